This design comes from an exercise in tuning for small area on the open sky130 flow, not from production work.
RTL that was checked went through simulation tests only; none was proved equivalent to the original.
Runs are listed by start time; runs that overlapped did not see each other's results, and the first one shown may already differ from the original design.
Some runs may be left out. An edit can pass the tests and still lose a function that they never use.
No functional check of the RTL was part of run 1.
Power figures rest on the tool's default switching activity, not on a simulated workload.

`flow/design.v`:
```
package pacPkg;
  typedef enum logic [1:0] {
    rotUp    = 2'd0,
    rotLeft  = 2'd1,
    rotDown  = 2'd2,
    rotRight = 2'd3
  } rotT;
  typedef enum logic [3:0] {
    cBlack  = 4'd0,
    cBlue   = 4'd1,
    cYellow = 4'd6,
    cWhite  = 4'd7
  } colorT;
  typedef enum logic [5:0] {
    aPacX        = 6'd0,
    aPacY        = 6'd1,
    aFrameSync   = 6'd36,
    aPelletX     = 6'd37,
    aPelletY     = 6'd38,
    aPelletClear = 6'd39,
    aPlayerRot   = 6'd49,
    aPelletData  = 6'd51
  } regAddrT;
  typedef struct packed {
    logic [9:0] hpos;
    logic [9:0] vpos;
    logic       hsync;        
    logic       vsync;        
    logic       frameStart;
  } videoPosT;
  typedef struct packed {
    logic [5:0]  addr;
    logic [15:0] wrData;
    logic        we;
  } hostBusT;
  typedef struct packed {
    logic [4:0] pacX;
    logic [4:0] pacY;
    logic [4:0] pelletX;
    logic [4:0] pelletY;
  } spriteRegsT;
  typedef struct packed {
    logic [4:0] x;
    logic [4:0] y;
  } cellT;
endpackage
module pacmanTop (
  input  logic            clk,
  input  logic            rst,
  input  logic [7:0]      keycode,
  input  logic [5:0]      hostAddr,
  input  logic [15:0]     hostWrData,
  input  logic            hostWe,
  output logic [15:0]     rdData,
  output logic            hsync,
  output logic            vsync,
  output logic [3:0]      rgb,
  output logic            keystrobe
);
  logic [9:0] hCnt, vCnt;
  logic       hEnd, vEnd;
  assign hEnd = hCnt == 10'(800 - 1);
  assign vEnd = vCnt == 10'(525 - 1);
  always_ff @(posedge clk) begin
    if (rst) begin
      hCnt <= '0;
      vCnt <= '0;
    end else if (hEnd) begin
      hCnt <= '0;
      vCnt <= vEnd ? '0 : vCnt + 10'd1;
    end else begin
      hCnt <= hCnt + 10'd1;
    end
  end
  logic [4:0] cellX, cellY;
  logic [3:0] offX, offY;
  assign cellX = hCnt[8:4];
  assign cellY = vCnt[8:4];
  assign offX  = hCnt[3:0];
  assign offY  = vCnt[3:0];
  logic [1:0] dir;
  logic       hit;
  logic [1:0] newDir;
  always_comb begin
    hit    = 1'b1;
    newDir = dir;
    case (keycode)
      8'hf7:   newDir = 2'd0;
      8'hf3:   newDir = 2'd2;
      8'he1:   newDir = 2'd1;
      8'he4:   newDir = 2'd3;
      default: hit = 1'b0;
    endcase
  end
  always_ff @(posedge clk) begin
    if (rst) begin
      dir       <= 2'd1;
      keystrobe <= 1'b0;
    end else begin
      keystrobe <= hit;
      if (hit) dir <= newDir;
    end
  end
  logic [4:0] pacX, pacY, pelX, pelY;
  logic       frameSync;
  logic       wrPelX, wrPelY, pelletClear;
  assign wrPelX      = hostWe && hostAddr == 6'd37;
  assign wrPelY      = hostWe && hostAddr == 6'd38;
  assign pelletClear = hostWe && hostAddr == 6'd39 && hostWrData[0];
  always_ff @(posedge clk) begin
    if (rst) begin
      pacX      <= '0;
      pacY      <= '0;
      pelX      <= '0;
      pelY      <= '0;
      frameSync <= 1'b0;
    end else begin
      if (hostWe && hostAddr == 6'd0) pacX <= hostWrData[4:0];
      if (hostWe && hostAddr == 6'd1) pacY <= hostWrData[4:0];
      if (wrPelX) pelX <= hostWrData[4:0];
      if (wrPelY) pelY <= hostWrData[4:0];
      if (hCnt == '0 && vCnt == '0)        frameSync <= 1'b1;
      else if (hostWe && hostAddr == 6'd36) frameSync <= hostWrData[0];
    end
  end
  logic [27:1] bm [1:28];
  logic [27:1] clrCol;
  logic [28:1] clrRow;
  always_comb begin
    for (int x = 1; x <= 27; x++) clrCol[x] = pelX == 5'(x);
    for (int y = 1; y <= 28; y++) clrRow[y] = pelletClear && pelY == 5'(y);
  end
  always_ff @(posedge clk) begin
    for (int y = 1; y <= 28; y++)
      for (int x = 1; x <= 27; x++)
        if (rst)                         bm[y][x] <= 1'b1;
        else if (clrRow[y] && clrCol[x]) bm[y][x] <= 1'b0;
  end
  logic       hostPres, hostValid, hostDemand;
  logic [4:0] rdX, rdY;
  logic       portBit;
  logic [27:1] rdCol;
  logic [28:1] rdRow;
  logic [28:1] rowBit;
  assign hostDemand = hostAddr == 6'd51 && !hostValid;
  assign rdX = hostDemand ? pelX : cellX;
  assign rdY = hostDemand ? pelY : cellY;
  always_comb begin
    for (int x = 1; x <= 27; x++) rdCol[x] = rdX == 5'(x);
    for (int y = 1; y <= 28; y++) rdRow[y] = rdY == 5'(y);
    for (int y = 1; y <= 28; y++) rowBit[y] = |(bm[y] & rdCol);
    portBit = |(rowBit & rdRow);
  end
  logic present, corner;
  assign present = hostValid ? hostPres : portBit;
  assign corner  = (pelX == 5'd2 || pelX == 5'd27) && (pelY == 5'd4 || pelY == 5'd24);
  always_ff @(posedge clk) begin
    if (rst) begin
      hostPres  <= 1'b0;   
      hostValid <= 1'b1;
    end else if (pelletClear) begin
      hostPres  <= 1'b0;
      hostValid <= 1'b1;
    end else if (wrPelX || wrPelY) begin
      hostValid <= 1'b0;
    end else if (hostDemand) begin
      hostPres  <= portBit;
      hostValid <= 1'b1;
    end
  end
  logic renderBit, renderClr;
  assign renderClr = pelletClear && pelX == cellX && pelY == cellY;
  always_ff @(posedge clk) begin
    if (hostDemand) renderBit <= renderBit && !renderClr;
    else            renderBit <= portBit && !renderClr;
  end
  logic [4:0] rdMux;
  always_comb begin
    case (hostAddr)
      6'd0:    rdMux = pacX;
      6'd1:    rdMux = pacY;
      6'd36:   rdMux = {4'd0, frameSync};
      6'd37:   rdMux = pelX;
      6'd38:   rdMux = pelY;
      6'd49:   rdMux = {3'd0, dir};
      6'd51:   rdMux = {3'd0, present && corner, present};
      default: rdMux = '0;
    endcase
  end
  logic [4:0] rdLow;
  always_ff @(posedge clk) begin
    if (rst) rdLow <= '0;
    else     rdLow <= rdMux;
  end
  assign rdData = {11'd0, rdLow};
  logic inPlay, wall, dotArea, isPac;
  logic [1:0] color;   
  assign inPlay  = hCnt < 448 && vCnt < 480;
  assign wall    = cellX == '0 || cellY == '0 || cellY == 5'd29;
  assign dotArea = offX >= 6 && offX <= 9 &&
                   offY >= 6 && offY <= 9;
  assign isPac   = cellX == pacX && cellY == pacY;
  always_comb begin
    color = 2'd0;
    if (inPlay) begin
      if (isPac)                       color = 2'd2;
      else if (wall)                   color = 2'd1;
      else if (renderBit && dotArea)   color = 2'd3;
    end
  end
  logic [1:0] colorQ;
  always_ff @(posedge clk) begin
    if (rst) begin
      hsync  <= 1'b1;
      vsync  <= 1'b1;
      colorQ <= 2'd0;
    end else begin
      hsync  <= !(hCnt >= 656 && hCnt <= 751);
      vsync  <= !(vCnt >= 490 && vCnt <= 491);
      colorQ <= color;
    end
  end
  assign rgb = {1'b0, colorQ[1], colorQ[1], colorQ[0]};
endmodule
```
`flow/constraint.sdc`:
```
create_clock -name core_clock -period 10.0 [get_ports {clk}]
set_input_delay 2.0000 -clock core_clock [delete_from_list [all_inputs] [get_ports {clk}]]
set_output_delay 2.0000 -clock core_clock [all_outputs]
set_load 0.01 [all_outputs]
```
`flow/config.mk`:
```
export PLATFORM = sky130hd
export DESIGN_NAME = pacmanTop
export DESIGN_NICKNAME = pacmanTop
export VERILOG_FILES = /design/flow/design.v
export SDC_FILE = /design/flow/constraint.sdc
export NUM_CORES = 4
export LEC_CHECK = 0
export CAP_MARGIN = 20
export CORE_MARGIN = 2
export CORE_UTILIZATION = 40
export SLEW_MARGIN = 20
```
`flow/run.sh`:
```
#!/bin/bash
# synth_recipe.tcl (not shown) runs the flow's synth.tcl, then flattens the netlist and writes it again
# the make line also repeats each setting of config.mk as NAME=value (left out here)
make -C /OpenROAD-flow-scripts/flow DESIGN_CONFIG=/design/flow/config.mk WORK_HOME=/design/flow/orfs CLKGATE_MAP_FILE= SYNTH_SCRIPT=/design/flow/synth_recipe.tcl finish
```
==> impl_results.md, run 1 <==
* Run status: finished clean
* Hpwl dp at 78800 um
* Post-synthesis register bit count at 812
* Crit Reg-Reg Startpoint: pelX[4]
* Pwr dens at 169 mW/mm2
* I/O pins at 56
* Initial antenna violation count at 1
* Worst-path clk slew at 0.06 ns
* Routed vias at 30800
* Postcts setup bufs at 0
* CTS max path bufs at 3
* Clock skew at 0.0328 ns
* F_max at 145 MHz
* RSZ-0062 raised after global routing: false
* Root buffer cell: clkbuf_16
* R2R depth at 13
* Maximum fanout along the worst path at 15
* Die footprint at 0.0879 mm2
* Met1 Routed Length at 55000 um
* Worst IR drop on VDD at 115 uV
* # rows at 107
* Post-Route WL at 133000 um
* CP arrival at 7.39 ns
* Hold Path Stages at 1
* Die width at 297 um
* First-pass GRT wire length at 193000 um
* Post-synth cell types at 81
* Synth Warn # at 2
* Initial cell density of the core at 40.3%
* Vias in the first global route at 27900
* DR iter-0 viols at 3997
* GRT Total Usage at 29.7%
* Final core occ at 45.6%
* # port buffers at 32
* Antenna viol nets, final at 0
* Crit path capture type: flop
* Sequential area share after synthesis at 47.5%
* Die H at 297 um
* Vias per cell at 6.18
* Drt wl/cell at 26.7 um
* Crit path launch type: input pin
* Fin nets at 3823
* Hold Crit Class: reg -> reg
* Number of gates resized after cts at 0
* Headroom to the max-slew limit at 20.8%
* Uppermost layer routed: met5
* Avg Inst Size Synth at 8.81 um2
* Top_reg_cell synth: dfxtp_1
* P&R area growth vs syn at 13.1%
* H-tree depth at 3
* RR Endpoint: renderBit
* Largest net degree at the start of global routing at 168
* WL met3 at 13300 um
* Post-synth top area cell: dfxtp_1
* Ys async rst share at 0%
* DRC at 0
* Mapped cell area at 0.0342 mm2
* Number of fillers in the final layout at 8159
* Share of cells above drive strength 1 at 8.25%
* Synth top area share at 47.5%
* Number of buffers created by CTS at 85
* Endpoints failing hold at 0
* CTS tree: done
* Hold endpoint: bm[12][22]
* Slew @ Worst Pin at 1.18 ns
* Min-delay src: bm[12][22]
* Required @ worst endpoint at 10.49 ns
* Worst Setup SP: hostAddr[0]
* Setup TNS at 0 ns
* Lkg Pwr at 12.7 nW
* Largest cells by area after synthesis: dfxtp_1, a21o_1, nand2_1
* Core area at 0.0850 mm2
* EDFF count, synth at 0
* Hold buffer count at CTS at 0
* Clk Latency, worst-skew pair at 0.67 ns
* GPL Wtd Cong at 0.991
* Synth Instances at 3886
* Max-cap violations at 0
* Pre-antenna DRT Iters at 9
* R2r setup slk at 4.66 ns
* Crit share post-route at 69.0%
* Clock Sinks at 812
* Setup Viol. Count Final at 0
* Slew Limit Fails at 0
* ANT cells at 0
* Final min period at 6.90 ns
* DR WL met2 at 58600 um
* Grt ovf at 0
* Setup CP Type: in -> reg
==> power by group <==
group	leakage (nW)	internal (mW)	switching, mW
Combinational	4.75	0.0361	0.0747
Sequential	6.57	3.24	0.00269
Clock	1.35	1.81	1.38
Total	12.7	5.08	1.45
==> layout by cell type, fill, tap and decap left out, drive strengths merged, types with 30 or more instances in the layout <==
master	count
dfxtp	812
nand2	659
a21o	517
o21ai	288
nand2b	262
a22oi	150
nor2	132
clkbuf	128
buf	87
a22o	84
a221oi	82
nand3	74
a21oi	67
nand4	57
mux2i	48
nor3	34
clkdlybuf4s50	31
a222oi	30
==> metal layers <==
layer,vias to the layer above,track usage [%]
li1,13600,-
met5,-,0.610
met2,1669,46.1
met3,342,4.86
met1,15200,40.5
met4,2,13.3
==> sequential cells by signal, indices dropped and copies added, names as in the netlist <==
register / cells
bm: 756
hCnt: 10
vCnt: 10
pacX: 5
pacY: 5
pelX: 5
pelY: 5
rdLow: 5
colorQ: 2
dir: 2
frameSync: 1
hostPres: 1
hostValid: 1
hsync: 1
keystrobe: 1
renderBit: 1
vsync: 1
==> how the worst max path moves through the flow <==
| stage | end | slack [ns] | cells past startpoint |
|---|---|---|---|
| floorplan | rdLow[0] | 5.24 | 14 |
| global placement | renderBit | 2.26 | 14 |
| detailed placement | renderBit | 2.22 | 14 |
| CTS | renderBit | 2.89 | 14 |
| global route | renderBit | 2.99 | 14 |
| finish | renderBit | 3.10 | 14 |
==> kinds of logic (layout without fill, tap and decap cells) <==
family | after synthesis | in the layout | share of synthesized area, %
mux | 54 | 54 | 1.63
simple gates | 1331 | 1331 | 18.6
buf+inv | 335 | 282 | 3.99
xor+xnor | 36 | 36 | 0.921
fa+ha+maj | 8 | 8 | 0.292
other cells | 1 | 12 | 0.0110
flops | 812 | 812 | 47.5
compound gates | 1309 | 1309 | 27.1
==> synth_stat cells (all sizes together) (67+ instances only) <==
cell type  instances
dfxtp            812
nand2            659
a21o             517
o21ai            288
clkbuf           267
nand2b           262
a22oi            150
nor2             132
a22o              84
a221oi            82
nand3             74
a21oi             67
==> area by class of cell <==
class / instances / area (um2) / area share [%]
Multi-Input combinational cell: 2750 / 17200 / 44.4
Sequential cell: 812 / 16300 / 42.0
Clock buffer: 128 / 2530 / 6.54
Clock inverter: 21 / 240 / 0.620
Inverter: 15 / 56.3 / 0.145
Timing Repair Buffer: 118 / 1000 / 2.58
Tap cell: 1144 / 1430 / 3.70
==> metrics by stage <==
step | setup slack, ns | instance area (um2) | power (mW) | hold slack [ns] | cells
2_1_floorplan | 5.24 | 34300 | 3.39 | 0.420 | 3897
3_3_place_gp | 2.26 | 35900 | 3.42 | 0.428 | 4838
3_5_place_dp | 2.22 | 35900 | 3.42 | 0.435 | 4839
4_1_cts | 2.89 | 38700 | 6.56 | 0.451 | 4988
5_1_grt | 2.99 | 38700 | 6.69 | 0.463 | 4988
6_report | 3.10 | 38700 | 6.53 | 0.448 | 4988
==> critical path: stages <==
cell and delay [ns]:
clkdlybuf4s50_1 0.76, nand3b_2 0.31, nor2_4 0.66, buf_4 0.47, mux2i_4 0.24, buf_4 0.37, a22o_1 0.27, a221oi_1 0.20
nand3_1 0.13, or4_1 0.66, a2111oi_2 0.33, nand4b_1 0.43, nor2_1 0.37, a21oi_1 0.10
==> run 2: changes to the inputs <==
--- a/flow/design.v
+++ b/flow/design.v
@@ -123,18 +123,11 @@
       else if (hostWe && hostAddr == 6'd36) frameSync <= hostWrData[0];
     end
   end
-  logic [27:1] bm [1:28];
   logic [27:1] clrCol;
   logic [28:1] clrRow;
   always_comb begin
     for (int x = 1; x <= 27; x++) clrCol[x] = pelX == 5'(x);
     for (int y = 1; y <= 28; y++) clrRow[y] = pelletClear && pelY == 5'(y);
-  end
-  always_ff @(posedge clk) begin
-    for (int y = 1; y <= 28; y++)
-      for (int x = 1; x <= 27; x++)
-        if (rst)                         bm[y][x] <= 1'b1;
-        else if (clrRow[y] && clrCol[x]) bm[y][x] <= 1'b0;
   end
   logic       hostPres, hostValid, hostDemand;
   logic [4:0] rdX, rdY;
@@ -148,9 +141,18 @@
   always_comb begin
     for (int x = 1; x <= 27; x++) rdCol[x] = rdX == 5'(x);
     for (int y = 1; y <= 28; y++) rdRow[y] = rdY == 5'(y);
-    for (int y = 1; y <= 28; y++) rowBit[y] = |(bm[y] & rdCol);
-    portBit = |(rowBit & rdRow);
-  end
+  end
+  for (genvar y = 1; y <= 28; y++) begin : row
+    pelletRow cells (
+      .clk    (clk),
+      .rstN   (!rst),
+      .clrRowN(!clrRow[y]),
+      .clrColN(~clrCol),
+      .rdCol  (rdCol),
+      .hit    (rowBit[y])
+    );
+  end
+  assign portBit = |(rowBit & rdRow);
   logic present, corner;
   assign present = hostValid ? hostPres : portBit;
   assign corner  = (pelX == 5'd2 || pelX == 5'd27) && (pelY == 5'd4 || pelY == 5'd24);
@@ -168,11 +170,9 @@
       hostValid <= 1'b1;
     end
   end
-  logic renderBit, renderClr;
-  assign renderClr = pelletClear && pelX == cellX && pelY == cellY;
-  always_ff @(posedge clk) begin
-    if (hostDemand) renderBit <= renderBit && !renderClr;
-    else            renderBit <= portBit && !renderClr;
+  logic renderBit;
+  always_ff @(posedge clk) begin
+    if (!hostDemand) renderBit <= portBit;
   end
   logic [4:0] rdMux;
   always_comb begin
@@ -222,3 +222,34 @@
   end
   assign rgb = {1'b0, colorQ[1], colorQ[1], colorQ[0]};
 endmodule
+module pelletRow (
+  input  logic        clk,
+  input  logic        rstN,
+  input  logic        clrRowN,
+  input  logic [27:1] clrColN,
+  input  logic [27:1] rdCol,
+  output logic        hit
+);
+  logic [27:1] bits, nxt;
+  always_comb begin
+    for (int x = 1; x <= 27; x++)
+      nxt[x] = !(rstN && !(bits[x] && (clrRowN || clrColN[x])));
+  end
+  always_ff @(posedge clk) bits <= nxt;
+  logic [8:0] grpN;
+  for (genvar g = 0; g < 9; g++) begin : grp
+    selectOr3 sel (
+      .bits (nxt[3*g+3:3*g+1]),
+      .sel  (rdCol[3*g+3:3*g+1]),
+      .hitN (grpN[g])
+    );
+  end
+  assign hit = !(&grpN);
+endmodule
+module selectOr3 (
+  input  logic [2:0] bits,
+  input  logic [2:0] sel,
+  output logic       hitN
+);
+  assign hitN = !(|(bits & sel));
+endmodule
--- a/flow/config.mk
+++ b/flow/config.mk
@@ -9,3 +9,5 @@
 export CORE_MARGIN = 2
 export CORE_UTILIZATION = 40
 export SLEW_MARGIN = 20
+export SYNTH_HIERARCHICAL = 1
+export SYNTH_MINIMUM_KEEP_SIZE = 0
==> run 2 against run 1 <==
Wire length decreased by 27%. Clock skew shrank 0.0090 ns. Critical path type unchanged. Hold slack better by 0.0067 ns. Highest routed layer is now met4.
==> impl_results.md, run 2 <==
* Run status: finished clean
* Initial cell density of the core at 40.5% (+0.24 points)
* Max FFs per register at 756 (unchanged)
* Post-Route WL at 97300 um (-27%)
* CP max stage delay at 0.84 ns (+0.08 ns)
* Setup CP Type: in -> reg
* Mapped cell area at 0.0302 mm2 (-12%)
* Max-cap violations at 0 (unchanged)
* # rows at 100 (-6.5%)
* Hold buffer count at CTS at 0 (unchanged)
* Hold Crit Class: reg -> reg
* Antenna viol nets, final at 0 (unchanged)
* Setup TNS at 0 ns (unchanged)
* Cell mode on critical path: nand2_1
* Lkg Pwr at 12.0 nW (-5.7%)
* Worst-path clk slew at 0.06 ns (about the same)
* Root buffer cell: clkbuf_16
* Number of buffers created by CTS at 81 (-4.7%)
* Die width at 279 um (-6.0%)
* Clock Sinks at 812 (unchanged)
* Top cells by count, synth: nand2_1, dfxtp_1, o21ai_0, a222oi_1, o21ai_1
* First-pass GRT wire length at 147000 um (-24%)
* Sequential area share after synthesis at 53.8% (+6.4 points)
* Maximum fanout along the worst path at 27 (+12)
* Final min period at 7.58 ns (+0.686 ns)
* H-tree depth at 3 (unchanged)
* Core area at 0.0746 mm2 (-12%)
* Top_reg_cell synth: dfxtp_1
* DRC at 0 (unchanged)
* Largest family of logic cells by synthesized area: compound AO/OA/AOI/OAI gates
* Number of gates resized after cts at 0 (unchanged)
* Slew @ Worst Pin at 1.17 ns (-0.0185 ns)
* Pre-antenna DRT Iters at 10 (+1)
* Synth top area share at 53.7% (+6.3 points)
* Initial antenna violation count at 0 (-1)
* Fin nets at 3432 (-10%)
* Avg Inst Size Synth at 8.92 um2 (+1.3%)
* Number of fillers in the final layout at 7252 (-11%)
* Post-synthesis compound-gate area fraction at 23.2% (-3.9 points)
* Synth Instances at 3385 (-13%)
* Clock skew at 0.0237 ns (-0.00905 ns)
* EDFF count, synth at 1 (+1)
* Share of cells above drive strength 1 at 7.55% (-0.69 points)
* Placed cell area at 0.0312 mm2 (-13%)
* ANT cells at 0 (unchanged)
* Drt wl/cell at 22.0 um (-18%)
* Routed vias at 26300 (-15%)
* Crit path launch type: input pin
* Crit share post-route at 75.8% (+6.9 points)
* Largest net degree at the start of global routing at 140 (-17%)
* GRT Total Usage at 24.2% (-5.6 points)
* Slew Limit Fails at 0 (unchanged)
* Layout Cells excl Fill at 4424 (-11%)
* Leading registers by flop count: row.cells.bits: 756 flops, hCnt: 10 flops, vCnt: 10 flops
* Most frequent cells in the layout: nand2_1, dfxtp_1, o21ai_0
* Place WS at 1.95 ns (-0.266 ns)
* Die footprint at 0.0777 mm2 (-12%)
* Critical path's slowest cell: nand2_1
* Most frequent cell after synthesis: nand2_1
* Commonest non-fill, non-tap cell in the layout: nand2_1
* Storage element area at 0.0163 mm2 (about the same)
* Multi-input logic area at 0.0127 mm2 (-26%)
* Vias in the first global route at 24800 (-11%)
* # port buffers at 32 (unchanged)
* Final WS setup at 2.42 ns (-0.686 ns)
* Post-synth cell types at 67 (-17%)
* CTS tree: done
* Post-synth top area cell: dfxtp_1
* Post-synthesis register bit count at 812 (unchanged)
* Worst IR drop on VDD at 106 uV (-7.7%)
* Final Instance Area at 0.0341 mm2 (-12%)
* Vias per cell at 5.95 (-3.8%)
* Reg with most FFs: row.cells.bits
* Hpwl dp at 54800 um (-30%)
* Final core occ at 45.7% (+0.18 points)
* XOR/XNOR Fraction of Synth Area at 0.754% (-0.17 points)
* Post-synthesis mux area share at 0.485% (-1.1 points)
* CP cell instances: clkdlybuf4s50_1 > nand2_1 > nor3_1 > nand2_1 > nor2_1 > nand2_1 > nor3_1 > nand2_1 > o21ai_0 > nand2_1 > a222oi_1 > nand4_1 > or3_1 > mux2i_1 > o21ai_0 > a211oi_1 > a22o_1 > a21o_1 > inv_1
* Die H at 279 um (-6.0%)
* Pwr dens at 193 mW/mm2 (+15%)
* Ys async rst share at 0% (unchanged)
* CTS max path bufs at 3 (unchanged)
* Headroom to the max-slew limit at 22.0% (+1.2 points)
* Adder-cell share of the synthesized area at 0.331% (+0.039 points)
* RSZ-0062 raised after global routing: false
* Endpoints failing hold at 0 (unchanged)
* Synth Warn # at 8 (+6)
* GPL Wtd Cong at 0.924 (-6.8%)
* Postcts setup bufs at 0 (unchanged)
* Largest cells by area after synthesis: dfxtp_1, nand2_1, o21ai_0
* Setup Viol. Count Final at 0 (unchanged)
* DR iter-0 viols at 3898 (-2.5%)
* CP arrival at 7.97 ns (+0.58 ns)
* Crit path capture type: flop
* Grt ovf at 0 (unchanged)
* F_max at 132 MHz (-9.1%)
* Required @ worst endpoint at 10.39 ns (-0.10 ns)
* P&R area growth vs syn at 12.9%
* I/O pins at 56 (unchanged)
* Placed insts at 4274 (-12%)
* Simple-gate share of the synthesized area at 16.8% (-1.8 points)
* Clk Latency, worst-skew pair at 0.63 ns (-0.04 ns)
==> run 2: changes by cell type in the layout (fill, tap and decap cells not counted), moves of 79 or more <==
cell      delta
a221oi_1    -80
a22oi_1    -140
nand2_1    +228
a222oi_1   +223
a22o_1      -79
o21ai_1    +192
o21ai_0    +292
a21o_1     -516
nand2b_1   -254
==> run 2: cell type report <==
class,count,area share [%]
clock buffer,115,6.97
timing repair buffer,108,2.86
clock inverter,32,1.43
inverter,17,0.209
multi-input combinational,2371,37.3
tap,969,3.56
sequential,812,47.7
==> run 2: metrics by stage <==
stage / power (mW) / hold slack [ns]
after detailed placement: 3.41 / 0.446
after global routing: 6.76 / 0.471
after floorplan: 3.38 / 0.430
after CTS: 6.63 / 0.458
after global placement: 3.41 / 0.441
final: 6.59 / 0.454
==> run 2: per-module statistics from Yosys (local to each module, per instance) <==
module	copies in the design	area [um2]	flip-flops and latches	cells
pelletRow	28	836	27	90
selectOr3	252	10.0	0	1
pacmanTop	1	4280	56	613
==> run 2: layer usage <==
layer	global-route usage [%]	wire length, um
met2	38.3	44000
met4	10.3	3600
met3	3.35	7680
met1	33.0	42100
met5	0	0
==> run 2: path summary, 6_finish.rpt <==
kind	startpoint	to	slack [ns]	cells past startpoint
min reg2reg	hostPres	hostPres	0.45	2
max reg2reg	hostValid	rdLow[1]	4.34	16
min	hostPres	hostPres	0.45	2
max	hostAddr[5]	renderBit	2.42	19
==> run 2: critical path: cells and delay by family <==
| kind | cells | cell delay [ns] |
|---|---|---|
| multiplexers | 1 | 0.16 |
| AND/OR/NAND/NOR | 10 | 3.44 |
| AO/OA/AOI/OAI | 6 | 1.68 |
| buffers and inverters | 2 | 0.67 |
==> run 2: kinds of logic (layout without fill, tap and decap cells) <==
kind of cell,Yosys count,in the layout
xor+xnor,26,26
fa+ha+maj,8,8
other cells,1,12
mux,14,14
compound gates,1119,1119
flops,812,812
simple gates,1192,1192
buf+inv,213,272
==> run 2: power by group <==
part	total, mW	internal (mW)	switching [mW]
Sequential	3.24	3.24	0.00269
Combinational	0.0961	0.0253	0.0709
Clock	3.26	1.95	1.31
Total	6.59	5.21	1.38
==> run 3: changes to the inputs <==
--- a/flow/config.mk
+++ b/flow/config.mk
@@ -8,6 +8,9 @@
 export CAP_MARGIN = 20
 export CORE_MARGIN = 2
 export CORE_UTILIZATION = 40
+export CTS_BUF_LIST = sky130_fd_sc_hd__clkbuf_8
+export CTS_CLUSTER_DIAMETER = 200
+export CTS_CLUSTER_SIZE = 12
 export SLEW_MARGIN = 20
 export SYNTH_HIERARCHICAL = 1
 export SYNTH_MINIMUM_KEEP_SIZE = 0
==> run 3 against run 2 <==
Still clean on timing, DRC and antenna. Clock-buffer cell count is 35 lower. Power decreased by 22%. Register-to-register slack hardly changed. Combinational power about the same. Utilization down 2.3 points. Sequential share of layout area increased by 2.5 points. Hold slack improved by 0.0030 ns. Setup slack improved by 0.054 ns. Critical path depth unchanged. Cell area is 5.0% lower. Non-clock buffer count unchanged.
==> impl_results.md, run 3 <==
* Run status: finished clean
* CP max stage delay at 0.83 ns (about the same)
* GPL Wtd Cong at 0.924 (unchanged)
* Crit Reg-Reg Startpoint: hostValid
* Headroom to the max-slew limit at 23.0% (+0.95 points)
* Bufs and invs on worst path at 2 (unchanged)
* Clk Latency, worst-skew pair at 0.69 ns (+0.06 ns)
* Largest cells by area after synthesis: dfxtp_1, nand2_1, o21ai_0
* Post-synth top area cell: dfxtp_1
* Mapped cell area at 0.0302 mm2 (unchanged)
* Synth Warn # at 8 (unchanged)
* Most frequent cell after synthesis: nand2_1
* Hold Path Stages at 2 (unchanged)
* Sequential area share after synthesis at 53.8% (unchanged)
* Hpwl dp at 54800 um (unchanged)
* Crit share post-route at 75.3% (-0.54 points)
* Max FFs per register at 756 (unchanged)
* Ys async rst share at 0% (unchanged)
* Hold buffer count at CTS at 0 (unchanged)
* Required @ worst endpoint at 10.44 ns (+0.05 ns)
* Worst Hold Slack at 0.457 ns (+0.00301 ns)
* # rows at 100 (unchanged)
* Top cells by count, synth: nand2_1, dfxtp_1, o21ai_0, a222oi_1, o21ai_1
* Setup CP Type: in -> reg
* Worst IR drop on VDD at 86.8 uV (-18%)
* CTS max path bufs at 3 (unchanged)
* Initial cell density of the core at 40.5% (unchanged)
* Top_reg_cell synth: dfxtp_1
* Vias per cell at 6.00 (+0.89%)
* Leading registers by flop count: row.cells.bits: 756 flops, hCnt: 10 flops, vCnt: 10 flops
* Final core occ at 43.5% (-2.3 points)
* Endpoints failing hold at 0 (unchanged)
* Setup Viol. Count Final at 0 (unchanged)
* Final Instance Area at 0.0324 mm2 (-5.0%)
* Antenna viol nets, final at 0 (unchanged)
* Vias in the first global route at 24600 (-0.88%)
* EDFF count, synth at 1 (unchanged)
* Critical path's slowest cell: nand2_1
* Placed cell area at 0.0312 mm2 (unchanged)
* First-pass GRT wire length at 147000 um (-0.26%)
* Worst-path clk slew at 0.09 ns (+0.03 ns)
* P&R area growth vs syn at 7.29%
* Multi-input logic area at 0.0127 mm2 (unchanged)
* RSZ-0062 raised after global routing: false
* Met2 usage at 38.4% (+0.096 points)
* Core area at 0.0746 mm2 (unchanged)
* DRC at 0 (unchanged)
* Number of fillers in the final layout at 7428 (+2.4%)
* Clock Sinks at 812 (unchanged)
* Grt ovf at 0 (unchanged)
* Largest net degree at the start of global routing at 140 (unchanged)
* Synth top area share at 53.7% (unchanged)
* Post-Route WL at 97100 um (-0.26%)
* Number of gates resized after cts at 0 (unchanged)
* # port buffers at 32 (unchanged)
* CP cell instances: clkdlybuf4s50_1 > nand2_1 > nor3_1 > nand2_1 > nor2_1 > nand2_1 > nor3_1 > nand2_1 > o21ai_0 > nand2_1 > a222oi_1 > nand4_1 > or3_1 > mux2i_1 > o21ai_0 > a211oi_1 > a22o_1 > a21o_1 > inv_1
* Hold endpoint: hostPres
* Clock skew at 0.0310 ns (+0.00728 ns)
* Root buffer cell: clkbuf_8
* Post-synth cell types at 67 (unchanged)
* Min-delay src: hostPres
* Crit path launch type: input pin
* Number of buffers created by CTS at 77 (-4.9%)
* Postcts setup bufs at 0 (unchanged)
* Share of cells above drive strength 1 at 6.25% (-1.3 points)
* DR iter-0 viols at 3909 (+0.28%)
* CTS tree: done
* Cell mode on critical path: nand2_1
* Storage element area at 0.0163 mm2 (unchanged)
* Die H at 279 um (unchanged)
* Max-cap violations at 0 (unchanged)
* Final min period at 7.53 ns (-0.0543 ns)
* Maximum fanout along the worst path at 27 (unchanged)
* H-tree depth at 3 (unchanged)
* Avg Inst Size Synth at 8.92 um2 (unchanged)
* Routed vias at 26200 (-0.43%)
* Met1 usage at 32.9% (-0.12 points)
* Pre-antenna DRT Iters at 8 (-2)
* F_max at 133 MHz (+0.72%)
* Place WS at 1.95 ns (unchanged)
* Reg with most FFs: row.cells.bits
* GRT Total Usage at 24.1% (-0.037 points)
* Drt wl/cell at 22.2 um (+1.1%)
* Crit path capture type: flop
* Setup TNS at 0 ns (unchanged)
* Most frequent cells in the layout: nand2_1, dfxtp_1, o21ai_0
* Busiest metal layer after global routing: met2
* Synth Instances at 3385 (unchanged)
* Initial antenna violation count at 1 (+1)
* I/O pins at 56 (unchanged)
* CP top delay family: simple AND/OR/NAND/NOR gates
* Pwr dens at 159 mW/mm2 (-18%)
* Die footprint at 0.0777 mm2 (unchanged)
* Lkg Pwr at 11.2 nW (-6.7%)
* RR Endpoint: rdLow[1]
* Post-synthesis register bit count at 812 (unchanged)
* R2R depth at 16 (unchanged)
* Die width at 279 um (unchanged)
* Commonest non-fill, non-tap cell in the layout: nand2_1
* Met3 usage at 3.49% (+0.14 points)
* Slew Limit Fails at 0 (unchanged)
* R2r setup slk at 4.34 ns (about the same)
* Fin nets at 3428 (-0.12%)
* CP arrival at 7.97 ns (about the same)
* Hold Crit Class: reg -> reg
* Final WS setup at 2.47 ns (+0.0543 ns)
* Slew @ Worst Pin at 1.15 ns (-0.0137 ns)
[run 3: cell counts after synthesis]
Identical to the previous run, type by type.
[run 3: Yosys stat by module, one instance, submodules excluded]
module / times used / flops+latches
pelletRow: 28 / 27
pacmanTop: 1 / 56
selectOr3: 252 / 0
[run 3: logic make-up (layout without fill, tap and decap cells)]
group                    count (synthesis)  count (layout)  synth area share, %
flip-flops                             812             812                 53.8
AND/OR/NAND/NOR                       1192            1192                 16.8
buffers and inverters                  213             211                 4.64
adder cells (fa/ha/maj)                  8               8                0.331
XOR/XNOR                                26              26                0.754
other                                    1              15               0.0124
multiplexers                            14              14                0.485
AO/OA/AOI/OAI                         1119            1119                 23.2
[run 3: worst max path at each step]
stage / start / to / slack, ns / cells past startpoint
floorplan: hostAddr[0] / hostPres / 3.84 / 16
global placement: hostAddr[5] / renderBit / 1.87 / 20
detailed placement: hostAddr[5] / renderBit / 1.95 / 20
CTS: hostAddr[5] / renderBit / 2.71 / 20
global route: hostAddr[5] / renderBit / 2.18 / 21
finish: hostAddr[5] / renderBit / 2.47 / 19
[run 3: worst min-delay path, cell delays in order, from the launching register on]
cell,delay (ns)
dfxtp_1,0.31
nand3_1,0.06
o21ai_1,0.05
[run 3: stage by stage]
step                      instances  total power, mW
after global routing           4365             5.33
after global placement         4274             3.41
after CTS                      4360             5.20
final                          4366             5.16
after floorplan                3396             3.38
after detailed placement       4274             3.41
[run 3: metal layers]
| metal | routed length, um | vias up |
|---|---|---|
| met4 | 3310 | 0 |
| met5 | 0 | - |
| met1 | 41600 | 12600 |
| met2 | 44200 | 1151 |
| met3 | 8020 | 156 |
| li1 | - | 12300 |
[run 3: power by group]
group | switching (mW) | internal (mW)
Clock | 1.09 | 0.745
Combinational | 0.0707 | 0.0252
Sequential | 0.00271 | 3.23
[run 3: area by class of cell]
cell class              count  area share, %
flip-flops and latches    812           50.2
multi-input cells        2371           39.2
well taps                 969           3.74
clock buffers              80           3.40
repair buffers            108           3.01
inverters                  17          0.220
clock inverters             6          0.201
diodes                      3         0.0232
==> run 4: changes to the inputs <==
==> flow/flow/run.sh (new file) <==
#!/bin/bash
# Standard layout, with the port buffers made from the smallest buffer cell.
cp standard.sh standard_sh.log
export BUFFER_PORTS_ARGS="-buffer_cell sky130_fd_sc_hd__buf_1"
bash standard.sh > standard.log 2>&1
==> flow/standard.sh (new file) <==
#!/bin/bash
# synth_recipe.tcl (not shown) runs the flow's synth.tcl, then flattens the netlist and writes it again
# the make line also repeats each setting of config.mk as NAME=value (left out here)
make -C /OpenROAD-flow-scripts/flow DESIGN_CONFIG=/design/flow/config.mk WORK_HOME=/design/flow/orfs CLKGATE_MAP_FILE= SYNTH_SCRIPT=/design/flow/synth_recipe.tcl "${@:-finish}"
removed: flow/run.sh
==> run 4 against run 3 <==
Still clean on timing, DRC and antenna. Die area stayed put. Sequential cell count is the same. Clock-buffer cell count is 1 higher. Power barely moved. Clock skew about the same. Setup slack improved by 0.31 ns. Register-to-register slack improved by 0.02 ns. Cell area decreased by 0.76%. Hold slack gained 0.0044 ns. Sequential share of layout area is 0.38 points higher. Via count is 0.47% lower. Cell count about the same. Critical path type unchanged. Largest cell class unchanged.
==> impl_results.md, run 4 <==
* Pwr dens at 161 mW/mm2 (+0.83%)
* Crit path launch type: input pin
* Worst-path clk slew at 0.09 ns (about the same)
* Drt wl/cell at 22.0 um (-1.1%)
* Final core occ at 43.1% (-0.33 points)
* Most frequent cells in the layout: nand2_1, dfxtp_1, o21ai_0
* Max FFs per register at 756 (unchanged)
* Hpwl dp at 52900 um (-3.5%)
* Fin nets at 3427 (-0.029%)
* Routed vias at 26100 (-0.47%)
* Endpoints failing hold at 0 (unchanged)
* Placed cell area at 0.0310 mm2 (-0.69%)
* Worst Setup SP: hostAddr[5]
* Number of gates resized after cts at 0 (unchanged)
* Core area at 0.0746 mm2 (unchanged)
* DRC at 0 (unchanged)
* CTS max path bufs at 3 (unchanged)
* Initial cell density of the core at 40.5% (unchanged)
* Grt ovf at 0 (unchanged)
* Mapped cell area at 0.0302 mm2 (unchanged)
* # port buffers at 32 (unchanged)
* Number of buffers created by CTS at 77 (unchanged)
* Die width at 279 um (unchanged)
* Most frequent cell after synthesis: nand2_1
* Leading registers by flop count: row.cells.bits: 756 flops, hCnt: 10 flops, vCnt: 10 flops
* Clock Sinks at 812 (unchanged)
* Synth top area share at 53.7% (unchanged)
* Share of cells above drive strength 1 at 6.16% (-0.087 points)
* Vias in the first global route at 24300 (-1.0%)
* CTS tree: done
* Post-synth top area cell: dfxtp_1
* RSZ-0062 raised after global routing: false
* Run status: finished clean
* Post-Route WL at 96000 um (-1.1%)
* Hold Crit Class: reg -> reg
* Setup Viol. Count Final at 0 (unchanged)
* EDFF count, synth at 1 (unchanged)
* Slew @ Worst Pin at 1.15 ns (-0.00197 ns)
* Met1 Routed Length at 41600 um (about the same)
* DR iter-0 viols at 4068 (+4.1%)
* Uppermost layer routed: met4
* Crit path capture type: flop
* Avg Inst Size Synth at 8.92 um2 (unchanged)
* Top cells by count, synth: nand2_1, dfxtp_1, o21ai_0, a222oi_1, o21ai_1
* Placed insts at 4275 (+0.023%)
* Synth Instances at 3385 (unchanged)
* Maximum fanout along the worst path at 27 (unchanged)
* Setup TNS at 0 ns (unchanged)
* Post-synthesis register bit count at 812 (unchanged)
* Crit share post-route at 72.1% (-3.1 points)
* Synth Warn # at 8 (unchanged)
* Antenna viol nets, final at 0 (unchanged)
* Final min period at 7.21 ns (-0.314 ns)
* DR WL met2 at 42900 um (-2.9%)
* # rows at 100 (unchanged)
* F_max at 139 MHz (+4.3%)
* Number of fillers in the final layout at 7446 (+0.24%)
* GRT Total Usage at 23.8% (-0.33 points)
* H-tree depth at 3 (unchanged)
* Vias per cell at 5.97 (-0.42%)
* Commonest non-fill, non-tap cell in the layout: nand2_1
* CP arrival at 7.66 ns (-0.31 ns)
* Largest cells by area after synthesis: dfxtp_1, nand2_1, o21ai_0
* Layout Cells excl Fill at 4364 (-0.046%)
* Clock skew at 0.0311 ns (+0.000117 ns)
* Hold buffer count at CTS at 0 (unchanged)
* Setup CP Type: in -> reg
* Post-synth cell types at 67 (unchanged)
* Top_reg_cell synth: dfxtp_1
* WL met3 at 7710 um (-3.8%)
* Slew Limit Fails at 0 (unchanged)
* Die footprint at 0.0777 mm2 (unchanged)
* Die H at 279 um (unchanged)
* Sequential area share after synthesis at 53.8% (unchanged)
* I/O pins at 56 (unchanged)
* Min-delay src: hostPres
* Lkg Pwr at 11.1 nW (-0.85%)
* Headroom to the max-slew limit at 22.9% (-0.044 points)
* Clk Latency, worst-skew pair at 0.69 ns (about the same)
* P&R area growth vs syn at 6.48%
* Postcts setup bufs at 0 (unchanged)
* Final Instance Area at 0.0322 mm2 (-0.76%)
* Ys async rst share at 0% (unchanged)
* First-pass GRT wire length at 145000 um (-1.2%)
* Crit Reg-Reg Startpoint: pelY[3]
* Worst IR drop on VDD at 84.0 uV (-3.3%)
* Reg with most FFs: row.cells.bits
* Initial antenna violation count at 1 (unchanged)
* GPL Wtd Cong at 0.920 (-0.43%)
* Largest net degree at the start of global routing at 147 (+5.0%)
* Max-cap violations at 0 (unchanged)
* Root buffer cell: clkbuf_8
* Required @ worst endpoint at 10.45 ns (about the same)
* Pre-antenna DRT Iters at 10 (+2)
-- run 4: cell counts after synthesis --
Identical to the previous run, type by type.
-- run 4: per-module statistics from Yosys (local to each module, per instance) --
module,cell area [um2],flip-flops and latches,copies in the design
selectOr3,10.0,0,252
pelletRow,836,27,28
pacmanTop,4280,56,1
-- run 4: final timing paths --
kind,to,slack [ns],cells after the start
worst max-delay path,renderBit,2.79,19
worst max register to register,renderBit,4.36,14
worst min register to register,hostPres,0.46,2
worst min-delay path,hostPres,0.46,2
-- run 4: where the power goes --
part	switching [mW]	internal [mW]	leakage (nW)
logic	0.0694	0.0176	3.87
registers	0.00278	3.23	6.58
clock network	1.09	0.753	0.611
-- run 4: routing by layer --
metal  track usage (%)  up-vias
met1              32.9    12500
met2              36.8     1171
met5                 0        -
met3              3.58      171
met4              10.5        0
li1                  -    12300
-- run 4: logic make-up (layout without fill, tap and decap cells) --
group                    Yosys count  count (layout)  share of synthesized area (%)
AND/OR/NAND/NOR                 1192            1192                           16.8
AO/OA/AOI/OAI                   1119            1119                           23.2
flip-flops                       812             812                           53.8
buffers and inverters            213             210                           4.64
XOR/XNOR                          26              26                          0.754
multiplexers                      14              14                          0.485
adder cells (fa/ha/maj)            8               8                          0.331
other                              1              14                         0.0124
-- run 4: critical path, cell delays in order --
cell and delay, ns:
buf_1 0.24, nand2_1 0.13, nor3_1 0.27, nand2_1 0.13, nor2_1 0.52, nand2_1 0.19
nor3_1 0.56, nand2_1 0.81, o21ai_0 0.40, nand2_1 0.10, a222oi_1 0.41, nand4_1 0.30
or3_1 0.54, mux2i_1 0.16, o21ai_0 0.13, a211oi_1 0.25, a22o_1 0.16, a21o_1 0.25
inv_1 0.07
-- run 4: metrics by stage --
stage          total power, mW  setup slack (ns)  hold WS, ns
2_1_floorplan             3.38              3.84        0.430
3_3_place_gp              3.40              2.35        0.440
3_5_place_dp              3.40              2.35        0.446
4_1_cts                   5.20              3.08        0.465
5_1_grt                   5.33              2.45        0.480
6_report                  5.17              2.79        0.462
-- run 4: final cells by class --
type | instances | area (um2) | area share (%)
clock inverter | 5 | 58.8 | 0.183
sequential | 812 | 16300 | 50.6
antenna | 2 | 5.00 | 0.0156
multi-input combinational | 2371 | 12700 | 39.5
clock buffer | 81 | 1110 | 3.47
inverter | 17 | 71.3 | 0.222
timing repair buffer | 107 | 737 | 2.29
tap | 969 | 1210 | 3.77
==> run 5: changes to the inputs <==
==> flow/run.sh (new file) <==
#!/bin/bash
# synth_recipe.tcl (not shown) runs the flow's synth.tcl, then flattens the netlist and writes it again
# the make line also repeats each setting of config.mk as NAME=value (left out here)
make -C /OpenROAD-flow-scripts/flow DESIGN_CONFIG=/design/flow/config.mk WORK_HOME=/design/flow/orfs CLKGATE_MAP_FILE= SYNTH_SCRIPT=/design/flow/synth_recipe.tcl finish
--- a/flow/config.mk
+++ b/flow/config.mk
@@ -7,10 +7,10 @@
 export LEC_CHECK = 0
 export CAP_MARGIN = 20
 export CORE_MARGIN = 2
-export CORE_UTILIZATION = 40
-export CTS_BUF_LIST = sky130_fd_sc_hd__clkbuf_8
+export CORE_UTILIZATION = 65
+export CTS_BUF_LIST = sky130_fd_sc_hd__clkbuf_4
 export CTS_CLUSTER_DIAMETER = 200
-export CTS_CLUSTER_SIZE = 12
+export CTS_CLUSTER_SIZE = 8
 export SLEW_MARGIN = 20
 export SYNTH_HIERARCHICAL = 1
 export SYNTH_MINIMUM_KEEP_SIZE = 0
removed: flow/flow/run.sh
removed: flow/standard.sh
==> run 5 against run 4 <==
Sequential power about the same. Via count up 5.9%. Wire length down 0.85%. Hold slack better by 0.0078 ns. Clock power down 12%. Non-clock buffer count down 9.
==> impl_results.md, run 5 <==
* Post-synth top area cell: dfxtp_1
* Largest cells by area after synthesis: dfxtp_1, nand2_1, o21ai_0
* Crit Reg-Reg Startpoint: pelY[0]
* Routed vias at 27600 (+5.9%)
* Sequential area share after synthesis at 53.8% (unchanged)
* Pwr dens at 157 mW/mm2 (-2.5%)
* GRT Total Usage at 38.2% (+14 points)
* Crit path launch type: input pin
* Worst-path clk slew at 0.10 ns (about the same)
* Most frequent cells in the layout: nand2_1, dfxtp_1, o21ai_0
* Hpwl dp at 56400 um (+6.6%)
* Slew Limit Fails at 0 (unchanged)
* Hold endpoint: row[25].cells.bits[13]
* Max-cap violations at 0 (unchanged)
* CTS max path bufs at 3 (unchanged)
* Largest net degree at the start of global routing at 195 (+33%)
* Commonest non-fill, non-tap cell in the layout: nand2_1
* Mapped cell area at 0.0302 mm2 (unchanged)
* EDFF count, synth at 1 (unchanged)
* Storage element area at 0.0163 mm2 (unchanged)
* Ys async rst share at 0% (unchanged)
* Grt ovf at 0 (unchanged)
* CP top delay family: simple AND/OR/NAND/NOR gates
* # port buffers at 32 (unchanged)
* Post-Route WL at 95200 um (-0.85%)
* Final min period at 7.63 ns (+0.420 ns)
* Crit path capture type: flop
* RSZ-0062 raised after global routing: false
* P&R area growth vs syn at 4.58%
* Hold buffer count at CTS at 0 (unchanged)
* Hold Crit Class: reg -> reg
* Synth Warn # at 8 (unchanged)
* CP max stage delay at 1.04 ns (+0.23 ns)
* Antenna viol nets, final at 0 (unchanged)
* Lkg Pwr at 11.1 nW (about the same)
* Hold Path Stages at 2 (unchanged)
* Total power at 4.94 mW (-4.3%)
* Synth top area share at 53.7% (unchanged)
* Clock Sinks at 812 (unchanged)
* Pre-antenna DRT Iters at 13 (+3)
* Core area at 0.0456 mm2 (-39%)
* CP arrival at 8.29 ns (+0.63 ns)
* Clock skew at 0.0492 ns (+0.0181 ns)
* Setup CP Type: in -> reg
* # rows at 78 (-22%)
* Required @ worst endpoint at 10.65 ns (+0.20 ns)
* Multi-input logic area at 0.0127 mm2 (about the same)
* Drt wl/cell at 23.7 um (+7.6%)
* Vias per cell at 6.86 (+15%)
* Setup TNS at 0 ns (unchanged)
* Leading registers by flop count: row.cells.bits: 756 flops, hCnt: 10 flops, vCnt: 10 flops
* Bufs and invs on worst path at 2 (unchanged)
* Avg Inst Size Synth at 8.92 um2 (unchanged)
* Die footprint at 0.0482 mm2 (-38%)
* Setup Viol. Count Final at 0 (unchanged)
* Maximum fanout along the worst path at 27 (unchanged)
* Critical path's slowest cell: clkdlybuf4s50_1
* Max FFs per register at 756 (unchanged)
* R2r setup slk at 4.25 ns (-0.11 ns)
* Top cells by count, synth: nand2_1, dfxtp_1, o21ai_0, a222oi_1, o21ai_1
* F_max at 131 MHz (-5.5%)
* Die H at 220 um (-21%)
* Postcts setup bufs at 0 (unchanged)
* I/O pins at 56 (unchanged)
* Fin nets at 3452 (+0.73%)
* DR iter-0 viols at 4866 (+20%)
* Post-synthesis register bit count at 812 (unchanged)
* R2R depth at 15 (+1)
* Most frequent cell after synthesis: nand2_1
* First-pass GRT wire length at 143000 um (-1.4%)
* Initial cell density of the core at 66.3% (+26 points)
* Number of buffers created by CTS at 111 (+44%)
* Slew @ Worst Pin at 1.15 ns (+0.00200 ns)
* Share of cells above drive strength 1 at 7.02% (+0.86 points)
* Vias in the first global route at 25900 (+6.7%)
* Synth Instances at 3385 (unchanged)
* Placed cell area at 0.0306 mm2 (-1.2%)
* Run status: finished clean
* Final Instance Area at 0.0316 mm2 (-1.8%)
* CTS tree: done
* Cell mode on critical path: nand2_1
* Reg with most FFs: row.cells.bits
* Worst IR drop on VDD at 142 uV (+69%)
* Die width at 220 um (-21%)
* CP cell instances: clkdlybuf4s50_1 > nand2_1 > nor2_1 > nand2_1 > nor2_1 > nand2_1 > o21ai_0 > nand2_1 > a222oi_1 > nand3_1 > or3_1 > and4b_1 > a31o_2 > a211oi_1 > a31oi_1 > a211oi_1 > a21o_1 > inv_1
* RR Endpoint: renderBit
* GPL Wtd Cong at 1.03 (+12%)
* H-tree depth at 3 (unchanged)
* Number of fillers in the final layout at 3659 (-51%)
* Headroom to the max-slew limit at 22.8% (-0.13 points)
* Top_reg_cell synth: dfxtp_1
* Post-synth cell types at 67 (unchanged)
* Crit share post-route at 76.3% (+4.2 points)
* Endpoints failing hold at 0 (unchanged)
* Number of gates resized after cts at 0 (unchanged)
* DRC at 0 (unchanged)
* Initial antenna violation count at 2 (+1)
* Root buffer cell: clkbuf_4
* Clk Latency, worst-skew pair at 0.90 ns (+0.21 ns)
* Min-delay src: row[25].cells.bits[13]
-- run 5: cell count changes in the layout (fill, tap and decap cells not counted), sizes merged --
| cell | previous run | this run |
|---|---|---|
| bufinv | 1 | 2 |
| clkinv | 0 | 1 |
| inv | 20 | 19 |
| diode | 2 | 5 |
| clkdlybuf4s50 | 0 | 32 |
| buf | 107 | 66 |
| clkbuf | 81 | 114 |
-- run 5: kinds of logic (layout without fill, tap and decap cells) --
logic type / Yosys count / count (layout) / share of synthesized area, %
buffers and inverters: 213 / 235 / 4.64
muxes: 14 / 14 / 0.485
DFF: 812 / 812 / 53.8
xor gates and xnor gates: 26 / 26 / 0.754
and+or+nand+nor: 1192 / 1192 / 16.8
adders and majority gates: 8 / 8 / 0.331
other: 1 / 17 / 0.0124
AOI/OAI and AO/OA: 1119 / 1119 / 23.2
-- run 5: area by class of cell --
cell class / instances / share of cell area, %
multi-input cells: 2371 / 40.2
repair buffers: 98 / 2.71
inverters: 17 / 0.226
clock buffers: 114 / 2.71
well taps: 600 / 2.38
flip-flops and latches: 812 / 51.5
diodes: 5 / 0.0396
clock inverters: 6 / 0.265
-- run 5: modules after synthesis (local to each module, per instance) --
module	area (um2)	times used	flip-flops and latches	cells
selectOr3	10.0	252	0	1
pacmanTop	4280	1	56	613
pelletRow	836	28	27	90
-- run 5: per-layer routing --
metal | global-route usage (%) | share of wire [%] | up-vias
met2 | 61.1 | 46 | 1819
li1 | - | - | 12400
met1 | 49.0 | 38 | 13100
met5 | 0 | 0 | -
met4 | 21.5 | 5.7 | 0
met3 | 7.04 | 11 | 346
-- run 5: worst max path at each step --
stage,depth (start not counted),to,from
2_1_floorplan,16,hostPres,hostAddr[0]
3_3_place_gp,16,renderBit,hostWe
3_5_place_dp,18,renderBit,hostWe
4_1_cts,18,renderBit,hostWe
5_1_grt,18,renderBit,hostWe
6_report,18,renderBit,hostWe
-- run 5: report_power, final --
group / internal (mW) / total (mW) / switching [mW] / leakage (nW)
clock network: 0.575 / 1.62 / 1.04 / 0.566
registers: 3.23 / 3.24 / 0.00267 / 6.58
logic: 0.0232 / 0.0910 / 0.0678 / 3.92
total: 3.83 / 4.94 / 1.11 / 11.1
-- run 5: through the flow --
step | hold WS, ns | setup slack, ns | utilization, % | std cells
2_1_floorplan | 0.430 | 3.84 | - | 3396
3_3_place_gp | 0.440 | 1.91 | 67.1 | 3897
3_5_place_dp | 0.446 | 1.81 | 67.1 | 3897
4_1_cts | 0.470 | 2.76 | 69.2 | 4017
5_1_grt | 0.485 | 2.19 | 69.3 | 4022
6_report | 0.470 | 2.37 | 69.3 | 4023
-- run 5: worst register-to-register path, stage by stage (launching register included) --
cell,delay [ns]
dfxtp_1,0.88
nand2_1,0.30
nor2_1,0.42
nand2_1,0.72
o21ai_0,0.40
nand2_1,0.12
a222oi_1,0.56
nand3_1,0.30
or3_1,0.40
and4b_1,0.21
a31o_2,0.21
a211oi_1,0.26
a31oi_1,0.11
a211oi_1,0.25
a21o_1,0.28
inv_1,0.09
==> run 6: changes to the inputs <==
==> flow/flow/run.sh (new file) <==
#!/bin/bash
# The standard layout (standard.sh, unchanged synthesis), with two ORFS
# options set: the port buffers use the smallest buffer cell, and after global
# routing the resizer downsizes gates off the critical paths.
set -euo pipefail
export BUFFER_PORTS_ARGS="-buffer_cell sky130_fd_sc_hd__buf_1"
export RECOVER_POWER=100
bash standard.sh > standard.log 2>&1
==> flow/standard.sh (new file) <==
#!/bin/bash
# synth_recipe.tcl (not shown) runs the flow's synth.tcl, then flattens the netlist and writes it again
# the make line also repeats each setting of config.mk as NAME=value (left out here)
make -C /OpenROAD-flow-scripts/flow DESIGN_CONFIG=/design/flow/config.mk WORK_HOME=/design/flow/orfs CLKGATE_MAP_FILE= SYNTH_SCRIPT=/design/flow/synth_recipe.tcl "${@:-finish}"
removed: flow/run.sh
==> run 6 against run 5 <==
The layout now fails its checks (capacitance limit, slew limit). Non-clock buffer count rose by 3. Cell area decreased by 0.89%. Global-route usage decreased by 0.70 points. Clock skew increased by 0.0055 ns. Largest power group unchanged.
==> impl_results.md, run 6 <==
* Number of gates resized after cts at 0 (unchanged)
* Largest cells by area after synthesis: dfxtp_1, nand2_1, o21ai_0
* CTS max path bufs at 3 (unchanged)
* Placed cell area at 0.0304 mm2 (-0.56%)
* Vias in the first global route at 25700 (-0.91%)
* Crit path capture type: flop
* Initial antenna violation count at 2 (unchanged)
* Hpwl dp at 55200 um (-2.1%)
* DR iter-0 viols at 5129 (+5.4%)
* Pwr dens at 157 mW/mm2 (about the same)
* Synth Instances at 3385 (unchanged)
* Most frequent cells in the layout: nand2_1, dfxtp_1, o21ai_0
* F_max at 117 MHz (-11%)
* Die H at 220 um (unchanged)
* Lkg Pwr at 11.1 nW (about the same)
* # port buffers at 32 (unchanged)
* Required @ worst endpoint at 10.81 ns (+0.16 ns)
* DRC at 0 (unchanged)
* CP top delay family: simple AND/OR/NAND/NOR gates
* GPL Wtd Cong at 0.935 (-8.9%)
* First-pass GRT wire length at 141000 um (-1.8%)
* CP max stage delay at 1.16 ns (+0.12 ns)
* Drt wl/cell at 23.1 um (-2.4%)
* CP cell instances: buf_1 > nand3b_1 > nor2_1 > inv_1 > mux2i_1 > nand2b_1 > nor2_1 > buf_4 > a222oi_1 > nand4_1 > or3_1 > mux2i_1 > a2111oi_0 > a211oi_1 > a22o_1 > a21o_1 > o21ai_1
* Die width at 220 um (unchanged)
* Leading registers by flop count: row.cells.bits: 756 flops, hCnt: 10 flops, vCnt: 10 flops
* Avg Inst Size Synth at 8.92 um2 (unchanged)
* Top cells by count, synth: nand2_1, dfxtp_1, o21ai_0, a222oi_1, o21ai_1
* Largest net degree at the start of global routing at 243 (+25%)
* Setup Viol. Count Final at 0 (unchanged)
* Synth Warn # at 8 (unchanged)
* Post-Route WL at 92900 um (-2.4%)
* RSZ-0062 raised after global routing: false
* Most frequent cell after synthesis: nand2_1
* Share of cells above drive strength 1 at 6.64% (-0.39 points)
* Max-cap violations at 1 (+1)
* Hold Crit Class: reg -> reg
* Mapped cell area at 0.0302 mm2 (unchanged)
* Clk Latency, worst-skew pair at 0.93 ns (+0.03 ns)
* Hold buffer count at CTS at 0 (unchanged)
* Sequential area share after synthesis at 53.8% (unchanged)
* Ys async rst share at 0% (unchanged)
* Final min period at 8.53 ns (+0.900 ns)
* Hold Path Stages at 2 (unchanged)
* Initial cell density of the core at 66.3% (unchanged)
* Routed vias at 27300 (-1.1%)
* CTS tree: done
* Setup TNS at 0 ns (unchanged)
* Critical path's slowest cell: nor2_1
* Number of buffers created by CTS at 111 (unchanged)
* Setup CP Type: in -> reg
* Worst-path clk slew at 0.10 ns (about the same)
* Antenna viol nets, final at 0 (unchanged)
* Clock Sinks at 812 (unchanged)
* Slew @ Worst Pin at 1.72 ns (+0.564 ns)
* Run status: complete, but fails checks
* I/O pins at 56 (unchanged)
* Fin nets at 3455 (+0.087%)
* Synth top area share at 53.7% (unchanged)
* H-tree depth at 3 (unchanged)
* Pre-antenna DRT Iters at 9 (-4)
* Endpoints failing hold at 0 (unchanged)
* Worst IR drop on VDD at 140 uV (-1.2%)
* Layout check faults: capacitance limit, slew limit
* Grt ovf at 0 (unchanged)
* Post-synth top area cell: dfxtp_1
* Bufs and invs on worst path at 3 (+1)
* P&R area growth vs syn at 3.65%
* Headroom to the max-slew limit at -14.5% (-37 points)
* Die footprint at 0.0482 mm2 (unchanged)
* Reg with most FFs: row.cells.bits
* EDFF count, synth at 1 (unchanged)
* Number of fillers in the final layout at 3737 (+2.1%)
* Root buffer cell: clkbuf_4
* Max FFs per register at 756 (unchanged)
* Postcts setup bufs at 0 (unchanged)
* Top_reg_cell synth: dfxtp_1
* Maximum fanout along the worst path at 18 (-33%)
* Crit share post-route at 85.3% (+9.0 points)
* GRT Total Usage at 37.5% (-0.70 points)
* Core area at 0.0456 mm2 (unchanged)
* Crit path launch type: input pin
* CP Depth at 17 (-1)
* Final Instance Area at 0.0313 mm2 (-0.89%)
* Post-synthesis register bit count at 812 (unchanged)
* Commonest non-fill, non-tap cell in the layout: nand2_1
* # rows at 78 (unchanged)
* Vias per cell at 6.78 (-1.2%)
* CP arrival at 9.35 ns (+1.06 ns)
* R2R depth at 16 (+1)
* Slew Limit Fails at 33 (+33)
* Clock skew at 0.0546 ns (+0.00546 ns)
* Post-synth cell types at 67 (unchanged)
## run 6: cell types whose count changed in the layout (fill, tap and decap cells not counted), moves of 5 or more
cell,previous run,this run
clkbuf_1,0,5
o21ai_1,200,10
buf_1,0,30
clkdlybuf4s50_1,32,0
o21ai_0,572,762
## run 6: kinds of logic (layout without fill, tap and decap cells)
logic type               count (synthesis)  in the layout  synth area share [%]
buffers and inverters                  213            238                  4.64
other                                    1             17                0.0124
multiplexers                            14             14                 0.485
adder cells (fa/ha/maj)                  8              8                 0.331
AO/OA/AOI/OAI                         1119           1119                  23.2
AND/OR/NAND/NOR                       1192           1192                  16.8
flip-flops                             812            812                  53.8
XOR/XNOR                                26             26                 0.754
## run 6: layout make-up
cell class | instances | area (um2) | area share [%]
Sequential cell | 812 | 16300 | 52.0
Multi-Input combinational cell | 2371 | 12600 | 40.4
Clock buffer | 112 | 841 | 2.69
Tap cell | 600 | 751 | 2.40
Timing Repair Buffer | 101 | 664 | 2.12
Inverter | 17 | 71.3 | 0.228
Clock inverter | 8 | 63.8 | 0.204
Antenna cell | 5 | 12.5 | 0.0400
## run 6: where the power goes
part / internal [mW] / switching [mW]
clock network: 0.543 / 1.04
logic: 0.0163 / 0.0677
registers: 3.23 / 0.00250
## run 6: final timing paths
kind                     from       end  slack [ns]
setup / recovery  hostAddr[0]  rdLow[0]        1.47
hold / removal       hostPres  hostPres        0.47
setup reg to reg    hostValid  rdLow[0]        2.56
hold reg to reg      hostPres  hostPres        0.47
## run 6: through the flow
step	utilization [%]	total power [mW]	hold WS [ns]	worst slack [ns]	std cells
after floorplan	-	3.38	0.430	3.84	3396
after global placement	66.8	3.39	0.440	2.13	3901
after detailed placement	66.8	3.39	0.447	1.93	3901
after CTS	68.7	4.92	0.465	2.90	4021
after global routing	68.7	5.06	0.483	1.28	4024
final	68.7	4.90	0.466	1.47	4026
## run 6: modules after synthesis (local to each module, per instance)
module	flops+latches	cells
selectOr3	0	1
pacmanTop	56	613
pelletRow	27	90
## run 6: layer usage
| metal | global-route usage, % | wire length [um] | vias up |
|---|---|---|---|
| li1 | - | - | 12400 |
| met1 | 47.9 | 35800 | 13000 |
| met2 | 60.4 | 42500 | 1684 |
| met3 | 7.73 | 10100 | 286 |
| met4 | 19.3 | 4610 | 0 |
| met5 | 0 | 0 | - |
## run 6: worst reg2reg max path, stage by stage (launching register included)
cell and delay (ns):
dfxtp_1 0.33, nand3b_1 0.19, nor2_1 1.12, inv_1 0.73, mux2i_1 0.92, nand2b_1 0.44
nor2_1 1.16, buf_4 0.46, a222oi_1 0.16, nand4_1 0.17, or3_1 0.23, mux2i_1 0.15
a2111oi_0 0.52, a211oi_1 0.08, a22o_1 0.23, a21o_1 0.27, o21ai_1 0.20
==> run 7: changes to the inputs <==
==> flow/flow/run.sh (replaced) <==
#!/bin/bash
# The standard layout (standard.sh, unchanged synthesis) with one ORFS
# option set: the port buffers use the smallest buffer cell.
set -euo pipefail
export BUFFER_PORTS_ARGS="-buffer_cell sky130_fd_sc_hd__buf_1"
bash standard.sh > standard.log 2>&1
==> run 7 against run 6 <==
The run now finishes clean. Non-clock buffer count did not move. Wire length barely moved. Die area did not move. Synthesized area did not move. Power barely moved. Clock power barely moved. Synthesized cell count did not move. Cell area rose by 0.14%. Critical path depth rose by 1. Hold slack got worse by 0.0015 ns. Critical endpoint unchanged. Highest routed layer unchanged.
==> impl_results.md, run 7 <==
* CP cell instances: buf_1 > nand2_1 > nor2_1 > nand2_1 > nor2_1 > nand2_1 > o21ai_0 > nand2_1 > a222oi_1 > nand4_1 > or3_1 > and4b_1 > a31o_2 > a211oi_1 > a31oi_1 > a211oi_1 > a21o_1 > o21ai_1
* Routed vias at 27300 (-0.015%)
* Post-synthesis register bit count at 812 (unchanged)
* WL met3 at 10000 um (about the same)
* Commonest non-fill, non-tap cell in the layout: nand2_1
* # rows at 78 (unchanged)
* Setup TNS at 0 ns (unchanged)
* Number of buffers created by CTS at 111 (unchanged)
* Initial antenna violation count at 2 (unchanged)
* Endpoints failing hold at 0 (unchanged)
* Vias in the first global route at 25700 (unchanged)
* Final core occ at 68.8% (+0.099 points)
* Crit path launch type: input pin
* Most frequent cells in the layout: nand2_1, dfxtp_1, o21ai_0
* CTS tree: done
* Number of gates resized after cts at 0 (unchanged)
* H-tree depth at 3 (unchanged)
* Reg with most FFs: row.cells.bits
* Largest net degree at the start of global routing at 243 (unchanged)
* Cell mode on critical path: nand2_1
* Max FFs per register at 756 (unchanged)
* Required @ worst endpoint at 10.76 ns (-0.05 ns)
* Slew Limit Fails at 0 (-100%)
* Slew @ Worst Pin at 1.19 ns (-0.528 ns)
* Crit path capture type: flop
* DR WL met2 at 42700 um (+0.46%)
* Root buffer cell: clkbuf_4
* Critical path's slowest cell: buf_1
* Max-cap violations at 0 (-1)
* CP top delay family: simple AND/OR/NAND/NOR gates
* Sequential area share after synthesis at 53.8% (unchanged)
* Pre-antenna DRT Iters at 14 (+5)
* Drt wl/cell at 23.1 um (about the same)
* Avg Inst Size Synth at 8.92 um2 (unchanged)
* Leading registers by flop count: row.cells.bits: 756 flops, hCnt: 10 flops, vCnt: 10 flops
* Maximum fanout along the worst path at 27 (+9)
* Run status: finished clean
* R2r setup slk at 4.00 ns (+1.44 ns)
* GRT Total Usage at 37.5% (unchanged)
* Postcts setup bufs at 0 (unchanged)
* Lkg Pwr at 11.0 nW (-0.91%)
* DR iter-0 viols at 5111 (-0.35%)
* Hpwl dp at 55200 um (unchanged)
* Uppermost layer routed: met4
* Post-Route WL at 93000 um (about the same)
* Largest cells by area after synthesis: dfxtp_1, nand2_1, o21ai_0
* Initial cell density of the core at 66.3% (unchanged)
* Pwr dens at 156 mW/mm2 (about the same)
* Most frequent cell after synthesis: nand2_1
* GPL Wtd Cong at 0.935 (unchanged)
* Die H at 220 um (unchanged)
* Die width at 220 um (unchanged)
* First-pass GRT wire length at 141000 um (unchanged)
* Setup CP Type: in -> reg
* Met1 Routed Length at 35700 um (-0.18%)
* Grt ovf at 0 (unchanged)
* Ys async rst share at 0% (unchanged)
* Core area at 0.0456 mm2 (unchanged)
* Place WS at 1.93 ns (unchanged)
* CTS max path bufs at 3 (unchanged)
* Final WS setup at 2.40 ns (+0.931 ns)
* F_max at 132 MHz (+12%)
* Worst-path clk slew at 0.09 ns (about the same)
* Worst IR drop on VDD at 140 uV (about the same)
* Top cells by count, synth: nand2_1, dfxtp_1, o21ai_0, a222oi_1, o21ai_1
* Final min period at 7.60 ns (-0.931 ns)
* # port buffers at 32 (unchanged)
* Clock Sinks at 812 (unchanged)
* Hold Crit Class: reg -> reg
* Die footprint at 0.0482 mm2 (unchanged)
* Setup Viol. Count Final at 0 (unchanged)
* Share of cells above drive strength 1 at 6.96% (+0.32 points)
* RSZ-0062 raised after global routing: false
* Hold buffer count at CTS at 0 (unchanged)
* Antenna viol nets, final at 0 (unchanged)
* CP max stage delay at 0.76 ns (-0.40 ns)
* P&R area growth vs syn at 3.80%
* Mapped cell area at 0.0302 mm2 (unchanged)
* Clock skew at 0.0578 ns (+0.00314 ns)
* Post-synth top area cell: dfxtp_1
* I/O pins at 56 (unchanged)
* CP arrival at 8.37 ns (-0.98 ns)
* Clk Latency, worst-skew pair at 0.94 ns (about the same)
* Bufs and invs on worst path at 1 (-2)
* Synth Warn # at 8 (unchanged)
* Post-synth cell types at 67 (unchanged)
* Fin nets at 3455 (unchanged)
* Worst Hold Slack at 0.465 ns (-0.00148 ns)
* Synth Instances at 3385 (unchanged)
* Headroom to the max-slew limit at 20.3% (+35 points)
* EDFF count, synth at 1 (unchanged)
* Synth top area share at 53.7% (unchanged)
* Total power at 4.91 mW (about the same)
* Top_reg_cell synth: dfxtp_1
* DRC at 0 (unchanged)
* Crit share post-route at 76.0% (-9.3 points)
* Vias per cell at 6.78 (about the same)
-- run 7: changes by cell type in the layout (fill, tap and decap cells not counted), moves of 2 or more --
| cell | previous run | this run |
|---|---|---|
| buf_4 | 63 | 66 |
| o21ai_1 | 10 | 200 |
| nor2_1 | 54 | 52 |
| buf_1 | 30 | 32 |
| nand3_1 | 75 | 72 |
| o21ai_0 | 762 | 572 |
| nand3_2 | 0 | 3 |
| clkbuf_1 | 5 | 0 |
-- run 7: path summary, 6_finish.rpt --
check                    startpoint                     end  depth (start not counted)
max                          hostWe                rdLow[0]                         18
min          row[26].cells.bits[13]  row[26].cells.bits[13]                          2
max reg2reg                 pelY[1]                rdLow[0]                         15
min reg2reg  row[26].cells.bits[13]  row[26].cells.bits[13]                          2
-- run 7: stage by stage --
stage                     instance area [um2]  cells
after floorplan                         30200   3396
after global placement                  30400   3901
after detailed placement                30400   3901
after CTS                               31300   4021
after global routing                    31400   4024
final                                   31400   4026
-- run 7: cell type report --
type	instances	area, um2
antenna	5	12.5
clock buffer	112	841
clock inverter	8	63.8
fill	3727	14200
inverter	17	71.3
multi-input combinational	2371	12700
sequential	812	16300
tap	600	751
timing repair buffer	101	676
-- run 7: tightest hold or removal path: cells and delay by family (launching register included) --
| kind | cells | cell delay [ns] |
|---|---|---|
| AND/OR/NAND/NOR | 1 | 0.07 |
| flip-flops | 1 | 0.31 |
| AO/OA/AOI/OAI | 1 | 0.05 |
-- run 7: per-module statistics from Yosys (local to each module, per instance) --
module / copies in the design / flip-flops and latches
pelletRow: 28 / 27
pacmanTop: 1 / 56
selectOr3: 252 / 0
-- run 7: power breakdown --
group          switching, mW  leakage, nW  internal [mW]  total (mW)
clock                   1.04        0.551          0.543        1.59
combinational         0.0679         3.84         0.0165      0.0843
sequential           0.00251         6.58           3.23        3.24
total                   1.11         11.0           3.79        4.91
-- run 7: logic make-up after synthesis --
group,count (synthesis),share of synthesized area (%)
flip-flops,812,53.8
AND/OR/NAND/NOR,1192,16.8
other,1,0.0124
buffers and inverters,213,4.64
multiplexers,14,0.485
adder cells (fa/ha/maj),8,0.331
AO/OA/AOI/OAI,1119,23.2
XOR/XNOR,26,0.754
-- run 7: metal layers --
| layer | up-vias | GRT usage [%] |
|---|---|---|
| li1 | 12400 | - |
| met1 | 13000 | 47.9 |
| met2 | 1696 | 60.4 |
| met3 | 282 | 7.73 |
| met4 | 0 | 19.3 |
| met5 | - | 0 |
==> run 8: changes to the inputs <==
--- a/flow/config.mk
+++ b/flow/config.mk
@@ -7,7 +7,7 @@
 export LEC_CHECK = 0
 export CAP_MARGIN = 20
 export CORE_MARGIN = 2
-export CORE_UTILIZATION = 65
+export CORE_UTILIZATION = 50
 export CTS_BUF_LIST = sky130_fd_sc_hd__clkbuf_4
 export CTS_CLUSTER_DIAMETER = 200
 export CTS_CLUSTER_SIZE = 8
==> run 8 against run 7 <==
Sequential power about the same. Cell count up 4.5%. Clock-buffer cell count up 3. Sequential share of layout area down 0.45 points. Combinational power up 1%. Via count down 0.60%. Clock power up 4%. Synthesized cell count unchanged. Cell area up 0.87%. First-iteration DRC count down 22%. Fmax up 7.6%. Non-clock buffer count up 2. Highest routed layer unchanged.
==> impl_results.md, run 8 <==
* Run status: finished clean
* Number of fillers in the final layout at 5559 (+49%)
* Number of gates resized after cts at 0 (unchanged)
* Number of buffers created by CTS at 111 (unchanged)
* DR iter-0 viols at 3987 (-22%)
* GRT Total Usage at 31.4% (-6.2 points)
* EDFF count, synth at 1 (unchanged)
* Clock skew at 0.0497 ns (-0.00804 ns)
* RSZ-0062 raised after global routing: false
* Setup Viol. Count Final at 0 (unchanged)
* Headroom to the max-slew limit at 27.3% (+7.0 points)
* Pwr dens at 157 mW/mm2 (+0.41%)
* Most frequent cells in the layout: nand2_1, dfxtp_1, o21ai_0
* DRC at 0 (unchanged)
* Worst IR drop on VDD at 87.2 uV (-38%)
* Drt wl/cell at 23.9 um (+3.5%)
* CTS tree: done
* Slew Limit Fails at 0 (unchanged)
* Final Instance Area at 0.0316 mm2 (+0.87%)
* Hold endpoint: row[28].cells.bits[2]
* Antenna viol nets, final at 0 (unchanged)
* Total power at 4.97 mW (+1.3%)
* Lkg Pwr at 11.0 nW (+0.18%)
* Hold Crit Class: reg -> reg
* Die H at 250 um (+14%)
* Largest net degree at the start of global routing at 207 (-15%)
* CP arrival at 7.73 ns (-0.64 ns)
* RR Endpoint: renderBit
* Simple-gate share of the synthesized area at 16.8% (unchanged)
* Crit path launch type: input pin
* Commonest non-fill, non-tap cell in the layout: nand2_1
* Crit share post-route at 70.6% (-5.4 points)
* # port buffers at 32 (unchanged)
* Setup TNS at 0 ns (unchanged)
* P&R area growth vs syn at 4.71%
* Synth Instances at 3385 (unchanged)
* Share of cells above drive strength 1 at 7.10% (+0.14 points)
* Post-synth cell types at 67 (unchanged)
* Adder-cell share of the synthesized area at 0.331% (unchanged)
* Clk Latency, worst-skew pair at 0.93 ns (about the same)
* F_max at 142 MHz (+7.6%)
* Ys async rst share at 0% (unchanged)
* Hold Path Stages at 2 (unchanged)
* Hpwl dp at 58600 um (+6.2%)
* Required @ worst endpoint at 10.67 ns (-0.09 ns)
* Min-delay src: row[28].cells.bits[2]
* Vias in the first global route at 26400 (+2.6%)
* Top cells by count, synth: nand2_1, dfxtp_1, o21ai_0, a222oi_1, o21ai_1
* I/O pins at 56 (unchanged)
* Crit Reg-Reg Startpoint: pelY[3]
* Placed cell area at 0.0306 mm2 (+0.72%)
* Leading registers by flop count: row.cells.bits: 756 flops, hCnt: 10 flops, vCnt: 10 flops
* R2r setup slk at 4.39 ns (+0.39 ns)
* Fin nets at 3457 (+0.058%)
* Max-cap violations at 0 (unchanged)
* Synth top area share at 53.7% (unchanged)
* Post-synthesis register bit count at 812 (unchanged)
* # rows at 90 (+15%)
* Max FFs per register at 756 (unchanged)
* Grt ovf at 0 (unchanged)
* Die width at 250 um (+14%)
* Post-synthesis mux area share at 0.485% (unchanged)
* Largest cells by area after synthesis: dfxtp_1, nand2_1, o21ai_0
* Postcts setup bufs at 0 (unchanged)
* XOR/XNOR Fraction of Synth Area at 0.754% (unchanged)
* Top_reg_cell synth: dfxtp_1
* Worst-path clk slew at 0.10 ns (about the same)
* Post-synthesis compound-gate area fraction at 23.2% (unchanged)
* Most frequent cell after synthesis: nand2_1
* Vias per cell at 6.45 (-4.9%)
* Avg Inst Size Synth at 8.92 um2 (unchanged)
* Crit path capture type: flop
* Sequential area share after synthesis at 53.8% (unchanged)
* Pre-antenna DRT Iters at 9 (-5)
* Mapped cell area at 0.0302 mm2 (unchanged)
* Largest family of logic cells by synthesized area: compound AO/OA/AOI/OAI gates
* Post-synth top area cell: dfxtp_1
* Slew @ Worst Pin at 1.09 ns (-0.102 ns)
* R2R depth at 14 (-1)
* Root buffer cell: clkbuf_4
* Setup CP Type: in -> reg
* Synth Warn # at 8 (unchanged)
* Final min period at 7.06 ns (-0.539 ns)
* GPL Wtd Cong at 0.929 (-0.58%)
* Routed vias at 27100 (-0.60%)
* Maximum fanout along the worst path at 27 (unchanged)
* H-tree depth at 3 (unchanged)
* Post-Route WL at 101000 um (+8.2%)
* Initial cell density of the core at 50.3% (-16 points)
* Core area at 0.0600 mm2 (+32%)
* CTS max path bufs at 3 (unchanged)
* Endpoints failing hold at 0 (unchanged)
* Clock Sinks at 812 (unchanged)
* Reg with most FFs: row.cells.bits
* First-pass GRT wire length at 153000 um (+8.6%)
* Die footprint at 0.0624 mm2 (+29%)
* Hold buffer count at CTS at 0 (unchanged)
* Worst Hold Slack at 0.467 ns (+0.00251 ns)
* Initial antenna violation count at 1 (-1)
run 8: cell counts after synthesis:
Identical to the previous run, type by type.
run 8: cells by family after synthesis:
group | after synthesis
adders and majority gates | 8
and+or+nand+nor | 1192
AOI/OAI and AO/OA | 1119
buffers and inverters | 213
DFF | 812
muxes | 14
xor gates and xnor gates | 26
other | 1
run 8: stage by stage:
step	worst slack, ns	std cells	utilization [%]
5_1_grt	2.54	4207	52.7
2_1_floorplan	3.84	3396	-
3_3_place_gp	2.25	4085	51.1
6_report	2.94	4208	52.7
4_1_cts	3.18	4205	52.6
3_5_place_dp	2.17	4085	51.1
run 8: cell type report:
| cell class | count | area [um2] | area share (%) |
|---|---|---|---|
| timing repair buffer | 103 | 666 | 2.10 |
| clock inverter | 5 | 81.3 | 0.257 |
| multi-input combinational | 2371 | 12700 | 40.1 |
| inverter | 17 | 76.3 | 0.241 |
| sequential | 812 | 16300 | 51.4 |
| tap | 782 | 978 | 3.09 |
| antenna | 3 | 7.51 | 0.0237 |
| clock buffer | 115 | 863 | 2.73 |
run 8: power breakdown:
| group | switching (mW) | internal, mW | total, mW |
|---|---|---|---|
| logic | 0.0687 | 0.0166 | 0.0854 |
| registers | 0.00272 | 3.23 | 3.24 |
| clock network | 1.07 | 0.579 | 1.65 |
| total | 1.14 | 3.83 | 4.97 |
run 8: how the worst max path moves through the flow:
stage / startpoint / to / slack, ns / cells past startpoint
after floorplan: hostAddr[0] / hostPres / 3.84 / 16
after global placement: hostAddr[5] / renderBit / 2.25 / 19
after detailed placement: hostAddr[5] / renderBit / 2.17 / 19
after CTS: hostAddr[5] / renderBit / 3.18 / 19
after global routing: hostAddr[5] / renderBit / 2.54 / 20
final: hostAddr[5] / renderBit / 2.94 / 20
run 8: worst max-delay path: stages:
cell	delay, ns
buf_1	0.25
nand2_1	0.13
nor3_1	0.26
nand2_1	0.12
nor2_1	0.53
nand2_1	0.21
nor2_1	0.42
nand2_1	0.74
o21ai_0	0.38
nand2_1	0.10
a222oi_1	0.43
nand4_1	0.29
or3_1	0.46
and4b_1	0.22
a31o_2	0.21
a211oi_1	0.22
a31oi_1	0.11
a211oi_1	0.26
a21o_1	0.29
inv_1	0.07
run 8: Yosys stat by module, one instance, submodules excluded:
module	flip-flops and latches	cells
pelletRow	27	90
pacmanTop	56	613
selectOr3	0	1
run 8: metal layers:
layer  part of all wire, %  GRT usage (%)  wire length (um)  vias up
met5                     0              0                 0        -
met4                   3.8           14.5              3830        0
met3                   9.0           5.69              9080      185
met2                    46           50.7             46600     1364
met1                    41           40.8             41000    13200
li1                      -              -                 -    12400

-- afterwards: timing with drivers on the ports --
How much do the figures lean on ideal ports? The routed layouts below were timed once more, with nothing changed but the port constraints.
Step 1 sets driving cells, clkbuf_16 on the clock port and buf_2 on the other inputs (assumed; they add their load-dependent delay and slew).
Step 2 adds t to the input delays and takes it off the output delays; t is the mean of the earliest and latest rising clock arrival at the registers after step 1. Input paths then give back, and output paths get back, about the clock's delay inside the block.
Slacks: ideal / step 1 / step 2; pairs: ideal / step 1.
run | t (ns) | setup WS [ns] | worst setup path after step 2 | latest minus earliest clock arrival (ns) | worst register clock-pin slew, ns
run 1 | 0.721 | 3.104 / 3.141 / 2.420 | input to register | 0.034 / 0.034 | 0.07 / 0.07
run 2 | 0.687 | 2.418 / 2.460 / 1.773 | input to register | 0.028 / 0.028 | 0.07 / 0.07
run 3 | 0.736 | 2.472 / 2.510 / 1.774 | input to register | 0.040 / 0.040 | 0.09 / 0.09
run 4 | 0.734 | 2.786 / 2.821 / 2.087 | input to register | 0.031 / 0.031 | 0.10 / 0.10
run 5 | 0.946 | 2.366 / 2.397 / 1.451 | input to register | 0.067 / 0.068 | 0.11 / 0.11
run 6 | 0.962 | 1.466 / 1.504 / 0.542 | input to register | 0.059 / 0.058 | 0.11 / 0.11
run 7 | 0.967 | 2.396 / 2.420 / 1.453 | input to register | 0.063 / 0.064 | 0.11 / 0.11
run 8 | 0.963 | 2.936 / 2.969 / 2.006 | input to register | 0.050 / 0.050 | 0.11 / 0.11
The setup slack of run 7, which loses most, moves by +0.024 ns with the drivers and by -0.943 ns with both steps.
